What follows belongs to an exercise in optimizing a design on an open flow for small area, a short achievable clock period and few clock cycles; a production flow would make more cautious choices. Function was checked by simulation only, so behaviour that the tests miss may differ from the original. Order is by start time. A run may have started before the one above it ended, and the first run may already hold edits. Some runs may be left out. An edit can pass the tests and still lose a function that they never use. Power and IR drop assume default switching activity.

**flow/design.v**
```verilog
`default_nettype none
package alu_pkg;
  localparam int word_w = 64;
  localparam int iter_w = 7;
  localparam logic [iter_w-1:0] iter_last = iter_w'(word_w - 1);
  typedef logic [word_w-1:0]   word_t;
  typedef logic [2*word_w-1:0] dword_t;
  typedef logic [4:0]          alu_op_t;
  localparam int op_count = 26;
  localparam alu_op_t op_inc    = 5'd0;
  localparam alu_op_t op_dec    = 5'd1;
  localparam alu_op_t op_mul    = 5'd2;
  localparam alu_op_t op_msw    = 5'd3;
  localparam alu_op_t op_div    = 5'd4;
  localparam alu_op_t op_rem    = 5'd5;
  localparam alu_op_t op_add    = 5'd6;
  localparam alu_op_t op_sub    = 5'd7;
  localparam alu_op_t op_and    = 5'd8;
  localparam alu_op_t op_or     = 5'd9;
  localparam alu_op_t op_xor    = 5'd10;
  localparam alu_op_t op_not    = 5'd11;
  localparam alu_op_t op_neg    = 5'd12;
  localparam alu_op_t op_lshl   = 5'd13;
  localparam alu_op_t op_lshr   = 5'd14;
  localparam alu_op_t op_ashl   = 5'd15;
  localparam alu_op_t op_ashr   = 5'd16;
  localparam alu_op_t op_zeros  = 5'd17;
  localparam alu_op_t op_ones   = 5'd18;
  localparam alu_op_t op_pass_r = 5'd19;
  localparam alu_op_t op_pass_s = 5'd20;
  localparam alu_op_t op_nand   = 5'd21;
  localparam alu_op_t op_nor    = 5'd22;
  localparam alu_op_t op_xnor   = 5'd23;
  localparam alu_op_t op_ror    = 5'd24;
  localparam alu_op_t op_rol    = 5'd25;
  typedef enum logic [1:0] {ctrl_idle, ctrl_busy, ctrl_done} ctrl_state_e;
  typedef enum logic [1:0] {md_idle, md_run, md_fix} md_state_e;
endpackage
`default_nettype wire
`timescale 1ns/1ps
`default_nettype none
module alu_logic_unit (
  input  wire alu_pkg::alu_op_t op,
  input  wire alu_pkg::word_t   r,
  input  wire alu_pkg::word_t   s,
  output alu_pkg::word_t        y,
  output logic                  c,
  output logic                  v
);
  localparam int msb = alu_pkg::word_w - 1;
  always_comb begin
    c = 1'b0;
    v = 1'b0;
    y = s;
    case (op)
      alu_pkg::op_and:    y = r & s;
      alu_pkg::op_or:     y = r | s;
      alu_pkg::op_xor:    y = r ^ s;
      alu_pkg::op_not:    y = ~s;
      alu_pkg::op_nand:   y = ~(r & s);
      alu_pkg::op_nor:    y = ~(r | s);
      alu_pkg::op_xnor:   y = ~(r ^ s);
      alu_pkg::op_zeros:  y = '0;
      alu_pkg::op_ones:   y = '1;
      alu_pkg::op_pass_r: y = r;
      alu_pkg::op_lshl: begin
        c = s[msb];
        y = {s[msb-1:0], 1'b0};
      end
      alu_pkg::op_lshr: begin
        c = s[0];
        y = {1'b0, s[msb:1]};
      end
      alu_pkg::op_ashl: begin
        c = s[msb-1];
        y = {s[msb], s[msb-2:0], 1'b0};
        v = s[msb] ^ s[msb-1];
      end
      alu_pkg::op_ashr: begin
        c = s[0];
        y = {s[msb], s[msb:1]};
      end
      alu_pkg::op_ror: begin
        c = s[0];
        y = {s[0], s[msb:1]};
      end
      alu_pkg::op_rol: begin
        c = s[msb];
        y = {s[msb-1:0], s[msb]};
      end
      default: y = s;
    endcase
  end
endmodule
`default_nettype wire
`timescale 1ns/1ps
`default_nettype none
module alu64 (
  input  wire logic             clk,
  input  wire logic             rst_n,
  input  wire logic             req,
  input  wire alu_pkg::alu_op_t op,
  input  wire alu_pkg::word_t   r,
  input  wire alu_pkg::word_t   s,
  output logic                  ack,
  output alu_pkg::word_t        y,
  output logic                  c,
  output logic                  n,
  output logic                  z,
  output logic                  v
);
  localparam int msb = alu_pkg::word_w - 1;
  typedef enum logic [2:0] {
    st_idle, st_exec, st_abs, st_mul, st_div, st_dfix, st_done
  } state_e;
  state_e               state_q;
  alu_pkg::alu_op_t     op_q;
  alu_pkg::word_t       opnd;    
  alu_pkg::word_t       hi;      
  logic [6:0]           cnt;     
  logic                 pb;      
  logic                 qneg;    
  logic                 zr;      
  logic                 st_n, st_z, st_dz;
  logic [65:0]          a66, b66, pp66, sum66;
  logic [1:0]           amode;
  logic                 aen, ainv, one, two, neg, sgn, cinx;
  logic [2:0]           bw;
  logic                 cout;
  assign bw = {y[1], y[0], pb};
  always_comb begin
    amode = 2'd0;
    aen   = 1'b0;
    ainv  = 1'b0;
    one   = 1'b0;
    two   = 1'b0;
    neg   = 1'b0;
    sgn   = 1'b0;
    cinx  = 1'b0;
    case (state_q)
      st_exec: begin
        case (op_q)
          alu_pkg::op_inc: begin one = 1'b1; cinx = 1'b1; end
          alu_pkg::op_dec: begin ainv = 1'b1; one = 1'b1; end
          alu_pkg::op_add: begin aen = 1'b1; one = 1'b1; end
          alu_pkg::op_sub: begin aen = 1'b1; one = 1'b1; neg = 1'b1; end
          alu_pkg::op_neg: begin one = 1'b1; neg = 1'b1; end
          alu_pkg::op_div: begin aen = 1'b1; ainv = y[msb]; cinx = y[msb]; end
          default: ;
        endcase
      end
      st_abs: begin one = 1'b1; neg = 1'b1; end
      st_dfix: begin aen = 1'b1; ainv = qneg; cinx = qneg; end
      st_mul: begin
        amode = 2'd1;
        sgn   = 1'b1;
        one   = bw[1] ^ bw[0];
        two   = (bw == 3'b011) || (bw == 3'b100);
        neg   = bw[2] & ~(bw[1] & bw[0]);
      end
      st_div: begin amode = 2'd2; one = 1'b1; neg = 1'b1; end
      default: ;
    endcase
  end
  always_comb begin
    case (amode)
      2'd1:    a66 = {hi[msb], hi[msb], hi};
      2'd2:    a66 = {2'b00, hi[msb-1:0], y[msb]};
      default: a66 = {2'b00, (y & {64{aen}}) ^ {64{ainv}}};
    endcase
    if (two)      pp66 = {opnd[msb], opnd, 1'b0};
    else if (one) pp66 = {{2{sgn & opnd[msb]}}, opnd};
    else          pp66 = '0;
  end
  assign b66   = pp66 ^ {66{neg}};
  assign sum66 = a66 + b66 + {65'd0, neg | cinx};
  assign cout  = sum66[64] ^ neg;
  alu_pkg::word_t       lu_y, res;
  logic                 lu_c, lu_v, res_c, res_v;
  alu_logic_unit u_logic (
    .op (op_q), .r (y), .s (opnd), .y (lu_y), .c (lu_c), .v (lu_v)
  );
  always_comb begin
    res   = sum66[msb:0];
    res_c = 1'b0;
    res_v = 1'b0;
    case (op_q)
      alu_pkg::op_inc: begin
        res_c = cout;
        res_v = ~opnd[msb] & res[msb];
      end
      alu_pkg::op_dec: begin
        res_c = ~cout;
        res_v = opnd[msb] & ~res[msb];
      end
      alu_pkg::op_add: begin
        res_c = cout;
        res_v = (y[msb] == opnd[msb]) & (res[msb] != y[msb]);
      end
      alu_pkg::op_sub: begin
        res_c = ~cout;
        res_v = (y[msb] != opnd[msb]) & (res[msb] != y[msb]);
      end
      alu_pkg::op_neg: res_v = opnd[msb] & res[msb];
      default: {res, res_c, res_v} = {lu_y, lu_c, lu_v};
    endcase
  end
  logic y_zero, o_zero;
  logic mul_skip, div_skip, last;
  assign y_zero = (y == '0);
  assign o_zero = (opnd == '0);
  assign mul_skip = (cnt >= 7'd8) && ((y[7:0] == 8'h00 && !pb) || (y[7:0] == 8'hff && pb));
  assign div_skip = (cnt >= 7'd8) && (hi[msb-1:msb-7] == '0) &&
                    ({hi[msb-8:0], y[msb:msb-7]} < opnd);
  always_comb begin
    if (state_q == st_mul) last = mul_skip ? (cnt == 7'd8) : (cnt == 7'd2);
    else                   last = div_skip ? (cnt == 7'd8) : (cnt == 7'd1);
  end
  always_ff @(posedge clk) begin
    case (state_q)
      st_idle: begin
        y    <= r;
        opnd <= s;
        op_q <= op;
      end
      st_exec: begin
        cnt <= 7'd64;
        pb  <= 1'b0;
        case (op_q)
          alu_pkg::op_mul: zr <= y_zero | o_zero;
          alu_pkg::op_div: begin
            qneg <= y[msb] ^ opnd[msb];
            zr   <= y_zero;
            if (o_zero) begin
              y            <= '0;
              {c, n, z, v} <= 4'b0001;
            end else begin
              y <= sum66[msb:0];
            end
          end
          alu_pkg::op_msw: begin
            y            <= hi;
            {c, n, z, v} <= {1'b0, st_n, st_z, 1'b0};
          end
          alu_pkg::op_rem: begin
            if (st_dz) begin
              y            <= '0;
              {c, n, z, v} <= 4'b0001;
            end else begin
              y            <= hi;
              {c, n, z, v} <= {1'b0, st_n, st_z, 1'b0};
            end
          end
          default: begin
            y            <= res;
            {c, n, z, v} <= {res_c, res[msb], res == '0, res_v};
          end
        endcase
      end
      st_abs: opnd <= sum66[msb:0];
      st_mul: begin
        if (mul_skip) begin
          y   <= {hi[7:0], y[msb:8]};
          pb  <= y[7];
          cnt <= cnt - 7'd8;
          {c, n, z, v} <= {1'b0, hi[msb], zr, 1'b0};
        end else begin
          y   <= {sum66[1:0], y[msb:2]};
          pb  <= y[1];
          cnt <= cnt - 7'd2;
          {c, n, z, v} <= {1'b0, sum66[65], zr, 1'b0};
        end
      end
      st_div: begin
        if (div_skip) begin
          y   <= {y[msb-8:0], 8'h00};
          cnt <= cnt - 7'd8;
        end else begin
          y   <= {y[msb-1:0], ~sum66[65]};
          cnt <= cnt - 7'd1;
        end
      end
      st_dfix: begin
        y            <= sum66[msb:0];
        {c, n, z, v} <= {1'b0, sum66[msb], zr, 1'b0};
      end
      default: ;
    endcase
  end
  always_ff @(posedge clk) begin
    if (!rst_n) begin
      state_q <= st_idle;
      ack     <= 1'b0;
      hi      <= '0;
      st_n    <= 1'b0;
      st_z    <= 1'b0;
      st_dz   <= 1'b0;
    end else begin
      case (state_q)
        st_idle: if (req) state_q <= st_exec;
        st_exec: begin
          case (op_q)
            alu_pkg::op_mul: begin
              hi      <= '0;
              state_q <= st_mul;
            end
            alu_pkg::op_div: begin
              hi <= '0;
              if (o_zero) begin
                st_n    <= 1'b0;
                st_z    <= 1'b1;
                st_dz   <= 1'b1;
                ack     <= 1'b1;
                state_q <= st_done;
              end else begin
                state_q <= opnd[msb] ? st_abs : st_div;
              end
            end
            default: begin
              ack     <= 1'b1;
              state_q <= st_done;
            end
          endcase
        end
        st_abs: state_q <= st_div;
        st_mul: begin
          hi <= mul_skip ? {{8{hi[msb]}}, hi[msb:8]} : sum66[65:2];
          if (last) begin
            st_n    <= mul_skip ? hi[msb] : sum66[65];
            st_z    <= zr;
            st_dz   <= 1'b0;
            ack     <= 1'b1;
            state_q <= st_done;
          end
        end
        st_div: begin
          if (div_skip)        hi <= {hi[msb-8:0], y[msb:msb-7]};
          else if (sum66[65])  hi <= {hi[msb-1:0], y[msb]};
          else                 hi <= sum66[msb:0];
          if (last) state_q <= st_dfix;
        end
        st_dfix: begin
          st_n    <= sum66[msb];
          st_z    <= zr;
          st_dz   <= 1'b0;
          ack     <= 1'b1;
          state_q <= st_done;
        end
        st_done: if (!req) begin
          ack     <= 1'b0;
          state_q <= st_idle;
        end
        default: state_q <= st_idle;
      endcase
    end
  end
endmodule
`default_nettype wire
```
**flow/constraint.sdc**
```tcl
create_clock -name core_clock -period 10.0 [get_ports {clk}]
set_input_delay 2.0000 -clock core_clock [delete_from_list [all_inputs] [get_ports {clk}]]
set_output_delay 2.0000 -clock core_clock [all_outputs]
set_load 0.01 [all_outputs]
```
**flow/config.mk**
```make
export PLATFORM = sky130hd
export DESIGN_NAME = alu64
export DESIGN_NICKNAME = alu64
export VERILOG_FILES = /design/flow/design.v
export SDC_FILE = /design/flow/constraint.sdc
export NUM_CORES = 4
export LEC_CHECK = 0
export CAP_MARGIN = 20
export CORE_MARGIN = 2
export CORE_UTILIZATION = 40
export SETUP_SLACK_MARGIN = 5
export SLEW_MARGIN = 20
```
**flow/run.sh**
```bash
#!/bin/bash
# synth_recipe.tcl (not shown) runs the flow's synth.tcl, then flattens the netlist and writes it again
# the make line also repeats each setting of config.mk as NAME=value (left out here)
make -C /OpenROAD-flow-scripts/flow DESIGN_CONFIG=/design/flow/config.mk WORK_HOME=/design/flow/orfs CLKGATE_MAP_FILE= SYNTH_SCRIPT=/design/flow/synth_recipe.tcl finish
```
==> results of run 1 <==
-- power by group --
| group | total (mW) | switching (mW) | leakage, nW | internal (mW) |
|---|---|---|---|---|
| logic | 6.45 | 4.03 | 13.6 | 2.43 |
| clock network | 1.40 | 0.584 | 0.614 | 0.817 |
| registers | 1.82 | 0.642 | 2.08 | 1.18 |
-- routing by layer --
layer  share of wire  global-route usage
met5         0.00017                   0
met4            0.11              0.3839
met3            0.16              0.1874
met2            0.39              0.7083
met1            0.35              0.6100
-- cell families (layout without fill, tap and decap cells) --
| kind of cell | Yosys count | after routing | share of synthesized area |
|---|---|---|---|
| AOI/OAI and AO/OA | 1719 | 1724 | 0.3619 |
| xor gates and xnor gates | 208 | 208 | 0.05779 |
| and+or+nand+nor | 1389 | 1390 | 0.1994 |
| adders and majority gates | 266 | 266 | 0.1060 |
| other | 0 | 6 | 0 |
| DFF | 218 | 218 | 0.1851 |
| buffers and inverters | 572 | 878 | 0.07168 |
| muxes | 54 | 54 | 0.01810 |
-- worst reg2reg max path: cells and delay by family (launching register included) --
| kind | cells | cell delay (ns) |
|---|---|---|
| adder cells (fa/ha/maj) | 1 | 0.30 |
| XOR/XNOR | 1 | 0.19 |
| AO/OA/AOI/OAI | 7 | 1.49 |
| flip-flops | 1 | 0.45 |
| buffers and inverters | 7 | 0.89 |
| AND/OR/NAND/NOR | 12 | 3.21 |
-- layout make-up --
type | instances | area [sq um] | share of cell area
diodes | 6 | 15.01 | 0.0003558
inverters | 166 | 636.9 | 0.01509
repair buffers | 647 | 6564 | 0.1555
clock inverters | 17 | 182.7 | 0.004329
flip-flops and latches | 218 | 5847 | 0.1386
well taps | 1040 | 1301 | 0.03084
clock buffers | 48 | 1047 | 0.02482
multi-input cells | 3642 | 26600 | 0.6305
-- per-stage QoR --
| stage | util | instances | hold WS (ns) | setup WS (ns) | power, mW |
|---|---|---|---|---|---|
| finish | 0.5429 | 5784 | 0.5274 | 3.325 | 9.678 |
| global route | 0.5428 | 5780 | 0.5452 | 3.364 | 9.827 |
| CTS | 0.5116 | 5659 | 0.5196 | 3.593 | 8.674 |
| detailed placement | 0.4488 | 5417 | 0.4927 | 1.470 | 6.543 |
| global placement | 0.4488 | 5417 | 0.4847 | 1.638 | 6.560 |
| floorplan | - | 4426 | 0.4755 | 4.434 | 4.404 |
-- Yosys cell counts (all sizes together) (52+ instances only) --
| cell | count | area (sq um) |
|---|---|---|
| nand3 | 68 | 345.3 |
| and3 | 88 | 550.5 |
| o211ai | 114 | 860.8 |
| a221o | 91 | 910.9 |
| nor2 | 369 | 1388 |
| a221oi | 100 | 882.1 |
| o21ai | 442 | 2220 |
| ha | 264 | 3303 |
| buf | 78 | 405.4 |
| edfxtp | 147 | 4414 |
| o22ai | 71 | 444.2 |
| nand4 | 66 | 412.9 |
| inv | 164 | 615.6 |
| a22oi | 68 | 510.5 |
| dfxtp | 71 | 1421 |
| a21oi | 433 | 2175 |
| nor4 | 52 | 325.3 |
| nor3 | 54 | 270.3 |
| nand2 | 572 | 2147 |
| xor2 | 160 | 1401 |
| clkbuf | 328 | 1231 |
-- cells in the final DEF, fill, tap and decap left out, drive strengths merged, types with 13 or more instances in the layout --
cell | Yosys | final
o22ai | 71 | 71
nor2 | 369 | 369
nand2b | 21 | 21
clkbuf | 328 | 57
a222oi | 28 | 28
nor2b | 20 | 20
o2111ai | 20 | 20
buf | 78 | 431
dfxtp | 71 | 71
mux2i | 30 | 30
inv | 164 | 168
o221ai | 27 | 27
a221oi | 100 | 100
edfxtp | 147 | 147
and2 | 14 | 14
o21a | 13 | 13
nor3 | 54 | 54
a31oi | 26 | 26
and3 | 88 | 89
o22a | 29 | 29
a21oi | 433 | 433
a32oi | 36 | 36
o21ai | 442 | 442
nand4 | 66 | 66
o211ai | 114 | 114
o21bai | 14 | 14
nor4 | 52 | 52
a211oi | 43 | 43
nand2 | 572 | 572
a2111oi | 24 | 24
or3 | 16 | 16
clkdlybuf4s50 | 0 | 204
a22oi | 68 | 68
ha | 264 | 264
a21o | 40 | 40
mux2 | 24 | 24
a221o | 91 | 91
xnor2 | 48 | 48
nand3 | 68 | 68
xor2 | 160 | 160
-- state kept, by name (all words and copies together) (netlist names) --
signal	cells
cnt	7
y	64
op_q	5
st_n	1
hi	64
n	1
qneg	1
st_dz	1
zr	1
c	1
state_q	3
opnd	64
st_z	1
pb	1
v	1
z	1
ack	1
-- how the worst max path moves through the flow --
stage,start,endpoint,slack [ns]
final,op_q[3]$_DFFE_PN_,z$_DFFE_PP_,3.32
after global routing,op_q[1]$_DFFE_PN_,hi[14]$_SDFFE_PN0P_,3.36
after CTS,op_q[3]$_DFFE_PN_,z$_DFFE_PP_,3.59
after detailed placement,state_q[2]$_SDFFE_PN0P_,z$_DFFE_PP_,1.47
after global placement,state_q[2]$_SDFFE_PN0P_,z$_DFFE_PP_,1.64
after floorplan,op_q[1]$_DFFE_PN_,z$_DFFE_PP_,4.43
-- timing repair --
item                                    4_1_cts  5_1_grt
gates cloned                                 13       12
pin swaps                                   116      171
endpoints found under the setup margin      206      166
setup buffers                               164      105
resized for setup                           396      351
==> impl_metrics.py, run 1 <==
metrics = {
    "cts": {
        "cts_root_buffer": "clkbuf_16",
        "hold_buffers": 0,
        "cts_buffers": 36,
        "tritoncts": "built",
        "cts.clk_slew.worst_paths_ns": 0.05,
        "cts_htree_levels": 2,
        "cts_buffer_depth": 3,
        "clk_latency_ns": 0.61,
        "cts_sinks": 218,
    },
    "grt": {
        "grt_pass1_vias": 38680,
        "grt_max_degree": 106,
        "antenna_found_initial": 10,
        "grtUsageTotal": 0.5000,
        "globalRouteOverflowTotal": 0,
        "grt_first_pass_wirelength_um": 295300,
    },
    "worst_setup_path": {
        "critPathTopFamily": "simple AND/OR/NAND/NOR gates",
        "critical_path_class": "reg2reg",
        "r2r-end": "z$_DFFE_PP_",
        "cp.required_ns": 10.42,
        "ff2ff_path_depth": 28,
        "crit_arrival_ns": 7.10,
        "worstReg2RegStart": "op_q[3]$_DFFE_PN_",
        "critPathMaxFanout": 5,
        "cpPeakStageDelay_ns": 0.60,
        "cp-end-kind": "flip-flop",
        "crit_buf_inv": 7,
        "cp.depth": 28,
        "r2r_slack_ns": 3.32,
        "cp-start-kind": "flip-flop",
        "slowest_stage": "or4_4",
    },
    "synth": {
        "yosysWarnings": 2,
        "syn_nets": 4828,
        "synthCells": 4426,
        "ys_async_sr_fraction": 0,
        "syn_avg_cell_area_sq_um": 7.123,
        "synth_seq_area_share": 0.1851,
        "synth_flop_cell": "edfxtp_1",
        "yosysUniqueCellTypes": 95,
        "synthesis.area_sq_um": 31530,
        "ys_ff_latch": 218,
        "synth_edf_count": 147,
    },
    "min_path": {
        "holdCritPathClass": "reg2reg",
        "holdPathStages": 2,
        "hold_end": "st_z$_SDFFE_PN0P_",
        "min_from": "st_z$_SDFFE_PN0P_",
    },
    "place": {
        "dp_hpwl_um": 140600,
        "port_buffers": 204,
        "place_congestion": 1.059,
        "dpl_cell_area_sq_um": 34880,
    },
    "flow_run": {
        "cap_viol_max_count": 0,
    },
    "run_status": {
        "outcome": "timing/DRC/antenna clean",
    },
    "floorplanning": {
        "num_io_pins": 205,
        "initial_core_util": 0.4056,
        "die_w_um": 284.7,
        "chipHeight_um": 284.7,
        "die-area_sq_um": 81070,
        "rows": 102,
        "core-area_sq_um": 77720,
    },
    "sta": {
        "rsz0062_at_grt": "true",
        "fin_crit_sh": 0.6675,
        "period_needed_ns": 6.675,
        "hold_viol": 0,
        "fmax_mhz": 149.8,
        "report.final.slew_viol_count": 0,
        "setup_viol": 0,
        "fin_skew_ns": 0.04500,
        "maxSlewHeadroom": 0.1451,
        "setup-tns-final_ns": 0,
        "worst_slew_pin_slew_ns": 1.282,
    },
    "route": {
        "vias_per_cell": 7.417,
        "postRouteAntennaNets": 0,
        "totalWireLength_um": 215000,
        "firstDrtPassIters": 11,
        "wire_per_inst_um": 37.17,
        "drt_iter0_drc": 8135,
        "vias": 42900,
        "drc": 0,
    },
    "pwr": {
        "power_leakage_nw": 16.28,
        "p_per_area_nw_per_um2": 229.4,
        "ir_drop_mv": 0.1859,
    },
    "finish": {
        "fin_area_sq_um": 42200,
        "final_nets": 5113,
        "drive_gt1_frac": 0.2060,
        "area_growth_syn_to_layout_pct": 33.85,
        "nFillCells": 7413,
    },
}
Testbench counts, summed over its fixed seeds: cycles 24,006.
==> run 2, diff against run 1 <==
==> flow/design.v (replaced) <==
`default_nettype none
package alu_pkg;
  localparam int word_w = 64;
  localparam int iter_w = 7;
  localparam logic [iter_w-1:0] iter_last = iter_w'(word_w - 1);
  typedef logic [word_w-1:0]   word_t;
  typedef logic [2*word_w-1:0] dword_t;
  typedef logic [4:0]          alu_op_t;
  localparam int op_count = 26;
  localparam alu_op_t op_inc    = 5'd0;
  localparam alu_op_t op_dec    = 5'd1;
  localparam alu_op_t op_mul    = 5'd2;
  localparam alu_op_t op_msw    = 5'd3;
  localparam alu_op_t op_div    = 5'd4;
  localparam alu_op_t op_rem    = 5'd5;
  localparam alu_op_t op_add    = 5'd6;
  localparam alu_op_t op_sub    = 5'd7;
  localparam alu_op_t op_and    = 5'd8;
  localparam alu_op_t op_or     = 5'd9;
  localparam alu_op_t op_xor    = 5'd10;
  localparam alu_op_t op_not    = 5'd11;
  localparam alu_op_t op_neg    = 5'd12;
  localparam alu_op_t op_lshl   = 5'd13;
  localparam alu_op_t op_lshr   = 5'd14;
  localparam alu_op_t op_ashl   = 5'd15;
  localparam alu_op_t op_ashr   = 5'd16;
  localparam alu_op_t op_zeros  = 5'd17;
  localparam alu_op_t op_ones   = 5'd18;
  localparam alu_op_t op_pass_r = 5'd19;
  localparam alu_op_t op_pass_s = 5'd20;
  localparam alu_op_t op_nand   = 5'd21;
  localparam alu_op_t op_nor    = 5'd22;
  localparam alu_op_t op_xnor   = 5'd23;
  localparam alu_op_t op_ror    = 5'd24;
  localparam alu_op_t op_rol    = 5'd25;
  typedef enum logic [1:0] {ctrl_idle, ctrl_busy, ctrl_done} ctrl_state_e;
  typedef enum logic [1:0] {md_idle, md_run, md_fix} md_state_e;
endpackage
`default_nettype wire
`timescale 1ns/1ps
`default_nettype none
module alu_logic_unit (
  input  wire alu_pkg::alu_op_t op,
  input  wire alu_pkg::word_t   r,
  input  wire alu_pkg::word_t   s,
  output alu_pkg::word_t        y,
  output logic                  c,
  output logic                  v
);
  localparam int msb = alu_pkg::word_w - 1;
  logic [3:0]     tbl;
  logic           shl, shr, lo_in, hi_in, ashl;
  alu_pkg::word_t x;
  always_comb begin
    tbl   = 4'b1010;    
    shl   = 1'b0;
    shr   = 1'b0;
    ashl  = 1'b0;
    lo_in = 1'b0;
    hi_in = 1'b0;
    c     = 1'b0;
    v     = 1'b0;
    case (op)
      alu_pkg::op_and:    tbl = 4'b1000;
      alu_pkg::op_or:     tbl = 4'b1110;
      alu_pkg::op_xor:    tbl = 4'b0110;
      alu_pkg::op_not:    tbl = 4'b0101;
      alu_pkg::op_nand:   tbl = 4'b0111;
      alu_pkg::op_nor:    tbl = 4'b0001;
      alu_pkg::op_xnor:   tbl = 4'b1001;
      alu_pkg::op_zeros:  tbl = 4'b0000;
      alu_pkg::op_ones:   tbl = 4'b1111;
      alu_pkg::op_pass_r, alu_pkg::op_inc, alu_pkg::op_dec, alu_pkg::op_mul,
      alu_pkg::op_msw, alu_pkg::op_div, alu_pkg::op_rem, alu_pkg::op_add,
      alu_pkg::op_sub, alu_pkg::op_neg: tbl = 4'b1100;
      alu_pkg::op_lshl: begin shl = 1'b1; c = s[msb]; end
      alu_pkg::op_rol:  begin shl = 1'b1; c = s[msb]; lo_in = s[msb]; end
      alu_pkg::op_ashl: begin
        shl  = 1'b1;
        ashl = 1'b1;
        c    = s[msb-1];
        v    = s[msb] ^ s[msb-1];
      end
      alu_pkg::op_lshr: begin shr = 1'b1; c = s[0]; end
      alu_pkg::op_ashr: begin shr = 1'b1; c = s[0]; hi_in = s[msb]; end
      alu_pkg::op_ror:  begin shr = 1'b1; c = s[0]; hi_in = s[0]; end
      default: ;
    endcase
  end
  always_comb begin
    if (shl)      x = {s[msb-1:0], lo_in};
    else if (shr) x = {hi_in, s[msb:1]};
    else          x = s;
    if (ashl) x[msb] = s[msb];
    for (int i = 0; i <= msb; i++) y[i] = tbl[{r[i], x[i]}];
  end
endmodule
module bk_add #(parameter int W = 66) (
  input  wire logic [W-1:0] a,
  input  wire logic [W-1:0] b,
  input  wire logic         ci,
  output logic      [W-1:0] sum
);
  logic [W:0] g, p;
  always_comb begin
    g = {a & b, ci};
    p = {a ^ b, 1'b0};
    for (int l = 0; (1 << l) < W + 1; l++) begin
      for (int i = (2 << l) - 1; i < W + 1; i += (2 << l)) begin
        g[i] = g[i] | (p[i] & g[i - (1 << l)]);
        p[i] = p[i] & p[i - (1 << l)];
      end
    end
    for (int l = 6; l >= 0; l--) begin
      for (int i = (3 << l) - 1; i < W + 1; i += (2 << l)) begin
        g[i] = g[i] | (p[i] & g[i - (1 << l)]);
        p[i] = p[i] & p[i - (1 << l)];
      end
    end
  end
  assign sum = a ^ b ^ g[W-1:0];
endmodule
module lt_cmp #(parameter int W = 64) (
  input  wire logic [W-1:0] a,
  input  wire logic [W-1:0] b,
  output logic              lt
);
  logic [W-1:0] g, p;
  always_comb begin
    g = a & ~b;
    p = a | ~b;
    for (int l = 0; (1 << l) < W; l++) begin
      for (int i = (2 << l) - 1; i < W; i += (2 << l)) begin
        g[i] = g[i] | (p[i] & g[i - (1 << l)]);
        p[i] = p[i] & p[i - (1 << l)];
      end
    end
    lt = ~(g[W-1] | p[W-1]);
  end
endmodule
`default_nettype wire
`timescale 1ns/1ps
`default_nettype none
module alu64 (
  input  wire logic             clk,
  input  wire logic             rst_n,
  input  wire logic             req,
  input  wire alu_pkg::alu_op_t op,
  input  wire alu_pkg::word_t   r,
  input  wire alu_pkg::word_t   s,
  output logic                  ack,
  output alu_pkg::word_t        y,
  output logic                  c,
  output logic                  n,
  output logic                  z,
  output logic                  v
);
  localparam int msb = alu_pkg::word_w - 1;
  localparam int S_IDLE = 0, S_EXEC = 1, S_ABS = 2, S_MUL = 3, S_DIV = 4, S_DFIX = 5,
                 S_DONE = 6;
  logic [6:0]           st;
  alu_pkg::alu_op_t     op_q;
  alu_pkg::word_t       opnd;    
  alu_pkg::word_t       hi;      
  logic [6:0]           cnt;     
  logic                 qneg;    
  logic                 zr;      
  logic                 dz;      
  logic                 st_n, st_z, st_dz;
  logic                 k_aen, k_ahi, k_ashl;  
  logic                 k_ainv;
  logic                 k_one, k_two, k_neg, k_sgn, k_cin;
  logic                 k_mskip;           
  logic in_mul, in_div, in_md, in_msw, in_rem, in_arith;
  logic r_zero, s_zero;
  assign in_mul   = (op == alu_pkg::op_mul);
  assign in_div   = (op == alu_pkg::op_div);
  assign in_md    = in_mul | in_div;
  assign in_msw   = (op == alu_pkg::op_msw);
  assign in_rem   = (op == alu_pkg::op_rem);
  assign in_arith = (op == alu_pkg::op_inc) || (op == alu_pkg::op_dec) ||
                    (op == alu_pkg::op_add) || (op == alu_pkg::op_sub) ||
                    (op == alu_pkg::op_neg);
  assign r_zero   = (r == '0);
  assign s_zero   = (s == '0);
  alu_pkg::word_t lu_y;
  logic           lu_c, lu_v;
  alu_logic_unit u_logic (
    .op (op), .r (r), .s (s), .y (lu_y), .c (lu_c), .v (lu_v)
  );
  logic [65:0]          a66, b66, pp66, sum66;
  alu_pkg::word_t       ay;
  logic                 cout;
  assign ay = (({64{k_aen}} & y) | ({64{k_ahi}} & hi) |
               ({64{k_ashl}} & {hi[msb-1:0], y[msb]})) ^ {64{k_ainv}};
  assign a66 = {{2{k_ahi & hi[msb]}}, ay};
  always_comb begin
    if (k_two)      pp66 = {opnd[msb], opnd, 1'b0};
    else if (k_one) pp66 = {{2{k_sgn & opnd[msb]}}, opnd};
    else            pp66 = '0;
  end
  assign b66 = pp66 ^ {66{k_neg}};
  bk_add #(.W(66)) u_add (.a (a66), .b (b66), .ci (k_cin), .sum (sum66));
  assign cout = sum66[64] ^ k_neg;
  logic [63:0] zp, zt;
  logic        ar_z;
  assign zp   = ay ^ b66[63:0];
  assign zt   = ay | b66[63:0];
  assign ar_z = (zp == {zt[62:0], k_cin});
  alu_pkg::word_t       ar;
  logic                 ar_c, ar_v;
  always_comb begin
    ar   = sum66[msb:0];
    ar_c = 1'b0;
    ar_v = 1'b0;
    case (op_q)
      alu_pkg::op_inc: begin
        ar_c = cout;
        ar_v = ~opnd[msb] & ar[msb];
      end
      alu_pkg::op_dec: begin
        ar_c = ~cout;
        ar_v = opnd[msb] & ~ar[msb];
      end
      alu_pkg::op_add: begin
        ar_c = cout;
        ar_v = (y[msb] == opnd[msb]) & (ar[msb] != y[msb]);
      end
      alu_pkg::op_sub: begin
        ar_c = ~cout;
        ar_v = (y[msb] != opnd[msb]) & (ar[msb] != y[msb]);
      end
      default: ar_v = opnd[msb] & ar[msb];    
    endcase
  end
  logic div_skip, div_lt8, last;
  lt_cmp #(.W(64)) u_cmp (.a ({hi[msb-8:0], y[msb:msb-7]}), .b (opnd), .lt (div_lt8));
  assign div_skip = (cnt >= 7'd8) && (hi[msb-1:msb-7] == '0) && div_lt8;
  always_comb begin
    if (st[S_MUL]) last = k_mskip ? (cnt == 7'd8) : (cnt == 7'd2);
    else           last = div_skip ? (cnt == 7'd8) : (cnt == 7'd1);
  end
  logic [8:0] nwin;
  logic [6:0] ncnt;
  logic       nskip;
  function automatic logic [2:0] booth(input logic [2:0] b);
    booth = {b[1] ^ b[0], (b == 3'b011) || (b == 3'b100), b[2] & ~(b[1] & b[0])};
  endfunction
  always_ff @(posedge clk) begin
    k_aen   <= 1'b0;
    k_ahi   <= 1'b0;
    k_ashl  <= 1'b1;
    k_ainv  <= 1'b0;
    k_one   <= 1'b1;
    k_two   <= 1'b0;
    k_neg   <= 1'b1;
    k_sgn   <= 1'b0;
    k_cin   <= 1'b1;
    k_mskip <= 1'b0;
    if (st[S_IDLE]) begin
      op_q <= op;
      opnd <= s;
      cnt  <= 7'd64;
      qneg <= r[msb] ^ s[msb];
      zr   <= in_div ? r_zero : (r_zero | s_zero);
      dz   <= s_zero;
      if (in_mul) begin
        k_ahi                   <= 1'b1;
        k_ashl                  <= 1'b0;
        k_sgn                   <= 1'b1;
        {k_one, k_two, k_neg}   <= booth({r[1:0], 1'b0});
        k_cin                   <= r[1];
        k_mskip                 <= (r[7:0] == 8'h00);
      end else if (!in_div || r[msb] || s[msb] || s_zero) begin
        k_ashl  <= 1'b0;
        k_aen   <= (op == alu_pkg::op_add) || (op == alu_pkg::op_sub) || in_div;
        k_ainv  <= (op == alu_pkg::op_dec) || (in_div && r[msb]);
        k_one   <= !in_div;
        k_neg   <= (op == alu_pkg::op_sub) || (op == alu_pkg::op_neg);
        k_cin   <= (op == alu_pkg::op_sub) || (op == alu_pkg::op_neg) ||
                   (op == alu_pkg::op_inc) || (in_div && r[msb]);
      end
    end
    if (st[S_EXEC]) begin
      if (op_q == alu_pkg::op_div && !dz) begin
        if (opnd[msb]) begin
          k_ashl  <= 1'b0;
          k_cin   <= 1'b1;
        end
      end
    end
    if (st[S_ABS]) opnd <= sum66[msb:0];
    if (st[S_MUL]) begin
      cnt <= k_mskip ? cnt - 7'd8 : cnt - 7'd2;
      k_ahi                    <= 1'b1;
      k_ashl                   <= 1'b0;
      k_sgn                    <= 1'b1;
      {k_one, k_two, k_neg}    <= booth(nwin[2:0]);
      k_cin                    <= nwin[2] & ~(nwin[1] & nwin[0]);
      k_mskip                  <= nskip;
    end
    if (st[S_DIV]) begin
      cnt <= div_skip ? cnt - 7'd8 : cnt - 7'd1;
      if (last) begin
        k_ashl  <= 1'b0;
        k_aen   <= 1'b1;
        k_ainv  <= 1'b1;
        k_one   <= 1'b0;
        k_neg   <= 1'b0;
      end
    end
    y            <= y_idle_st ? y_idle : y_busy;
    {c, n, z, v} <= y_idle_st ? f_idle : f_busy;
  end
  alu_pkg::word_t y_idle, y_busy;
  logic [3:0]     f_idle, f_busy;
  logic           y_idle_st;
  assign y_idle_st = st[S_IDLE];
  always_comb begin
    if (in_msw || (in_rem && !st_dz)) begin
      y_idle = hi;
      f_idle = {1'b0, st_n, st_z, 1'b0};
    end else if (in_rem) begin
      y_idle = '0;
      f_idle = 4'b0001;
    end else begin
      y_idle = lu_y;
      f_idle = {lu_c, lu_y[msb], lu_y == '0, lu_v};
    end
    y_busy = y;
    f_busy = {c, n, z, v};
    if (st[S_EXEC]) begin
      if (op_q != alu_pkg::op_div) begin
        y_busy = ar;
        f_busy = {ar_c, ar[msb], ar_z, ar_v};
      end else if (dz) begin
        y_busy = '0;
        f_busy = 4'b0001;
      end else begin
        y_busy = sum66[msb:0];
      end
    end
    if (st[S_MUL]) begin
      if (k_mskip) begin
        y_busy = {hi[7:0], y[msb:8]};
        f_busy = {1'b0, hi[msb], zr, 1'b0};
      end else begin
        y_busy = {sum66[1:0], y[msb:2]};
        f_busy = {1'b0, sum66[65], zr, 1'b0};
      end
    end
    if (st[S_DIV]) begin
      if (div_skip) begin
        y_busy = {y[msb-8:0], 8'h00};
        f_busy = {1'b0, y[msb-8], zr, 1'b0};
      end else begin
        y_busy = {y[msb-1:0], ~sum66[65]};
        f_busy = {1'b0, y[msb-1], zr, 1'b0};
      end
    end
    if (st[S_DFIX]) begin
      y_busy = sum66[msb:0];
      f_busy = {1'b0, sum66[msb], zr, 1'b0};
    end
  end
  always_comb begin
    if (k_mskip) begin
      nwin = y[15:7];
      ncnt = cnt - 7'd8;
    end else begin
      nwin = y[9:1];
      ncnt = cnt - 7'd2;
    end
    nskip = (ncnt >= 7'd8) && (nwin == '0 || nwin == '1);
  end
  always_ff @(posedge clk) begin
    if (!rst_n) begin
      st    <= 7'b1 << S_IDLE;
      ack   <= 1'b0;
      hi    <= '0;
      st_n  <= 1'b0;
      st_z  <= 1'b0;
      st_dz <= 1'b0;
    end else begin
      if (st[S_IDLE] && req) begin
        st <= '0;
        if (in_md) hi <= '0;
        if (in_mul) begin
          st[S_MUL] <= 1'b1;
        end else if (in_div) begin
          if (r[msb] || s[msb] || s_zero) st[S_EXEC] <= 1'b1;
          else                            st[S_DIV]  <= 1'b1;
        end else if (in_arith) begin
          st[S_EXEC] <= 1'b1;
        end else begin
          ack       <= 1'b1;
          st[S_DONE] <= 1'b1;
        end
      end
      if (st[S_EXEC]) begin
        st <= '0;
        if (op_q != alu_pkg::op_div) begin
          ack        <= 1'b1;
          st[S_DONE] <= 1'b1;
        end else if (dz) begin
          st_n       <= 1'b0;
          st_z       <= 1'b1;
          st_dz      <= 1'b1;
          ack        <= 1'b1;
          st[S_DONE] <= 1'b1;
        end else if (opnd[msb]) begin
          st[S_ABS] <= 1'b1;
        end else begin
          st[S_DIV] <= 1'b1;
        end
      end
      if (st[S_ABS]) st <= 7'b1 << S_DIV;
      if (st[S_MUL]) begin
        hi <= k_mskip ? {{8{hi[msb]}}, hi[msb:8]} : sum66[65:2];
        if (last) begin
          st_n  <= k_mskip ? hi[msb] : sum66[65];
          st_z  <= zr;
          st_dz <= 1'b0;
          ack   <= 1'b1;
          st    <= 7'b1 << S_DONE;
        end
      end
      if (st[S_DIV]) begin
        if (div_skip)        hi <= {hi[msb-8:0], y[msb:msb-7]};
        else if (sum66[65])  hi <= {hi[msb-1:0], y[msb]};
        else                 hi <= sum66[msb:0];
        if (last) begin
          if (qneg) begin
            st <= 7'b1 << S_DFIX;
          end else begin
            st_n  <= div_skip ? y[msb-8] : y[msb-1];
            st_z  <= zr;
            st_dz <= 1'b0;
            ack   <= 1'b1;
            st    <= 7'b1 << S_DONE;
          end
        end
      end
      if (st[S_DFIX]) begin
        st_n  <= sum66[msb];
        st_z  <= zr;
        st_dz <= 1'b0;
        ack   <= 1'b1;
        st    <= 7'b1 << S_DONE;
      end
      if (st[S_DONE] && !req) begin
        ack <= 1'b0;
        st  <= 7'b1 << S_IDLE;
      end
    end
  end
endmodule
`default_nettype wire
==> run 2 against run 1 <==
Compared with the run above: first-iteration DRC count is 32% lower; clock power shrank 15%; final cell count decreased by 28%; setup slack better by 1.6 ns; critical path type unchanged; register-to-register slack improved by 1.6 ns; critical endpoint is now hi[59]$_SDFFE_PN0P_; total power shrank 51%; wire length fell by 34%; synthesized cell count down 27%; sequential power shrank 24%; flip-flop and latch count increased by 13; largest cell class unchanged; still clean; clock skew is 0.016 ns lower.
==> impl_metrics.py, run 2 <==
metrics = {
    "run_status": {
        "outcome": "timing/DRC/antenna clean",
    },
    "grt": {
        "grt_pass1_vias": 27880,
        "antenna_found_initial": 10,
        "grt_first_pass_wirelength_um": 200200,
        "grt_max_degree": 81,
        "grtUsageTotal": 0.3875,
        "globalRouteOverflowTotal": 0,
    },
    "finish": {
        "area_growth_syn_to_layout_pct": 17.48,
        "final_cells": 4167,
        "postLayoutCoreUtil": 0.4737,
        "mostFrequentLayoutCells": "289 x nand2_1, 261 x inv_1, 206 x a21oi_1",
        "final_nets": 3573,
        "final_common_cell": "nand2_1",
        "drive_gt1_frac": 0.1447,
        "reg_top3": "hi x64, opnd x64, y x64",
    },
    "pwr": {
        "comb_power_share": 0.460,
        "total_power_mw": 4.788,
        "p_switching_mw": 2.095,
        "power_leakage_nw": 12.05,
        "p_int_mw": 2.693,
        "p_per_area_nw_per_um2": 150.8,
        "ir_drop_mv": 0.1645,
        "swShare": 0.4376,
        "seqPwrFrac": 0.290,
        "power.share.clock": 0.249,
    },
    "floorplanning": {
        "chipHeight_um": 264.0,
        "core-area_sq_um": 67040,
        "die_w_um": 264.0,
        "rows": 95,
        "die-area_sq_um": 69670,
        "num_io_pins": 205,
        "initial_core_util": 0.4032,
    },
    "worst_setup_path": {
        "r2r_slack_ns": 4.97,
        "critical_path_class": "reg2reg",
        "r2r-end": "hi[59]$_SDFFE_PN0P_",
        "worstReg2RegStart": "k_two$_DFF_P_",
        "cp.required_ns": 10.57,
        "crit_arrival_ns": 5.60,
        "cp-end-kind": "flip-flop",
        "critPathMaxFanout": 7,
        "cp-start-kind": "flip-flop",
        "ff2ff_path_depth": 23,
    },
    "synth": {
        "synth_top_cells_by_count": "294 x nand2_1, 262 x inv_1, 228 x clkbuf_1, 216 x a21oi_1, 198 x nor2_1",
        "synth_seq_area_share": 0.2255,
        "synth_flop_cell": "edfxtp_1",
        "yosysWarnings": 4,
        "synthCells": 3226,
        "yosys.area.top_type_share": 0.1633,
        "synth_edf_count": 147,
        "synthMostInstantiatedCell": "nand2_1",
        "yosysTopAreaCell": "edfxtp_1",
        "syn_nets": 3533,
        "synthesis.area_sq_um": 27030,
        "ys_async_sr_fraction": 0,
        "ys_top_cells_by_area": "edfxtp_1 16%, ha_1 6.4%, dfxtp_1 6.2%",
        "syn_avg_cell_area_sq_um": 8.379,
        "yosysUniqueCellTypes": 77,
        "ys_ff_latch": 231,
    },
    "cts": {
        "clk_latency_ns": 0.63,
        "cts_sinks": 231,
        "cts_buffers": 30,
        "cts_htree_levels": 1,
        "tritoncts": "built",
        "hold_buffers": 0,
        "cts_root_buffer": "clkbuf_16",
        "cts.clk_slew.worst_paths_ns": 0.06,
        "cts_buffer_depth": 3,
    },
    "route": {
        "vias_per_cell": 7.132,
        "totalWireLength_um": 142400,
        "wire_per_inst_um": 34.18,
        "drt_iter0_drc": 5540,
        "vias": 29720,
        "postRouteAntennaNets": 0,
        "firstDrtPassIters": 9,
        "drc": 0,
    },
    "place": {
        "place_congestion": 1.016,
        "place_inst": 4050,
        "dp_hpwl_um": 98200,
        "port_buffers": 204,
    },
    "min_path": {
        "holdCritPathClass": "reg2reg",
        "holdPathStages": 2,
        "min_from": "ack$_SDFF_PP0_",
        "hold_end": "ack$_SDFF_PP0_",
    },
    "sta": {
        "report.final.slew_viol_count": 0,
        "fmax_mhz": 198.7,
        "worst_slew_pin_slew_ns": 1.122,
        "maxSlewHeadroom": 0.2328,
        "setup_viol": 0,
        "setup-tns-final_ns": 0,
        "period_needed_ns": 5.034,
        "hold_viol": 0,
        "fin_crit_sh": 0.5034,
        "fin_skew_ns": 0.02913,
        "rsz0062_at_grt": "true",
    },
    "flow_run": {
        "cap_viol_max_count": 0,
    },
}
## run 2: cell count changes after synthesis, sizes merged, moves of 121 or more
cell	delta
nor2	-171
o21ai	-345
xor2	-121
ha	-126
a21oi	-215
nand2	-278
xnor2	+137
## run 2: kinds of logic after synthesis
group | synth area share
AO/OA/AOI/OAI | 0.2525
AND/OR/NAND/NOR | 0.1395
adder cells (fa/ha/maj) | 0.09053
flip-flops | 0.2255
XOR/XNOR | 0.07258
buffers and inverters | 0.08077
multiplexers | 0.1386
## run 2: power by group through the flow
stage	registers, mW	logic (mW)	clock network [mW]
floorplan	1.26	1.25	0
global placement	1.40	1.99	0
detailed placement	1.40	1.99	0
CTS	1.37	2.05	1.18
global route	1.38	2.29	1.22
finish	1.39	2.20	1.19
## run 2: worst max path at each step
stage	startpoint	endpoint	slack, ns	cells past startpoint
finish	k_two$_DFF_P_	hi[59]$_SDFFE_PN0P_	4.97	23
CTS	k_two$_DFF_P_	hi[20]$_SDFFE_PN0P_	5.00	18
global route	k_two$_DFF_P_	hi[52]$_SDFFE_PN0P_	4.92	26
detailed placement	op[4]	z$_DFFE_PP_	3.07	10
floorplan	op[2]	z$_DFFE_PP_	5.00	11
global placement	op[4]	z$_DFFE_PP_	3.12	10
## run 2: critical path, stage by stage (launching register included)
cell and delay [ns]:
dfxtp_4 0.36, buf_12 0.13, nor2b_4 0.12, buf_12 0.14, buf_12 0.13, a22oi_1 0.08
xnor2_1 0.25, ha_2 0.35, a21o_1 0.21, a21o_1 0.19, a2111o_1 0.41, o211a_4 0.29
o21ai_4 0.25, buf_6 0.14, nand2_4 0.06, a21boi_4 0.23, o21a_4 0.21, o211ai_1 0.09
o211ai_1 0.15, fa_2 0.55, a21oi_1 0.20, a311oi_2 0.08, o211ai_1 0.14, o2111a_1 0.20
## run 2: through the flow
step	hold slack (ns)	setup WS, ns	area [sq um]
global route	0.5868	4.924	31750
floorplan	0.4667	5.001	27050
detailed placement	0.5371	3.068	29520
CTS	0.5456	5.003	31150
finish	0.5439	4.966	31760
global placement	0.5379	3.115	29520
## run 2: layout make-up
type | instances | area, sq um
clock buffers | 33 | 762.0
fillers | 6628 | 35280
repair buffers | 304 | 3174
well taps | 873 | 1092
flip-flops and latches | 231 | 6132
clock inverters | 23 | 274.0
multi-input cells | 2437 | 19330
inverters | 262 | 983.4
diodes | 4 | 10.01
## run 2: timing repair
item / in CTS / in global routing
gates resized for setup: 71 / 68
gates cloned: 11 / 1
pin swaps: 11 / 35
setup endpoints to repair: 169 / 83
setup buffers: 17 / 28
## run 2: per-layer routing
layer / share of wire / vias up / track usage
met5: 0.00020 / - / 0
met4: 0.080 / 4 / 0.2354
met3: 0.16 / 592 / 0.1389
met2: 0.39 / 2740 / 0.5486
met1: 0.37 / 14200 / 0.5018
li1: - / 12190 / -
Testbench counts for the RTL of run 2, summed over its fixed seeds: cycles 21,966.
==> run 3, diff against run 2 <==
==> flow/flow/run.sh (new file) <==
#!/bin/bash
# The standard ORFS layout (standard.sh), with one change: the port buffers
# are sky130_fd_sc_hd__buf_1 instead of the cell buffer_ports picks by default.
# make's output goes to standard.log; ORFS keeps each step's log under orfs/logs.
set -euo pipefail
echo "export BUFFER_PORTS_ARGS = -buffer_cell sky130_fd_sc_hd__buf_1" >> config.mk
bash standard.sh > standard.log 2>&1
==> flow/standard.sh (new file) <==
#!/bin/bash
# synth_recipe.tcl (not shown) runs the flow's synth.tcl, then flattens the netlist and writes it again
# the make line also repeats each setting of config.mk as NAME=value (left out here)
make -C /OpenROAD-flow-scripts/flow DESIGN_CONFIG=/design/flow/config.mk WORK_HOME=/design/flow/orfs CLKGATE_MAP_FILE= SYNTH_SCRIPT=/design/flow/synth_recipe.tcl "${@:-finish}"
--- a/flow/config.mk
+++ b/flow/config.mk
@@ -10,3 +10,5 @@
 export CORE_UTILIZATION = 40
+export CTS_BUF_LIST = sky130_fd_sc_hd__clkbuf_4
 export SETUP_SLACK_MARGIN = 5
 export SLEW_MARGIN = 20
+export BUFFER_PORTS_ARGS = -buffer_cell sky130_fd_sc_hd__buf_1
removed: flow/run.sh
==> run 3 against run 2 <==
Compared with the run above: hold slack better by 0.013 ns; via count down 0.25%; first-iteration DRC count up 1.8%; area after synthesis unchanged; clock skew up 0.054 ns; global-route usage down 1.5 points; sequential power about the same; clock power down 13%; register-to-register slack better by 0.13 ns; synthesized cell count unchanged; largest cell class unchanged; highest routed layer unchanged.
==> impl_metrics.py, run 3 <==
metrics = {
    "run_status": {
        "outcome": "timing/DRC/antenna clean",
    },
    "worst_setup_path": {
        "cp-endpoint": "y[62]$_DFFE_PP_",
        "cp-start-kind": "flip-flop",
        "ff2ff_path_depth": 18,
        "crit_arrival_ns": 5.42,
        "r2r_slack_ns": 5.10,
        "r2r-end": "y[62]$_DFFE_PP_",
        "critical_path_class": "reg2reg",
        "critPathMaxFanout": 6,
        "cp.required_ns": 10.52,
        "cp-end-kind": "flip-flop",
        "critPathLaunch": "y[8]$_DFFE_PP_",
        "worstReg2RegStart": "y[8]$_DFFE_PP_",
    },
    "place": {
        "place_inst": 4050,
        "port_buffers": 204,
        "place_congestion": 1.002,
        "dp_hpwl_um": 95350,
    },
    "floorplanning": {
        "die-area_sq_um": 69670,
        "chipHeight_um": 264.0,
        "initial_core_util": 0.4032,
        "rows": 95,
        "core-area_sq_um": 67040,
        "num_io_pins": 205,
        "die_w_um": 264.0,
    },
    "sta": {
        "holdWs_ns": 0.5569,
        "fin_crit_sh": 0.4904,
        "maxSlewHeadroom": 0.2300,
        "fin_skew_ns": 0.08342,
        "report.final.slew_viol_count": 0,
        "rsz0062_at_grt": "true",
        "worst_slew_pin_slew_ns": 1.155,
        "fmax_mhz": 203.9,
        "setup-tns-final_ns": 0,
        "setup_viol": 0,
        "period_needed_ns": 4.904,
        "hold_viol": 0,
    },
    "synth": {
        "syn_avg_cell_area_sq_um": 8.379,
        "ys_async_sr_fraction": 0,
        "synth_top_cells_by_count": "294 x nand2_1, 262 x inv_1, 228 x clkbuf_1, 216 x a21oi_1, 198 x nor2_1",
        "synth_flop_cell": "edfxtp_1",
        "synth_xor_area_frac": 0.07258,
        "synthCells": 3226,
        "synth_edf_count": 147,
        "synth_adder_area_share": 0.09053,
        "yosysTopAreaCell": "edfxtp_1",
        "synth_comb_area_leader": "compound AO/OA/AOI/OAI gates",
        "yosysWarnings": 4,
        "synth_compound_area_frac": 0.2525,
        "synthMostInstantiatedCell": "nand2_1",
        "synth.area.mux_share": 0.1386,
        "ys_top_cells_by_area": "edfxtp_1 16%, ha_1 6.4%, dfxtp_1 6.2%",
        "yosys.area.top_type_share": 0.1633,
        "yosysUniqueCellTypes": 77,
        "synth_simple_gate_area_share": 0.1395,
        "synth_seq_area_share": 0.2255,
        "ys_ff_latch": 231,
        "synthesis.area_sq_um": 27030,
        "syn_nets": 3533,
    },
    "flow_run": {
        "cap_viol_max_count": 0,
    },
    "cts": {
        "hold_buffers": 0,
        "cts_sinks": 231,
        "cts.clk_slew.worst_paths_ns": 0.07,
        "cts_root_buffer": "clkbuf_4",
        "tritoncts": "built",
        "clk_latency_ns": 0.89,
        "cts_htree_levels": 3,
        "cts_buffers": 70,
        "cts_buffer_depth": 3,
    },
    "route": {
        "totalWireLength_um": 136000,
        "drt_iter0_drc": 5642,
        "wire_per_inst_um": 32.22,
        "postRouteAntennaNets": 0,
        "drc": 0,
        "vias_per_cell": 7.022,
        "firstDrtPassIters": 10,
        "vias": 29650,
    },
    "finish": {
        "area_growth_syn_to_layout_pct": 10.86,
        "final_cells": 4222,
        "final_common_cell": "nand2_1",
        "mostFrequentLayoutCells": "291 x nand2_1, 262 x inv_1, 210 x a21oi_1",
        "drive_gt1_frac": 0.1494,
        "final_nets": 3593,
        "reg_top3": "hi x64, opnd x64, y x64",
    },
    "grt": {
        "globalRouteOverflowTotal": 0,
        "grt_pass1_vias": 27170,
        "grt_first_pass_wirelength_um": 192200,
        "grt_max_degree": 101,
        "antenna_found_initial": 7,
        "grtUsageTotal": 0.3727,
    },
    "pwr": {
        "ir_drop_mv": 0.07135,
        "total_power_mw": 4.491,
        "p_per_area_nw_per_um2": 149.9,
        "power_leakage_nw": 11.37,
    },
    "min_path": {
        "holdCritPathClass": "reg2reg",
    },
}
## run 3: changes by cell type in the layout (fill, tap and decap cells not counted), moves of 5 or more
cell             previous run  this run
bufbuf_16                   7         1
buf_4                      68        60
clkdlybuf4s50_1           198         0
clkbuf_4                    1       109
diode_2                     4         9
buf_1                       0       199
clkinv_1                    4        10
clkbuf_16                  30         2
## run 3: metal layers
layer,vias up,GRT usage,part of all wire
li1,12260,-,-
met1,14220,0.4844,0.37
met2,2614,0.5346,0.41
met3,555,0.1359,0.16
met4,4,0.2027,0.066
met5,-,0,0.00040
## run 3: how the worst min path moves through the flow
| stage | slack, ns | endpoint | startpoint | depth (start not counted) |
|---|---|---|---|---|
| after global routing | 0.58 | st_dz$_SDFF_PP0_ | st_dz$_SDFF_PP0_ | 1 |
| after CTS | 0.55 | st_dz$_SDFF_PP0_ | st_dz$_SDFF_PP0_ | 1 |
| final | 0.56 | st_dz$_SDFF_PP0_ | st_dz$_SDFF_PP0_ | 1 |
| after detailed placement | 0.53 | st_dz$_SDFF_PP0_ | st_dz$_SDFF_PP0_ | 1 |
| after floorplan | 0.47 | st_dz$_SDFF_PP0_ | st_dz$_SDFF_PP0_ | 1 |
| after global placement | 0.53 | st_dz$_SDFF_PP0_ | st_dz$_SDFF_PP0_ | 1 |
## run 3: per-stage QoR
stage	util	instance area (sq um)	setup slack [ns]
after floorplan	-	27050	5.001
after global placement	0.4211	28230	3.418
after detailed placement	0.4211	28230	3.396
after CTS	0.4403	29520	4.947
after global routing	0.4468	29950	4.902
final	0.4470	29970	5.096
## run 3: area by class of cell
type,count,area (sq um)
well taps,873,1092
clock inverters,18,130.1
clock buffers,108,810.8
flip-flops and latches,231,6133
repair buffers,285,1609
multi-input cells,2436,19190
fillers,6877,37070
inverters,262,983.4
diodes,9,22.52
## run 3: power breakdown
group,internal [mW],switching (mW)
sequential,1.13,0.248
clock,0.542,0.502
combinational,0.769,1.30
## run 3: worst max-delay path, stage by stage, from the launching register on
cell,delay [ns]
edfxtp_1,0.62
a222oi_1,0.43
xnor2_1,0.21
ha_1,0.35
a211oi_2,0.25
o22ai_1,0.13
a2111o_1,0.32
o211a_1,0.29
o21ai_4,0.23
nand2_2,0.13
a21boi_2,0.23
o21a_2,0.21
o211ai_1,0.09
o211ai_1,0.15
fa_2,0.31
xnor2_4,0.11
a221oi_1,0.31
o21a_1,0.17
a31oi_1,0.04
## run 3: cell families (layout without fill, tap and decap cells)
| group | count (synthesis) | count (layout) |
|---|---|---|
| AO/OA/AOI/OAI | 940 | 942 |
| other | 0 | 9 |
| adder cells (fa/ha/maj) | 177 | 177 |
| flip-flops | 231 | 231 |
| buffers and inverters | 563 | 673 |
| XOR/XNOR | 224 | 224 |
| AND/OR/NAND/NOR | 808 | 810 |
| multiplexers | 283 | 283 |
## run 3: repair_timing
action | in CTS | in global routing
setup endpoints to repair | 134 | 78
gates cloned | 4 | 3
resized for setup | 41 | 48
pin swaps | 5 | 16
setup buffers | 16 | 14
==> run 4, diff against run 3 <==
--- a/flow/design.v
+++ b/flow/design.v
@@ -275,8 +275,8 @@
         k_ashl  <= 1'b0;
-        k_aen   <= (op == alu_pkg::op_add) || (op == alu_pkg::op_sub) || in_div;
+        k_aen   <= (op == alu_pkg::op_add) || (op == alu_pkg::op_sub) || (in_div && r[msb]);
         k_ainv  <= (op == alu_pkg::op_dec) || (in_div && r[msb]);
-        k_one   <= !in_div;
-        k_neg   <= (op == alu_pkg::op_sub) || (op == alu_pkg::op_neg);
+        k_one   <= !in_div || !r[msb];
+        k_neg   <= (op == alu_pkg::op_sub) || (op == alu_pkg::op_neg) || (in_div && !r[msb]);
         k_cin   <= (op == alu_pkg::op_sub) || (op == alu_pkg::op_neg) ||
-                   (op == alu_pkg::op_inc) || (in_div && r[msb]);
+                   (op == alu_pkg::op_inc) || in_div;
       end
@@ -390,4 +390,5 @@
         end else if (in_div) begin
-          if (r[msb] || s[msb] || s_zero) st[S_EXEC] <= 1'b1;
-          else                            st[S_DIV]  <= 1'b1;
+          if (r[msb] || s_zero) st[S_EXEC] <= 1'b1;
+          else if (s[msb])      st[S_ABS]  <= 1'b1;
+          else                  st[S_DIV]  <= 1'b1;
         end else if (in_arith) begin
==> run 4 against run 3 <==
Compared with the run above: sequential share of layout area decreased by 0.68 points; setup slack got worse by 0.16 ns; area after synthesis up 2.8%; wire length increased by 11%; flip-flop and latch count is the same; die area is 2.7% higher; via count increased by 7.2%; fmax is 3.1% lower; critical path type unchanged; critical endpoint is now y[31]$_DFFE_PP_; largest power group unchanged.
==> impl_metrics.py, run 4 <==
metrics = {
    "run_status": {
        "outcome": "timing/DRC/antenna clean",
    },
    "sta": {
        "period_needed_ns": 5.063,
        "report.final.slew_viol_count": 0,
        "setup-tns-final_ns": 0,
        "worst_slew_pin_slew_ns": 1.266,
        "setup_viol": 0,
        "fin_skew_ns": 0.07654,
        "rsz0062_at_grt": "true",
        "fin_crit_sh": 0.5063,
        "hold_viol": 0,
        "fmax_mhz": 197.5,
        "maxSlewHeadroom": 0.1482,
    },
    "finish": {
        "fin_area_sq_um": 31020,
        "final_common_cell": "nand2_1",
        "nFillCells": 7042,
        "final_nets": 3788,
        "regArea_sq_um": 6137,
        "final_cells": 4479,
        "area_growth_syn_to_layout_pct": 11.68,
        "mostFrequentLayoutCells": "307 x nand2_1, 278 x inv_1, 218 x o21ai_0",
        "multi_input_area_sq_um": 19740,
        "drive_gt1_frac": 0.1341,
        "reg_top3": "hi x64, opnd x64, y x64",
    },
    "place": {
        "dp_hpwl_um": 104400,
        "place_congestion": 1.051,
        "place_inst": 4273,
        "dpl_cell_area_sq_um": 28960,
        "port_buffers": 204,
    },
    "floorplanning": {
        "initial_core_util": 0.4043,
        "rows": 96,
        "die-area_sq_um": 71560,
        "die_w_um": 267.5,
        "chipHeight_um": 267.5,
        "core-area_sq_um": 68710,
        "num_io_pins": 205,
    },
    "route": {
        "wire_per_inst_um": 33.72,
        "drc": 0,
        "vias": 31790,
        "postRouteAntennaNets": 0,
        "firstDrtPassIters": 10,
        "drt_iter0_drc": 6009,
        "totalWireLength_um": 151000,
        "vias_per_cell": 7.098,
    },
    "grt": {
        "grt_pass1_vias": 29050,
        "grt_max_degree": 104,
        "antenna_found_initial": 16,
        "grtUsageTotal": 0.4056,
        "grt_first_pass_wirelength_um": 209500,
        "globalRouteOverflowTotal": 0,
    },
    "worst_setup_path": {
        "crit_buf_inv": 2,
        "cp-end-kind": "flip-flop",
        "cp-start-kind": "flip-flop",
        "crit_arrival_ns": 5.70,
        "slowest_stage": "dfxtp_1",
        "worstReg2RegStart": "hi[39]$_SDFFE_PN0P_",
        "critPathTopFamily": "compound AO/OA/AOI/OAI gates",
        "timing.critical_path.cells": "nand2b_1 -> o221ai_1 -> a2111oi_4 -> nand4_1 -> o211a_1 -> nand3_2 -> buf_4 -> nor3_4 -> buf_4 -> a221oi_1 -> o21ai_0",
        "critPathLaunch": "hi[39]$_SDFFE_PN0P_",
        "critical_path_class": "reg2reg",
        "cp.required_ns": 10.64,
        "cpPeakStageDelay_ns": 0.83,
        "crit_top_cell": "buf_4",
        "critPathMaxFanout": 29,
    },
    "pwr": {
        "p_per_area_nw_per_um2": 155.6,
        "power_leakage_nw": 11.62,
        "ir_drop_mv": 0.06875,
    },
    "synth": {
        "syn_nets": 3707,
        "synth_top_cells_by_count": "310 x nand2_1, 279 x inv_1, 232 x clkbuf_1, 225 x o21ai_0, 195 x a21oi_1",
        "yosys.area.top_type_share": 0.1589,
        "yosysUniqueCellTypes": 91,
        "syn_avg_cell_area_sq_um": 8.167,
        "synth_edf_count": 147,
        "synthCells": 3401,
        "yosysTopAreaCell": "edfxtp_1",
        "synth_flop_cell": "edfxtp_1",
        "synth_seq_area_share": 0.2195,
        "synthesis.area_sq_um": 27780,
        "ys_ff_latch": 231,
        "ys_top_cells_by_area": "edfxtp_1 16%, ha_1 6.2%, dfxtp_1 6.1%",
        "yosysWarnings": 4,
        "ys_async_sr_fraction": 0,
        "synthMostInstantiatedCell": "nand2_1",
    },
    "min_path": {
        "holdCritPathClass": "reg2reg",
        "min_from": "st_dz$_SDFF_PP0_",
    },
    "cts": {
        "cts_sinks": 231,
        "cts.clk_slew.worst_paths_ns": 0.07,
        "cts_buffers": 73,
        "hold_buffers": 0,
        "clk_latency_ns": 0.93,
        "cts_root_buffer": "clkbuf_4",
        "cts_buffer_depth": 3,
        "tritoncts": "built",
        "cts_htree_levels": 3,
    },
    "flow_run": {
        "cap_viol_max_count": 0,
    },
}
## run 4: cell count changes after synthesis, sizes merged, moves of 20 or more
cell / change
o221a: -36
mux2i: +20
o21ai: +135
a221oi: -29
mux2: -56
o211ai: +54
o21a: -28
o31ai: +27
nor4: +27
inv: +20
a22o: +45
a21boi: +27
## run 4: worst paths after layout
kind	slack (ns)	endpoint	cells after the start
min reg2reg	0.56	st_dz$_SDFF_PP0_	2
min	0.56	st_dz$_SDFF_PP0_	2
max reg2reg	4.94	y[31]$_DFFE_PP_	11
max	4.94	y[31]$_DFFE_PP_	11
## run 4: cell families (layout without fill, tap and decap cells)
logic type	Yosys count	after routing	share of synthesized area
AO/OA/AOI/OAI	1110	1112	0.2798
XOR/XNOR	221	221	0.06968
adder cells (fa/ha/maj)	174	174	0.08694
buffers and inverters	603	741	0.08626
flip-flops	231	231	0.2195
multiplexers	244	244	0.1170
other	0	6	0
AND/OR/NAND/NOR	818	819	0.1409
## run 4: final cells by class
class / instances / share of cell area
flip-flops and latches: 231 / 0.1978
diodes: 6 / 0.0004840
well taps: 931 / 0.03755
multi-input cells: 2570 / 0.6363
repair buffers: 324 / 0.06167
inverters: 282 / 0.03412
clock inverters: 19 / 0.003993
clock buffers: 116 / 0.02807
## run 4: worst register-to-register path: stages, from the launching register on
cell and delay (ns):
dfxtp_1 0.83, nand2b_1 0.22, o221ai_1 0.21, a2111oi_4 0.66
nand4_1 0.35, o211a_1 0.37, nand3_2 0.40, buf_4 0.54
nor3_4 0.06, buf_4 0.31, a221oi_1 0.69, o21ai_0 0.18
## run 4: power breakdown
part | leakage, nW | internal, mW | switching (mW)
Combinational | 8.84 | 0.823 | 1.47
Clock | 0.595 | 0.556 | 0.542
Sequential | 2.19 | 1.15 | 0.289
Total | 11.6 | 2.52 | 2.30
## run 4: layer usage
layer	GRT usage	vias to the layer above	wire, um
li1	-	12930	-
met1	0.5122	14910	53490
met4	0.2765	8	12510
met3	0.1707	803	25840
met2	0.5558	3145	59090
met5	0	-	81
## run 4: what timing repair did
action | CTS | global route
gates cloned | 3 | 1
endpoints found under the setup margin | 143 | 77
setup buffers | 17 | 43
gates resized for setup | 39 | 68
pin swaps | 6 | 52
## run 4: stage by stage
stage	total power [mW]	hold WS (ns)	util	setup slack (ns)
final	4.826	0.5569	0.4515	4.937
after global routing	4.921	0.5824	0.4514	4.981
after CTS	4.565	0.5408	0.4422	4.985
after detailed placement	3.456	0.5114	0.4215	3.893
after global placement	3.462	0.5204	0.4215	3.855
after floorplan	2.589	0.4691	-	5.093
Testbench counts for the RTL of run 4, summed over its fixed seeds: cycles 21,864.
==> run 5, diff against run 4 <==
--- a/flow/design.v
+++ b/flow/design.v
@@ -236,7 +236,7 @@
   logic div_skip, div_lt8, last;
-  lt_cmp #(.W(64)) u_cmp (.a ({hi[msb-8:0], y[msb:msb-7]}), .b (opnd), .lt (div_lt8));
-  assign div_skip = (cnt >= 7'd8) && (hi[msb-1:msb-7] == '0) && div_lt8;
+  lt_cmp #(.W(64)) u_cmp (.a ({hi[msb-16:0], y[msb:msb-15]}), .b (opnd), .lt (div_lt8));
+  assign div_skip = (cnt >= 7'd16) && (hi[msb-1:msb-15] == '0) && div_lt8;
   always_comb begin
     if (st[S_MUL]) last = k_mskip ? (cnt == 7'd8) : (cnt == 7'd2);
-    else           last = div_skip ? (cnt == 7'd8) : (cnt == 7'd1);
+    else           last = div_skip ? (cnt == 7'd16) : (cnt == 7'd1);
   end
@@ -302,3 +302,3 @@
     if (st[S_DIV]) begin
-      cnt <= div_skip ? cnt - 7'd8 : cnt - 7'd1;
+      cnt <= div_skip ? cnt - 7'd16 : cnt - 7'd1;
       if (last) begin
@@ -353,4 +353,4 @@
       if (div_skip) begin
-        y_busy = {y[msb-8:0], 8'h00};
-        f_busy = {1'b0, y[msb-8], zr, 1'b0};
+        y_busy = {y[msb-16:0], 16'h0000};
+        f_busy = {1'b0, y[msb-16], zr, 1'b0};
       end else begin
@@ -429,3 +429,3 @@
       if (st[S_DIV]) begin
-        if (div_skip)        hi <= {hi[msb-8:0], y[msb:msb-7]};
+        if (div_skip)        hi <= {hi[msb-16:0], y[msb:msb-15]};
         else if (sum66[65])  hi <= {hi[msb-1:0], y[msb]};
@@ -436,3 +436,3 @@
           end else begin
-            st_n  <= div_skip ? y[msb-8] : y[msb-1];
+            st_n  <= div_skip ? y[msb-16] : y[msb-1];
             st_z  <= zr;
==> run 5 against run 4 <==
Compared with the run above: still clean; clock-buffer cell count is 15 lower; register-to-register slack lost 0.05 ns; critical path depth increased by 9; utilization shrank 0.51 points; clock skew is 0.0016 ns lower; wire length is 1.0% lower; synthesized cell count shrank 1.6%; largest cell class unchanged; largest power group unchanged; highest routed layer unchanged.
==> impl_metrics.py, run 5 <==
metrics = {
    "grt": {
        "antenna_found_initial": 9,
        "globalRouteOverflowTotal": 0,
        "grt_max_degree": 83,
        "grt_first_pass_wirelength_um": 207400,
        "grt_pass1_vias": 28100,
        "grtUsageTotal": 0.4072,
    },
    "pwr": {
        "total_power_mw": 4.894,
        "ir_drop_mv": 0.08695,
        "power_leakage_nw": 11.48,
        "p_per_area_nw_per_um2": 160.4,
    },
    "floorplanning": {
        "die-area_sq_um": 70820,
        "initial_core_util": 0.4021,
        "num_io_pins": 205,
        "rows": 96,
        "core-area_sq_um": 68350,
        "die_w_um": 266.1,
        "chipHeight_um": 266.1,
    },
    "sta": {
        "holdWs_ns": 0.5231,
        "fin_skew_ns": 0.07490,
        "setup-tns-final_ns": 0,
        "fin_crit_sh": 0.5116,
        "fmax_mhz": 195.5,
        "setup_viol": 0,
        "maxSlewHeadroom": 0.1723,
        "report.final.slew_viol_count": 0,
        "period_needed_ns": 5.116,
        "worst_slew_pin_slew_ns": 1.242,
        "rsz0062_at_grt": "true",
        "hold_viol": 0,
        "layout_setup_ws_ns": 4.884,
    },
    "synth": {
        "synthCells": 3345,
        "ys_top_cells_by_area": "edfxtp_1 16%, ha_1 6.4%, dfxtp_1 6.1%",
        "synth_seq_area_share": 0.2218,
        "syn_nets": 3654,
        "synthMostInstantiatedCell": "a21oi_1",
        "yosys.area.top_type_share": 0.1606,
        "ys_async_sr_fraction": 0,
        "yosysWarnings": 4,
        "syn_avg_cell_area_sq_um": 8.216,
        "synth_edf_count": 147,
        "yosysUniqueCellTypes": 98,
        "synth_flop_cell": "edfxtp_1",
        "synthesis.area_sq_um": 27480,
        "ys_ff_latch": 231,
        "synth_top_cells_by_count": "319 x a21oi_1, 269 x inv_1, 246 x nand2_1, 221 x clkbuf_1, 181 x o21ai_0",
        "yosysTopAreaCell": "edfxtp_1",
    },
    "route": {
        "firstDrtPassIters": 14,
        "vias_per_cell": 7.126,
        "totalWireLength_um": 149400,
        "wire_per_inst_um": 34.27,
        "vias": 31080,
        "drc": 0,
        "postRouteAntennaNets": 0,
        "drt_iter0_drc": 5988,
    },
    "cts": {
        "clk_latency_ns": 0.83,
        "cts_htree_levels": 3,
        "cts_sinks": 231,
        "tritoncts": "built",
        "cts.clk_slew.worst_paths_ns": 0.07,
        "cts_buffer_depth": 3,
        "hold_buffers": 0,
        "cts_buffers": 69,
        "cts_root_buffer": "clkbuf_4",
    },
    "place": {
        "place_inst": 4169,
        "dp_hpwl_um": 108400,
        "pre_cts_ws_ns": 3.562,
        "port_buffers": 204,
        "place_congestion": 1.046,
    },
    "worst_setup_path": {
        "ff2ff_path_depth": 20,
        "cp.required_ns": 10.51,
        "cp.depth": 20,
        "timing.critical_path.cells": "a222oi_1 -> xnor2_1 -> ha_1 -> nand4_1 -> nor2_1 -> a211o_1 -> a211o_1 -> a31oi_4 -> o21ai_2 -> inv_2 -> o21ai_4 -> a21boi_2 -> o21ai_2 -> fa_2 -> buf_12 -> nand3b_1 -> nand2_1 -> a32oi_1 -> o32a_1 -> o22ai_1",
        "critPathLaunch": "hi[9]$_SDFFE_PN0P_",
        "cp-start-kind": "flip-flop",
        "critical_path_class": "reg2reg",
        "cpPeakStageDelay_ns": 0.84,
        "critPathMaxFanout": 8,
        "slowest_stage": "dfxtp_1",
        "cp-end-kind": "flip-flop",
        "r2r_slack_ns": 4.88,
        "crit_buf_inv": 2,
        "worstReg2RegStart": "hi[9]$_SDFFE_PN0P_",
        "critPathTopFamily": "compound AO/OA/AOI/OAI gates",
        "crit_arrival_ns": 5.62,
        "cp-endpoint": "v$_DFFE_PP_",
        "r2r-end": "v$_DFFE_PP_",
    },
    "finish": {
        "reg_top3": "hi x64, opnd x64, y x64",
        "final_nets": 3726,
        "final_common_cell": "a21oi_1",
        "mostFrequentLayoutCells": "315 x a21oi_1, 268 x inv_1, 245 x nand2_1",
        "drive_gt1_frac": 0.1351,
        "area_growth_syn_to_layout_pct": 11.02,
        "final_cells": 4361,
    },
    "min_path": {
        "holdCritPathClass": "reg2reg",
    },
    "flow_run": {
        "cap_viol_max_count": 0,
    },
    "run_status": {
        "outcome": "timing/DRC/antenna clean",
    },
}
## run 5: cell count changes after synthesis, moves of 27 or more
cell,change
a211oi_1,+75
a21o_1,+27
a21oi_1,+124
a221oi_1,-34
a22oi_1,+62
a31oi_1,-41
nand2_1,-64
nor2_1,-31
nor4_1,-32
o21ai_0,-44
o22ai_1,+27
o31ai_1,-30
xnor2_1,-37
## run 5: how the worst min path moves through the flow
stage                           from          endpoint  slack [ns]  cells past startpoint
global route        st_dz$_SDFF_PP0_  st_dz$_SDFF_PP0_        0.58                      1
detailed placement  st_dz$_SDFF_PP0_  st_dz$_SDFF_PP0_        0.52                      1
finish                ack$_SDFF_PP0_    ack$_SDFF_PP0_        0.52                      2
CTS                   ack$_SDFF_PP0_    ack$_SDFF_PP0_        0.52                      2
global placement      ack$_SDFF_PP0_    ack$_SDFF_PP0_        0.51                      2
floorplan           st_dz$_SDFF_PP0_  st_dz$_SDFF_PP0_        0.47                      1
## run 5: routing by layer
layer | track usage | up-vias | part of all wire
met4 | 0.2968 | 12 | 0.098
met3 | 0.1745 | 764 | 0.17
met1 | 0.5039 | 14500 | 0.35
met2 | 0.5575 | 3106 | 0.39
met5 | 0.02218 | - | 0.0015
li1 | - | 12690 | -
## run 5: area by class of cell
type,instances,area [sq um]
Antenna cell,8,20.02
Clock buffer,101,758.2
Clock inverter,24,146.4
Fill cell,6866,37830
Inverter,271,1017
Multi-Input combinational cell,2522,19520
Sequential cell,231,6138
Tap cell,882,1104
Timing Repair Buffer,322,1807
## run 5: logic make-up after synthesis
kind of cell / Yosys count / share of synthesized area
AO/OA/AOI/OAI: 1182 / 0.2913
multiplexers: 237 / 0.1180
adder cells (fa/ha/maj): 176 / 0.08886
AND/OR/NAND/NOR: 722 / 0.1289
flip-flops: 231 / 0.2218
XOR/XNOR: 203 / 0.06469
buffers and inverters: 594 / 0.08654
## run 5: worst reg2reg max path, delay by kind of cell (launching register included)
kind            cells  cell delay (ns)
xor+xnor            1             0.34
fa+ha+maj           2             1.01
buf+inv             2             0.22
simple gates        4             0.39
flops               1             0.84
compound gates     11             2.04
## run 5: where the power goes
part,switching [mW],internal [mW],total [mW]
sequential,0.320,1.14,1.46
clock,0.486,0.515,1.00
combinational,1.59,0.843,2.43
total,2.39,2.50,4.89
## run 5: per-stage QoR
stage                       util  cell area (sq um)
after global routing      0.4462              30500
after detailed placement  0.4187              28610
after global placement    0.4187              28610
after CTS                 0.4386              29970
after floorplan                -              27510
final                     0.4464              30510
## run 5: timing repair
item,4_1_cts,5_1_grt
hold endpoints to repair,0,0
pin swaps,18,37
gates cloned,2,0
gates resized for setup,49,59
endpoints found under the setup margin,152,92
setup buffers,28,26
Testbench counts for the RTL of run 5, summed over its fixed seeds: cycles 21,631.
==> run 6, diff against run 5 <==
--- a/flow/design.v
+++ b/flow/design.v
@@ -43,2 +43,3 @@
   input  wire alu_pkg::alu_op_t op,
+  input  wire logic             kill,
   input  wire alu_pkg::word_t   r,
@@ -88,2 +89,3 @@
     endcase
+    if (kill) tbl = 4'b0000;
   end
@@ -188,3 +190,3 @@
   alu_logic_unit u_logic (
-    .op (op), .r (r), .s (s), .y (lu_y), .c (lu_c), .v (lu_v)
+    .op (op), .kill (in_rem && st_dz), .r (r), .s (s), .y (lu_y), .c (lu_c), .v (lu_v)
   );
@@ -236,7 +238,7 @@
   logic div_skip, div_lt8, last;
-  lt_cmp #(.W(64)) u_cmp (.a ({hi[msb-16:0], y[msb:msb-15]}), .b (opnd), .lt (div_lt8));
-  assign div_skip = (cnt >= 7'd16) && (hi[msb-1:msb-15] == '0) && div_lt8;
+  lt_cmp #(.W(64)) u_cmp (.a ({hi[msb-8:0], y[msb:msb-7]}), .b (opnd), .lt (div_lt8));
+  assign div_skip = (cnt >= 7'd8) && (hi[msb-1:msb-7] == '0) && div_lt8;
   always_comb begin
     if (st[S_MUL]) last = k_mskip ? (cnt == 7'd8) : (cnt == 7'd2);
-    else           last = div_skip ? (cnt == 7'd16) : (cnt == 7'd1);
+    else           last = div_skip ? (cnt == 7'd8) : (cnt == 7'd1);
   end
@@ -275,8 +277,8 @@
         k_ashl  <= 1'b0;
-        k_aen   <= (op == alu_pkg::op_add) || (op == alu_pkg::op_sub) || (in_div && r[msb]);
-        k_ainv  <= (op == alu_pkg::op_dec) || (in_div && r[msb]);
-        k_one   <= !in_div || !r[msb];
-        k_neg   <= (op == alu_pkg::op_sub) || (op == alu_pkg::op_neg) || (in_div && !r[msb]);
+        k_aen   <= (op == alu_pkg::op_add) || (op == alu_pkg::op_sub) || (in_div && !s_zero);
+        k_ainv  <= (op == alu_pkg::op_dec) || (in_div && r[msb] && !s_zero);
+        k_one   <= !in_div;
+        k_neg   <= (op == alu_pkg::op_sub) || (op == alu_pkg::op_neg);
         k_cin   <= (op == alu_pkg::op_sub) || (op == alu_pkg::op_neg) ||
-                   (op == alu_pkg::op_inc) || in_div;
+                   (op == alu_pkg::op_inc) || (in_div && r[msb] && !s_zero);
       end
@@ -302,3 +304,3 @@
     if (st[S_DIV]) begin
-      cnt <= div_skip ? cnt - 7'd16 : cnt - 7'd1;
+      cnt <= div_skip ? cnt - 7'd8 : cnt - 7'd1;
       if (last) begin
@@ -319,12 +321,6 @@
   always_comb begin
-    if (in_msw || (in_rem && !st_dz)) begin
-      y_idle = hi;
-      f_idle = {1'b0, st_n, st_z, 1'b0};
-    end else if (in_rem) begin
-      y_idle = '0;
-      f_idle = 4'b0001;
-    end else begin
-      y_idle = lu_y;
-      f_idle = {lu_c, lu_y[msb], lu_y == '0, lu_v};
-    end
+    y_idle = (in_msw || (in_rem && !st_dz)) ? hi : lu_y;
+    if (in_msw || (in_rem && !st_dz)) f_idle = {1'b0, st_n, st_z, 1'b0};
+    else if (in_rem)                  f_idle = 4'b0001;
+    else                              f_idle = {lu_c, lu_y[msb], lu_y == '0, lu_v};
     y_busy = y;
@@ -332,11 +328,5 @@
     if (st[S_EXEC]) begin
-      if (op_q != alu_pkg::op_div) begin
-        y_busy = ar;
-        f_busy = {ar_c, ar[msb], ar_z, ar_v};
-      end else if (dz) begin
-        y_busy = '0;
-        f_busy = 4'b0001;
-      end else begin
-        y_busy = sum66[msb:0];
-      end
+      y_busy = sum66[msb:0];
+      if (op_q != alu_pkg::op_div) f_busy = {ar_c, ar[msb], ar_z, ar_v};
+      else if (dz)                 f_busy = 4'b0001;
     end
@@ -353,4 +343,4 @@
       if (div_skip) begin
-        y_busy = {y[msb-16:0], 16'h0000};
-        f_busy = {1'b0, y[msb-16], zr, 1'b0};
+        y_busy = {y[msb-8:0], 8'h00};
+        f_busy = {1'b0, y[msb-8], zr, 1'b0};
       end else begin
@@ -390,5 +380,4 @@
         end else if (in_div) begin
-          if (r[msb] || s_zero) st[S_EXEC] <= 1'b1;
-          else if (s[msb])      st[S_ABS]  <= 1'b1;
-          else                  st[S_DIV]  <= 1'b1;
+          if (r[msb] || s[msb] || s_zero) st[S_EXEC] <= 1'b1;
+          else                            st[S_DIV]  <= 1'b1;
         end else if (in_arith) begin
@@ -429,3 +418,3 @@
       if (st[S_DIV]) begin
-        if (div_skip)        hi <= {hi[msb-16:0], y[msb:msb-15]};
+        if (div_skip)        hi <= {hi[msb-8:0], y[msb:msb-7]};
         else if (sum66[65])  hi <= {hi[msb-1:0], y[msb]};
@@ -436,3 +425,3 @@
           end else begin
-            st_n  <= div_skip ? y[msb-16] : y[msb-1];
+            st_n  <= div_skip ? y[msb-8] : y[msb-1];
             st_z  <= zr;
==> run 6 against run 5 <==
Compared with the run above: still clean; utilization is 1.5 points higher; clock skew rose by 0.012 ns; combinational power about the same; critical path depth unchanged; non-clock buffer count rose by 44; sequential power about the same; clock power up about 10%; register-to-register slack lost 0.02 ns; hold slack lost 0.035 ns; first-iteration DRC count decreased by 14%; critical endpoint unchanged.
==> impl_metrics.py, run 6 <==
metrics = {
    "place": {
        "dp_hpwl_um": 97470,
        "port_buffers": 204,
        "place_congestion": 0.9929,
        "place_inst": 4127,
    },
    "synth": {
        "yosysWarnings": 4,
        "ys_ff_latch": 231,
        "yosys.area.top_type_share": 0.1627,
        "synthesis.area_sq_um": 27130,
        "syn_avg_cell_area_sq_um": 8.202,
        "synthMostInstantiatedCell": "nand2_1",
        "synth_edf_count": 147,
        "synth_top_cells_by_count": "318 x nand2_1, 241 x a21oi_1, 226 x clkbuf_1, 223 x inv_1, 213 x nor2_1",
        "syn_nets": 3615,
        "yosysUniqueCellTypes": 86,
        "yosysTopAreaCell": "edfxtp_1",
        "ys_top_cells_by_area": "edfxtp_1 16%, ha_1 6.4%, dfxtp_1 6.2%",
        "synth_seq_area_share": 0.2247,
        "ys_async_sr_fraction": 0,
        "synth_flop_cell": "edfxtp_1",
        "synthCells": 3308,
    },
    "cts": {
        "cts_root_buffer": "clkbuf_4",
        "clk_latency_ns": 0.86,
        "cts.clk_slew.worst_paths_ns": 0.07,
        "cts_htree_levels": 3,
        "cts_buffer_depth": 3,
        "hold_buffers": 0,
        "cts_sinks": 231,
        "tritoncts": "built",
        "cts_buffers": 69,
    },
    "worst_setup_path": {
        "ff2ff_path_depth": 20,
        "cp.required_ns": 10.68,
        "cp-end-kind": "flip-flop",
        "cp-endpoint": "v$_DFFE_PP_",
        "r2r-end": "v$_DFFE_PP_",
        "r2r_slack_ns": 4.86,
        "critical_path_class": "reg2reg",
        "crit_arrival_ns": 5.82,
        "cp-start-kind": "flip-flop",
        "critPathLaunch": "k_two$_DFF_P_",
        "worstReg2RegStart": "k_two$_DFF_P_",
        "critPathMaxFanout": 12,
    },
    "floorplanning": {
        "rows": 95,
        "core-area_sq_um": 67160,
        "die_w_um": 264.4,
        "die-area_sq_um": 69930,
        "initial_core_util": 0.4040,
        "chipHeight_um": 264.4,
        "num_io_pins": 205,
    },
    "finish": {
        "final_common_cell": "nand2_1",
        "reg_top3": "hi x64, opnd x64, y x64",
        "area_growth_syn_to_layout_pct": 14.32,
        "nFillCells": 6717,
        "final_cells": 4374,
        "final_nets": 3747,
        "drive_gt1_frac": 0.1508,
        "postLayoutCoreUtil": 0.4618,
        "mostFrequentLayoutCells": "317 x nand2_1, 230 x a21oi_1, 222 x inv_1",
    },
    "flow_run": {
        "cap_viol_max_count": 0,
    },
    "sta": {
        "setup_viol": 0,
        "fin_crit_sh": 0.5139,
        "report.final.slew_viol_count": 0,
        "period_needed_ns": 5.139,
        "hold_viol": 0,
        "maxSlewHeadroom": 0.1923,
        "fmax_mhz": 194.6,
        "rsz0062_at_grt": "true",
        "setup-tns-final_ns": 0,
        "worst_slew_pin_slew_ns": 1.209,
        "fin_skew_ns": 0.08688,
    },
    "grt": {
        "grt_pass1_vias": 28490,
        "grtUsageTotal": 0.3898,
        "globalRouteOverflowTotal": 0,
        "antenna_found_initial": 13,
        "grt_first_pass_wirelength_um": 201100,
        "grt_max_degree": 69,
    },
    "min_path": {
        "holdPathStages": 1,
        "holdCritPathClass": "reg2reg",
    },
    "route": {
        "postRouteAntennaNets": 0,
        "firstDrtPassIters": 10,
        "wire_per_inst_um": 32.59,
        "totalWireLength_um": 142500,
        "drc": 0,
        "vias_per_cell": 7.000,
        "vias": 30620,
        "drt_iter0_drc": 5142,
    },
    "pwr": {
        "p_per_area_nw_per_um2": 160.8,
        "ir_drop_mv": 0.09476,
        "power_leakage_nw": 11.82,
    },
    "run_status": {
        "outcome": "timing/DRC/antenna clean",
    },
}
-- run 6: changes by cell type after synthesis, moves of 29 or more --
cell / change
mux2i_1: +44
nand2_1: +72
nor2_1: +62
a21oi_1: -78
a211oi_1: -52
xnor2_1: +33
a31oi_1: +29
inv_1: -46
a22oi_1: -61
o221ai_1: +47
-- run 6: area by class of cell --
| cell class | count | area (sq um) | area share |
|---|---|---|---|
| sequential | 231 | 6141 | 0.1980 |
| multi-input combinational | 2548 | 19510 | 0.6290 |
| clock inverter | 13 | 135.1 | 0.004357 |
| tap | 873 | 1092 | 0.03522 |
| antenna | 6 | 15.01 | 0.0004841 |
| timing repair buffer | 366 | 2432 | 0.07842 |
| inverter | 224 | 843.3 | 0.02719 |
| clock buffer | 113 | 848.3 | 0.02735 |
-- run 6: per-stage QoR --
step	hold WS (ns)	cell area (sq um)	setup slack (ns)	power (mW)
floorplan	0.5130	27140	5.001	2.653
global placement	0.4655	28260	3.290	3.535
detailed placement	0.4699	28260	3.216	3.537
CTS	0.4841	30030	4.964	4.705
global route	0.5128	31010	4.707	5.118
finish	0.4880	31020	4.861	4.989
-- run 6: worst min-delay path by stage --
stage                           from          endpoint  slack (ns)
detailed placement    ack$_SDFF_PP0_    ack$_SDFF_PP0_        0.47
global route          ack$_SDFF_PP0_    ack$_SDFF_PP0_        0.51
global placement      ack$_SDFF_PP0_    ack$_SDFF_PP0_        0.47
floorplan           st[6]$_SDFF_PP0_  st[0]$_SDFF_PP1_        0.51
finish                ack$_SDFF_PP0_    ack$_SDFF_PP0_        0.49
CTS                   ack$_SDFF_PP0_    ack$_SDFF_PP0_        0.48
-- run 6: logic make-up (layout without fill, tap and decap cells) --
kind of cell    after synthesis  in the layout  synth area share
buf+inv                     534            716           0.07692
xor+xnor                    213            213           0.06876
other cells                   0              6                 0
compound gates             1040           1041            0.2622
fa+ha+maj                   178            178           0.09057
mux                         278            278            0.1339
flops                       231            231            0.2247
simple gates                834            838            0.1430
-- run 6: critical path: stages, from the launching register on --
cell,delay [ns]
dfxtp_4,0.39
buf_12,0.17
nor2b_4,0.15
buf_4,0.14
nand2_1,0.06
xor2_1,0.18
fa_2,0.42
nor2b_4,0.13
o31a_1,0.20
o21ai_2,0.10
o31a_1,0.35
o31a_1,0.35
o31a_1,0.38
or2_4,0.27
o31ai_4,0.25
fa_2,0.56
nand3b_1,0.20
nand2_1,0.07
a32oi_1,0.06
o32a_1,0.32
o32ai_2,0.19
-- run 6: what timing repair did --
item	in CTS	in global routing
cloned	9	2
resized for setup	71	116
setup buffers	40	64
pin swaps	30	95
setup endpoints to repair	172	104
-- run 6: layer usage --
layer | GRT usage | wire length, um | up-vias
met3 | 0.1405 | 21730 | 661
met2 | 0.5607 | 58080 | 2714
met1 | 0.4872 | 50880 | 14600
li1 | - | - | 12640
met4 | 0.2629 | 11810 | 6
met5 | 0 | 34 | -
-- run 6: where the power goes --
part | internal (mW) | switching [mW] | total [mW] | leakage [nW]
sequential | 1.16 | 0.316 | 1.47 | 2.19
clock | 0.586 | 0.518 | 1.10 | 0.578
combinational | 0.913 | 1.50 | 2.41 | 9.05
total | 2.66 | 2.33 | 4.99 | 11.8
Testbench counts for the RTL of run 6, summed over its fixed seeds: cycles 21,966.
==> run 7, diff against run 6 <==
--- a/flow/design.v
+++ b/flow/design.v
@@ -43,3 +43,2 @@
   input  wire alu_pkg::alu_op_t op,
-  input  wire logic             kill,
   input  wire alu_pkg::word_t   r,
@@ -89,3 +88,2 @@
     endcase
-    if (kill) tbl = 4'b0000;
   end
@@ -190,3 +188,3 @@
   alu_logic_unit u_logic (
-    .op (op), .kill (in_rem && st_dz), .r (r), .s (s), .y (lu_y), .c (lu_c), .v (lu_v)
+    .op (op), .r (r), .s (s), .y (lu_y), .c (lu_c), .v (lu_v)
   );
@@ -277,4 +275,4 @@
         k_ashl  <= 1'b0;
-        k_aen   <= (op == alu_pkg::op_add) || (op == alu_pkg::op_sub) || (in_div && !s_zero);
-        k_ainv  <= (op == alu_pkg::op_dec) || (in_div && r[msb] && !s_zero);
+        k_aen   <= (op == alu_pkg::op_add) || (op == alu_pkg::op_sub) || in_div;
+        k_ainv  <= (op == alu_pkg::op_dec) || (in_div && r[msb]);
         k_one   <= !in_div;
@@ -282,3 +280,3 @@
         k_cin   <= (op == alu_pkg::op_sub) || (op == alu_pkg::op_neg) ||
-                   (op == alu_pkg::op_inc) || (in_div && r[msb] && !s_zero);
+                   (op == alu_pkg::op_inc) || (in_div && r[msb]);
       end
@@ -313,4 +311,11 @@
     end
-    y            <= y_idle_st ? y_idle : y_busy;
-    {c, n, z, v} <= y_idle_st ? f_idle : f_busy;
+  end
+  always_ff @(posedge clk) begin
+    if (!rst_n) begin
+      y            <= '0;
+      {c, n, z, v} <= '0;
+    end else begin
+      y            <= y_idle_st ? y_idle : y_busy;
+      {c, n, z, v} <= y_idle_st ? f_idle : f_busy;
+    end
   end
@@ -321,6 +326,12 @@
   always_comb begin
-    y_idle = (in_msw || (in_rem && !st_dz)) ? hi : lu_y;
-    if (in_msw || (in_rem && !st_dz)) f_idle = {1'b0, st_n, st_z, 1'b0};
-    else if (in_rem)                  f_idle = 4'b0001;
-    else                              f_idle = {lu_c, lu_y[msb], lu_y == '0, lu_v};
+    if (in_msw || (in_rem && !st_dz)) begin
+      y_idle = hi;
+      f_idle = {1'b0, st_n, st_z, 1'b0};
+    end else if (in_rem) begin
+      y_idle = '0;
+      f_idle = 4'b0001;
+    end else begin
+      y_idle = lu_y;
+      f_idle = {lu_c, lu_y[msb], lu_y == '0, lu_v};
+    end
     y_busy = y;
@@ -328,5 +339,11 @@
     if (st[S_EXEC]) begin
-      y_busy = sum66[msb:0];
-      if (op_q != alu_pkg::op_div) f_busy = {ar_c, ar[msb], ar_z, ar_v};
-      else if (dz)                 f_busy = 4'b0001;
+      if (op_q != alu_pkg::op_div) begin
+        y_busy = ar;
+        f_busy = {ar_c, ar[msb], ar_z, ar_v};
+      end else if (dz) begin
+        y_busy = '0;
+        f_busy = 4'b0001;
+      end else begin
+        y_busy = sum66[msb:0];
+      end
     end
==> run 7 against run 6 <==
Compared with the run above: non-clock buffer count is 25 lower; flip-flop and latch count stayed put; setup slack better by 0.14 ns; area after synthesis is 1.8% lower; die area is 1.8% lower; clock skew is 0.0061 ns higher; hold slack better by 0.015 ns.
==> impl_metrics.py, run 7 <==
metrics = {
    "cts": {
        "tritoncts": "built",
        "cts_buffers": 73,
        "clk_latency_ns": 0.92,
        "cts_sinks": 231,
        "cts_buffer_depth": 3,
        "cts_root_buffer": "clkbuf_4",
        "cts_htree_levels": 3,
        "cts.clk_slew.worst_paths_ns": 0.08,
        "hold_buffers": 0,
    },
    "sta": {
        "holdWs_ns": 0.5032,
        "hold_viol": 0,
        "setup_viol": 0,
        "worst_slew_pin_slew_ns": 1.068,
        "fmax_mhz": 199.9,
        "rsz0062_at_grt": "true",
        "fin_crit_sh": 0.5002,
        "maxSlewHeadroom": 0.2855,
        "fin_skew_ns": 0.09296,
        "period_needed_ns": 5.002,
        "report.final.slew_viol_count": 0,
        "setup-tns-final_ns": 0,
    },
    "synth": {
        "ys_ff_latch": 231,
        "synth_seq_area_share": 0.2032,
        "synthCells": 3345,
        "ys_top_cells_by_area": "dfxtp_1 11%, edfxtp_1 8.9%, ha_1 6.5%",
        "synth_flop_cell": "dfxtp_1",
        "synth_edf_count": 79,
        "synth_top_cells_by_count": "317 x nand2_1, 269 x inv_1, 253 x clkbuf_1, 224 x o21ai_0, 202 x a21oi_1",
        "yosys.area.top_type_share": 0.1142,
        "syn_avg_cell_area_sq_um": 7.966,
        "ys_async_sr_fraction": 0,
        "yosysUniqueCellTypes": 89,
        "syn_nets": 3652,
        "yosysTopAreaCell": "dfxtp_1",
        "synthMostInstantiatedCell": "nand2_1",
        "yosysWarnings": 4,
        "synthesis.area_sq_um": 26650,
    },
    "place": {
        "dp_hpwl_um": 109200,
        "place_inst": 4161,
        "port_buffers": 204,
        "place_congestion": 1.059,
        "dpl_cell_area_sq_um": 27890,
    },
    "route": {
        "vias_per_cell": 7.167,
        "vias": 31230,
        "drc": 0,
        "wire_per_inst_um": 35.37,
        "drt_iter0_drc": 6350,
        "wl_met2_um": 61030,
        "postRouteAntennaNets": 0,
        "met1Wirelength_um": 54180,
        "dr_wl_met3_um": 26140,
        "top_layer_used": "met5",
        "totalWireLength_um": 154100,
        "firstDrtPassIters": 12,
    },
    "worst_setup_path": {
        "critPathTopFamily": "compound AO/OA/AOI/OAI gates",
        "crit_arrival_ns": 5.74,
        "slowest_stage": "fa_2",
        "cp-end-kind": "flip-flop",
        "crit_top_cell": "a21oi_2",
        "r2r_slack_ns": 5.00,
        "cp-start-kind": "flip-flop",
        "cp.required_ns": 10.74,
        "timing.critical_path.cells": "buf_16 -> a222oi_1 -> xnor2_1 -> ha_1 -> o211a_1 -> a211oi_2 -> o31a_1 -> o21ba_4 -> o31ai_4 -> buf_12 -> a21oi_2 -> nor2b_2 -> a31o_2 -> a21oi_2 -> o21ba_2 -> fa_2 -> xor2_4 -> o21ai_0 -> a221oi_1 -> o22ai_1",
        "critical_path_class": "reg2reg",
        "crit_buf_inv": 2,
        "critPathMaxFanout": 8,
        "cpPeakStageDelay_ns": 0.43,
    },
    "finish": {
        "area_growth_syn_to_layout_pct": 12.98,
        "fin_area_sq_um": 30110,
        "final_cells": 4358,
        "multi_input_area_sq_um": 19440,
        "reg_top3": "hi x64, opnd x64, y x64",
        "nFillCells": 6789,
        "drive_gt1_frac": 0.1432,
        "final_common_cell": "nand2_1",
        "mostFrequentLayoutCells": "314 x nand2_1, 268 x inv_1, 219 x o21ai_0",
        "postLayoutCoreUtil": 0.4571,
        "regArea_sq_um": 5456,
        "final_nets": 3737,
    },
    "floorplanning": {
        "initial_core_util": 0.4046,
        "rows": 94,
        "die-area_sq_um": 68700,
        "chipHeight_um": 262.1,
        "num_io_pins": 205,
        "die_w_um": 262.1,
        "core-area_sq_um": 65860,
    },
    "grt": {
        "grtUsageTotal": 0.4355,
        "grt_pass1_vias": 28270,
        "grt_first_pass_wirelength_um": 213700,
        "antenna_found_initial": 15,
        "globalRouteOverflowTotal": 0,
        "grt_max_degree": 77,
    },
    "run_status": {
        "outcome": "timing/DRC/antenna clean",
    },
    "pwr": {
        "power_leakage_nw": 10.69,
        "p_per_area_nw_per_um2": 148.9,
        "ir_drop_mv": 0.08356,
    },
    "flow_run": {
        "cap_viol_max_count": 0,
    },
    "min_path": {
        "holdCritPathClass": "reg2reg",
    },
}
[run 7: cell types whose count changed in the layout (fill, tap and decap cells not counted), moves of 39 or more]
cell      change
dfxtp_1      +63
a221oi_1     +82
edfxtp_1     -68
mux2i_1      -39
nor2_1       -41
o22ai_1      +40
o21ai_0      +90
inv_1        +46
[run 7: repair_timing]
| item | in CTS | in global routing |
|---|---|---|
| gates resized for setup | 58 | 71 |
| pin swaps | 11 | 53 |
| gates cloned | 6 | 2 |
| setup buffers | 19 | 31 |
| setup endpoints to repair | 173 | 104 |
[run 7: final cells by class]
class	count	share of cell area
multi-input cells	2513	0.6457
flip-flops and latches	231	0.1812
repair buffers	341	0.07057
well taps	864	0.03591
inverters	270	0.03379
clock buffers	109	0.02718
clock inverters	21	0.004821
diodes	9	0.0007481
[run 7: logic make-up after synthesis]
kind of cell             Yosys count  share of synthesized area
buffers and inverters            602                    0.08748
flip-flops                       231                     0.2032
XOR/XNOR                         228                    0.07494
multiplexers                     249                     0.1247
AO/OA/AOI/OAI                   1098                     0.2850
adder cells (fa/ha/maj)          175                    0.09109
AND/OR/NAND/NOR                  762                     0.1336
[run 7: per-stage QoR]
| step | total power [mW] | setup WS (ns) |
|---|---|---|
| floorplan | 2.356 | 5.012 |
| global placement | 3.168 | 3.248 |
| detailed placement | 3.167 | 3.210 |
| CTS | 4.269 | 4.992 |
| global route | 4.581 | 4.876 |
| finish | 4.483 | 4.998 |
[run 7: final timing paths]
kind,from,cells past startpoint,to
setup / recovery,k_aen$_DFF_P_,20,hi[52]$_SDFFE_PN0P_
hold / removal,st_z$_SDFF_PN0_,2,st_z$_SDFF_PN0_
setup reg to reg,k_aen$_DFF_P_,20,hi[52]$_SDFFE_PN0P_
hold reg to reg,st_z$_SDFF_PN0_,2,st_z$_SDFF_PN0_
[run 7: worst reg2reg max path, stage by stage, from the launching register on]
cell      delay (ns)
dfxtp_4         0.42
buf_16          0.18
a222oi_1        0.42
xnor2_1         0.23
ha_1            0.36
o211a_1         0.19
a211oi_2        0.09
o31a_1          0.34
o21ba_4         0.24
o31ai_4         0.28
buf_12          0.17
a21oi_2         0.08
nor2b_2         0.20
a31o_2          0.19
a21oi_2         0.08
o21ba_2         0.24
fa_2            0.43
xor2_4          0.20
o21ai_0         0.10
a221oi_1        0.28
o22ai_1         0.11
[run 7: layer usage]
metal | vias up | GRT usage
li1 | 12700 | -
met1 | 14790 | 0.5413
met2 | 3005 | 0.6069
met3 | 729 | 0.1921
met4 | 18 | 0.2852
met5 | - | 0
[run 7: where the power goes]
group | switching (mW) | internal [mW] | total, mW
sequential | 0.204 | 1.05 | 1.26
combinational | 1.40 | 0.741 | 2.14
clock | 0.532 | 0.549 | 1.08
total | 2.14 | 2.34 | 4.48
Testbench counts for the RTL of run 7, summed over its fixed seeds: cycles 21,966.

## afterwards: timing with drivers on the ports
No port has a modelled driver above. Below, the same layouts with a new extraction and two added sets of constraints. Step 1 (the two cells are an assumption about what drives the block):
set clk [get_ports {clk}]
set_driving_cell -lib_cell sky130_fd_sc_hd__clkbuf_16 $clk
set_driving_cell -lib_cell sky130_fd_sc_hd__buf_2 [delete_from_list [all_inputs] $clk]
Step 2 moves the port delays by t, midway between the first and last clock arrival at a register: inputs arrive t later, outputs are due t later. That takes back most of the time a late clock gives input paths. Slacks: ideal ports / drivers / drivers and shift; pairs: ideal ports / drivers.
run | t (ns) | setup WS [ns] | latest minus earliest clock arrival (ns) | worst slew at a driven data input, ns
run 1 | 0.661 | 3.325 / 3.325 / 3.325 | 0.045 / 0.045 | 0.08
run 2 | 0.673 | 4.966 / 4.966 / 4.425 | 0.029 / 0.029 | 0.05
run 3 | 0.900 | 5.096 / 5.096 / 4.285 | 0.083 / 0.084 | 0.06
run 4 | 0.944 | 4.937 / 4.937 / 4.395 | 0.076 / 0.077 | 0.05
run 5 | 0.860 | 4.884 / 4.884 / 4.367 | 0.075 / 0.074 | 0.05
run 6 | 0.881 | 4.861 / 4.861 / 4.244 | 0.087 / 0.087 | 0.07
run 7 | 0.927 | 4.998 / 4.998 / 4.214 | 0.093 / 0.093 | 0.05
After both steps setup and hold are still met in every run listed. For run 3, which loses most, drivers alone change the setup slack by 0.000 ns; drivers and shift together by -0.811 ns.
